Context: an optimization exercise on an open-source flow, tuned for small area. The choices shown serve that exercise and are no tape-out recipe. Function was checked by simulation only, so behaviour that the tests miss may differ from the original. Order is by start time. A run may have started before the one above it ended, and the first run may already hold edits. Some runs may be left out. An edit can pass the tests and still lose a function that they never use. No activity file was given, so power comes from the tool's default toggle rates.

File: flow/config.mk
export PLATFORM = sky130hd
export DESIGN_NAME = wb_regfile_hilo
export DESIGN_NICKNAME = wb_regfile_hilo
export VERILOG_FILES = /design/flow/design.v
export SDC_FILE = /design/flow/constraint.sdc
export NUM_CORES = 4
export LEC_CHECK = 0
export CAP_MARGIN = 20
export CORE_MARGIN = 2
export CORE_UTILIZATION = 50
export SLEW_MARGIN = 20
File: flow/constraint.sdc
create_clock -name core_clock -period 6.0 [get_ports {clk}]
set_input_delay 1.2000 -clock core_clock [delete_from_list [all_inputs] [get_ports {clk}]]
set_output_delay 1.2000 -clock core_clock [all_outputs]
set_load 0.01 [all_outputs]
File: flow/design.v
module wb_regfile_hilo #(
    parameter int DATA_W = 32,
    parameter int ADDR_W = 5
) (
    input  logic              clk,
    input  logic              rst,
    input  logic              we,
    input  logic [ADDR_W-1:0] waddr,
    input  logic [DATA_W-1:0] wdata,
    input  logic              re1,
    input  logic [ADDR_W-1:0] raddr1,
    output logic [DATA_W-1:0] rdata1,
    input  logic              re2,
    input  logic [ADDR_W-1:0] raddr2,
    output logic [DATA_W-1:0] rdata2,
    input  logic              whilo,
    input  logic [DATA_W-1:0] hi_i,
    input  logic [DATA_W-1:0] lo_i,
    output logic [DATA_W-1:0] hi_o,
    output logic [DATA_W-1:0] lo_o
);
    localparam int NUM_REGS = 2 ** ADDR_W;
    logic [DATA_W-1:0] gpr [NUM_REGS];
    logic [DATA_W-1:0] hi_q;
    logic [DATA_W-1:0] lo_q;
    always_ff @(posedge clk) begin
        if (rst) begin
            for (int i = 0; i < NUM_REGS; i++) begin
                gpr[i] <= '0;
            end
        end else if (we && (waddr != '0)) begin
            gpr[waddr] <= wdata;
        end
    end
    always_ff @(posedge clk) begin
        if (rst) begin
            hi_q <= '0;
            lo_q <= '0;
        end else if (whilo) begin
            hi_q <= hi_i;
            lo_q <= lo_i;
        end
    end
    assign hi_o = hi_q;
    assign lo_o = lo_q;
    function automatic logic [DATA_W-1:0] read_port(
        input logic              rst_v,
        input logic              re,
        input logic [ADDR_W-1:0] raddr,
        input logic              we_v,
        input logic [ADDR_W-1:0] waddr_v,
        input logic [DATA_W-1:0] wdata_v,
        input logic [DATA_W-1:0] stored
    );
        logic [DATA_W-1:0] result;
        result = '0;
        if (rst_v || (raddr == '0) || !re) begin
            result = '0;
        end else if (we_v && (raddr == waddr_v)) begin
            result = wdata_v;
        end else begin
            result = stored;
        end
        read_port = result;
    endfunction
    always_comb begin
        rdata1 = '0;
        rdata1 = read_port(rst, re1, raddr1, we, waddr, wdata, gpr[raddr1]);
    end
    always_comb begin
        rdata2 = '0;
        rdata2 = read_port(rst, re2, raddr2, we, waddr, wdata, gpr[raddr2]);
    end
endmodule
File: flow/run.sh
#!/bin/bash
# synth_recipe.tcl (not shown) runs the flow's synth.tcl, then flattens the netlist and writes it again
# the make line also repeats each setting of config.mk as NAME=value (left out here)
make -C /OpenROAD-flow-scripts/flow DESIGN_CONFIG=/design/flow/config.mk WORK_HOME=/design/flow/orfs CLKGATE_MAP_FILE= SYNTH_SCRIPT=/design/flow/synth_recipe.tcl finish
==> results of run 1 <==
## worst max path at each step
stage	to	slack, ns	cells past startpoint
after global placement	rdata2[24]	0.48	7
after floorplan	gpr[12][0]$_SDFFCE_PN0P_	1.21	6
after detailed placement	rdata2[15]	0.60	7
after CTS	rdata2[15]	0.60	7
final	rdata2[30]	0.55	8
after global routing	rdata2[15]	0.48	7
## cell type report
| type | instances | area [um2] | share of cell area [%] |
|---|---|---|---|
| repair buffers | 444 | 4653 | 6.979 |
| multi-input cells | 2550 | 24480 | 36.71 |
| clock inverters | 50 | 447.9 | 0.6718 |
| inverters | 2 | 7.507 | 0.01126 |
| clock buffers | 160 | 3153 | 4.729 |
| well taps | 1512 | 1892 | 2.837 |
| diodes | 5 | 12.51 | 0.01877 |
| flip-flops and latches | 1088 | 32030 | 48.04 |
## registers in the layout, indices dropped and copies added (netlist names)
signal,cells
hi_q,32
gpr,1024
lo_q,32
## synthesized netlist by cell type, types with 22 or more instances
master	n	area share, %
clkbuf_1	276	1.8
a32o_1	31	0.54
buf_2	88	0.76
nand2_1	67	0.44
mux4_2	338	13
o21bai_1	31	0.40
buf_4	22	0.29
o22ai_1	100	1.1
a211oi_1	55	0.72
nor2_1	134	0.87
nor2b_1	29	0.31
a22oi_1	63	0.82
a221o_1	25	0.43
mux4_1	47	2.1
a21oi_1	32	0.28
and2_1	992	11
nor3_1	32	0.28
o221ai_1	32	0.49
o21ai_0	33	0.29
mux2i_1	416	7.2
dfxtp_1	64	2.2
edfxtp_1	1024	53
## metrics by stage
| stage | total power [mW] | cells | cell area (um2) | worst slack (ns) | util [%] |
|---|---|---|---|---|---|
| after CTS | 18.31 | 5806 | 66690 | 0.6022 | 58.24 |
| after detailed placement | 11.37 | 5596 | 63080 | 0.6006 | 55.10 |
| after global placement | 11.34 | 5591 | 62950 | 0.4817 | 54.98 |
| final | 18.29 | 5811 | 66670 | 0.5538 | 58.23 |
| after global routing | 18.74 | 5806 | 66660 | 0.4755 | 58.22 |
| after floorplan | 10.36 | 4065 | 57850 | 1.213 | - |
## power by group through the flow
stage | logic (mW) | registers, mW | clock network [mW]
finish | 2.31 | 8.93 | 7.06
global route | 2.40 | 8.98 | 7.37
CTS | 2.29 | 8.92 | 7.09
detailed placement | 2.29 | 9.08 | 0
global placement | 2.28 | 9.07 | 0
floorplan | 1.33 | 9.03 | 0
## kinds of logic (layout without fill, tap and decap cells)
group | after synthesis | after routing | synth area share (%)
buffers and inverters | 427 | 656 | 3.433
AOI/OAI and AO/OA | 419 | 419 | 5.351
muxes | 801 | 801 | 22.54
other | 1 | 37 | 0.006495
xor gates and xnor gates | 10 | 10 | 0.1517
DFF | 1088 | 1088 | 55.48
and+or+nand+nor | 1288 | 1288 | 13.04
## routing by layer
| metal | wire length [um] | GRT usage, % | share of wire, % | vias up |
|---|---|---|---|---|
| li1 | - | - | - | 15739 |
| met1 | 79260 | 48.07 | 40 | 19390 |
| met2 | 92240 | 52.58 | 46 | 2226 |
| met3 | 21330 | 6.620 | 11 | 443 |
| met4 | 7790 | 13.16 | 3.9 | 2 |
| met5 | 8 | 0 | 0.0040 | - |
## worst reg2reg max path, stage by stage, from the launching register on
cell,delay (ns)
dfxtp_1,0.31
mux2i_1,0.14
nor2_1,0.06
==> impl_metrics.tcl, run 1 <==
set metrics [dict create \
    power_frac_seq_pct 48.8 \
    cp-start-kind "input pin" \
    critPathMaxStageDelay_ns 0.61 \
    worstPathMaxFanout 7 \
    die-area_um2 118200 \
    grt_start_max_net_pins 80 \
    r2r_slack_ns 5.35 \
    path_class "in -> out" \
    clkPwrFrac_pct 38.6 \
    reg2reg_depth 2 \
    ctsResizeCount 0 \
    regToRegEndpoint "hi_q[18]$_SDFFE_PP0P_" \
    power_density_nw_per_um2 274.4 \
    startpoint "raddr2[3]" \
    pin_count 245 \
    grt.overflow.total 0 \
    grtUsageTotal_pct 34.08 \
    period_minus_slack_ns 5.446 \
    hold_class "reg -> reg" \
    crit_chain "clkdlybuf4s50_1, clkinv_1, buf_4, nand2_1, o22ai_1, a2111oi_0, a22o_1, clkdlybuf4s50_1" \
    crit_arrival_ns 4.25 \
    fp.dieH_um 343.8 \
    drt_iter0_markers 4950 \
    holdWs_ns 0.4917 \
    switchingPower_mw 4.600 \
    cts.sinks 1088 \
    cp_slowest_cell "a2111oi_0" \
    holdPathEnd "lo_q[28]$_SDFFE_PP0P_" \
    dr.pass1.iters 5 \
    cts_buffer_depth 3 \
    cp_top_family "buffers and inverters" \
    fin_worst_skew_ns 0 \
    p_sw_share_pct 25.15 \
    wirelength_um 200600 \
    min_path_cells 2 \
    drive_gt1_share_pct 18.30 \
    rsz0062_at_grt "no" \
    die_w_um 343.8 \
    maxCapViolations 0 \
    synth_cells 4034 \
    synth_edf_count 1024 \
    regToRegStartpoint "hi_q[18]$_SDFFE_PP0P_" \
    cts_inserted_buffers 118 \
    cts_tree "built" \
    max_clock_freq_mhz 183.6 \
    cts.root.buffer_cell "clkbuf_16" \
    slew_violations 0 \
    ys.flop_type "edfxtp_1" \
    avgSynthCellArea_um2 14.31 \
    grt_pass1_wl_um 283000 \
    core_area_um2 114500 \
    path_common_cell "clkdlybuf4s50_1" \
    status "timing/DRC/antenna clean" \
    layout_common_cells "edfxtp_1, and2_1, mux2i_1, mux4_2, clkdlybuf4s50_1" \
    rows 124 \
    grt_pass1_vias 38034 \
    fill_cells 8992 \
    internal_power_mw 13.69 \
    yosysWarnings 1 \
    drtAntennaViolNets 0 \
    gp_congestion 0.8577 \
    fin_nets 4321 \
    wl_per_cell_um 34.53 \
    dpl.hpwl_um 123400 \
    worst_slew_pin_slew_ns 1.154 \
    initial_utilization_pct 50.42 \
    fin_setup_tns_ns 0 \
    crit_required_ns 4.80 \
    path_buf_inv 4 \
    final_common_cell "edfxtp_1" \
    antenna_found_initial 13 \
    vias 37800 \
    end_kind "primary output" \
    path_clk_slew_ns 0.06 \
    slew-limit-headroom_pct 22.84 \
    hold_viol 0 \
    p_comb_share_pct 12.6 \
    syn_area_um2 57730 \
    worst_hold_startpoint "lo_q[28]$_SDFFE_PP0P_" \
    period_share_pct 90.77 \
    htree_levels 3 \
    ys_ff_latch 1088 \
    yosysSeqAreaShare_pct 55.48 \
    clock_latency_ns 0.71 \
    io_buffers 244 \
    syn_to_final_growth_pct 15.48 \
    async_flop_share_pct 0 \
    vias_per_cell 6.505 \
    postCtsSetupBuffers 0 \
    hold_buffers 0 \
    drcViolationCount 0 \
    leakage_nw 23.84 \
    ys_types 50 \
    setup_viol 0 \
    irDropWorstVdd_mv 0.2270 \
]
==> run 2, diff against run 1 <==
==> flow/design.v (replaced) <==
module wb_regfile_hilo #(
    parameter int DATA_W = 32,
    parameter int ADDR_W = 5
) (
    input  logic              clk,
    input  logic              rst,
    input  logic              we,
    input  logic [ADDR_W-1:0] waddr,
    input  logic [DATA_W-1:0] wdata,
    input  logic              re1,
    input  logic [ADDR_W-1:0] raddr1,
    output logic [DATA_W-1:0] rdata1,
    input  logic              re2,
    input  logic [ADDR_W-1:0] raddr2,
    output logic [DATA_W-1:0] rdata2,
    input  logic              whilo,
    input  logic [DATA_W-1:0] hi_i,
    input  logic [DATA_W-1:0] lo_i,
    output logic [DATA_W-1:0] hi_o,
    output logic [DATA_W-1:0] lo_o
);
    localparam int NUM_REGS = 2 ** ADDR_W;
    logic [DATA_W-1:0] gpr [1:NUM_REGS-1];
    logic [DATA_W-1:0] hi_q;
    logic [DATA_W-1:0] lo_q;
    logic [NUM_REGS-1:1] wld, whold;
    genvar r;
    generate
        for (r = 1; r < NUM_REGS; r++) begin : g_reg
            always_comb begin
                wld[r]   = !rst && we && (waddr == ADDR_W'(r));
                whold[r] = !rst && !(we && (waddr == ADDR_W'(r)));
            end
            logic [DATA_W-1:0] gpr_d;
            wb_rf_ao22 #(.W(DATA_W)) u_nxt (
                .a(wld[r]), .d(wdata), .b(whold[r]), .q(gpr[r]), .y(gpr_d));
            always_ff @(posedge clk) begin
                gpr[r] <= gpr_d;
            end
        end
    endgenerate
    logic hld, hhold;
    assign hld   = !rst && whilo;
    assign hhold = !rst && !whilo;
    logic [DATA_W-1:0] hi_d, lo_d;
    wb_rf_ao22 #(.W(DATA_W)) u_hi_nxt (.a(hld), .d(hi_i), .b(hhold), .q(hi_q), .y(hi_d));
    wb_rf_ao22 #(.W(DATA_W)) u_lo_nxt (.a(hld), .d(lo_i), .b(hhold), .q(lo_q), .y(lo_d));
    always_ff @(posedge clk) begin
        hi_q <= hi_d;
        lo_q <= lo_d;
    end
    assign hi_o = hi_q;
    assign lo_o = lo_q;
    function automatic logic [NUM_REGS-1:0] read_sel(
        input logic              rst_v,
        input logic              re,
        input logic [ADDR_W-1:0] raddr,
        input logic              we_v,
        input logic [ADDR_W-1:0] waddr_v
    );
        logic              ok;
        logic              byp;
        logic [NUM_REGS-1:0] s;
        ok   = !rst_v && re && (raddr != '0);
        byp  = ok && we_v && (raddr == waddr_v);
        s[0] = byp;
        for (int i = 1; i < NUM_REGS; i++) begin
            s[i] = ok && !byp && (raddr == ADDR_W'(i));
        end
        read_sel = s;
    endfunction
    logic [DATA_W*NUM_REGS-1:0] rd_in;
    always_comb begin
        rd_in[DATA_W-1:0] = wdata;
        for (int i = 1; i < NUM_REGS; i++) begin
            rd_in[DATA_W*i +: DATA_W] = gpr[i];
        end
    end
    logic [NUM_REGS-1:0] sel1, sel2;
    assign sel1 = read_sel(rst, re1, raddr1, we, waddr);
    assign sel2 = read_sel(rst, re2, raddr2, we, waddr);
    wb_regfile_andor #(.N(NUM_REGS), .W(DATA_W)) u_rd1 (.sel(sel1), .d(rd_in), .y(rdata1));
    wb_regfile_andor #(.N(NUM_REGS), .W(DATA_W)) u_rd2 (.sel(sel2), .d(rd_in), .y(rdata2));
endmodule
module wb_regfile_andor #(
    parameter int N = 32,
    parameter int W = 32
) (
    input  logic [N-1:0]   sel,
    input  logic [N*W-1:0] d,
    output logic [W-1:0]   y
);
    logic [W-1:0] t [11];
    logic [W-1:0] u [3];
    genvar k;
    generate
        for (k = 0; k < 10; k++) begin : g_t
            wb_rf_aoi222 #(.W(W)) u_t (
                .a0(sel[3*k]),   .d0(d[W*(3*k)   +: W]),
                .a1(sel[3*k+1]), .d1(d[W*(3*k+1) +: W]),
                .a2(sel[3*k+2]), .d2(d[W*(3*k+2) +: W]),
                .y(t[k]));
        end
    endgenerate
    wb_rf_aoi22 #(.W(W)) u_t10 (
        .a0(sel[30]), .d0(d[W*30 +: W]), .a1(sel[31]), .d1(d[W*31 +: W]), .y(t[10]));
    wb_rf_nand4 #(.W(W)) u_u0 (.a(t[0]), .b(t[1]), .c(t[2]), .d(t[3]), .y(u[0]));
    wb_rf_nand4 #(.W(W)) u_u1 (.a(t[4]), .b(t[5]), .c(t[6]), .d(t[7]), .y(u[1]));
    wb_rf_nand3 #(.W(W)) u_u2 (.a(t[8]), .b(t[9]), .c(t[10]), .y(u[2]));
    wb_rf_or3   #(.W(W)) u_y  (.a(u[0]), .b(u[1]), .c(u[2]), .y(y));
endmodule
module wb_rf_ao22 #(parameter int W = 32) (
    input  logic         a,
    input  logic [W-1:0] d,
    input  logic         b,
    input  logic [W-1:0] q,
    output logic [W-1:0] y
);
    assign y = ({W{a}} & d) | ({W{b}} & q);
endmodule
module wb_rf_aoi222 #(parameter int W = 32) (
    input  logic         a0, a1, a2,
    input  logic [W-1:0] d0, d1, d2,
    output logic [W-1:0] y
);
    assign y = ~(({W{a0}} & d0) | ({W{a1}} & d1) | ({W{a2}} & d2));
endmodule
module wb_rf_aoi22 #(parameter int W = 32) (
    input  logic         a0, a1,
    input  logic [W-1:0] d0, d1,
    output logic [W-1:0] y
);
    assign y = ~(({W{a0}} & d0) | ({W{a1}} & d1));
endmodule
module wb_rf_nand4 #(parameter int W = 32) (
    input  logic [W-1:0] a, b, c, d,
    output logic [W-1:0] y
);
    assign y = ~(a & b & c & d);
endmodule
module wb_rf_nand3 #(parameter int W = 32) (
    input  logic [W-1:0] a, b, c,
    output logic [W-1:0] y
);
    assign y = ~(a & b & c);
endmodule
module wb_rf_or3 #(parameter int W = 32) (
    input  logic [W-1:0] a, b, c,
    output logic [W-1:0] y
);
    assign y = a | b | c;
endmodule
--- a/flow/config.mk
+++ b/flow/config.mk
@@ -9,3 +9,4 @@
 export CORE_MARGIN = 2
 export CORE_UTILIZATION = 50
 export SLEW_MARGIN = 20
+export SYNTH_HIERARCHICAL = 1
==> run 2 against run 1 <==
Net effect: now fails the layout checks on negative setup slack; critical path depth rose by 3; combinational power shrank 57%; synthesized area fell by 23%; critical path type unchanged.
==> impl_metrics.tcl, run 2 <==
set metrics [dict create \
    status "failed layout checks" \
    so_faults "negative setup slack" \
    path_class "in -> out" \
    synth_edf_count 0 \
    p_sw_share_pct 24.51 \
    clock_latency_ns 0.69 \
    async_flop_share_pct 0 \
    pre_cts_ws_ns -0.2322 \
    end_kind "primary output" \
    p_comb_share_pct 6.5 \
    setup_viol 5 \
    grt.overflow.total 0 \
    ys_ff_latch 1056 \
    r2r_slack_ns 5.23 \
    holdPathEnd "lo_q[3]$_DFF_P_" \
    internal_power_mw 11.50 \
    yosysWarnings 12 \
    worst_hold_startpoint "lo_q[3]$_DFF_P_" \
    pin_count 245 \
    layout_common_cells "dfxtp_1, a22o_1, a222oi_1, buf_4, clkdlybuf4s50_1" \
    dpl.hpwl_um 137900 \
    period_share_pct 102.2 \
    io_buffers 244 \
    grtUsageTotal_pct 45.15 \
    fin_worst_skew_ns 0 \
    gp_congestion 0.9869 \
    grt_start_max_net_pins 65 \
    cts_tree "built" \
    vias_per_cell 8.122 \
    maxCapViolations 0 \
    switchingPower_mw 3.734 \
    synth_top_cell_by_area "dfxtp_1" \
    core_area_um2 88240 \
    power_mw 15.23 \
    rsz0062_at_grt "yes" \
    layout_setup_ws_ns -0.1314 \
    regMostFlops "gpr" \
    leakage_nw 20.51 \
    max_clock_freq_mhz 163.1 \
    holdWs_ns 0.4723 \
    regToRegStartpoint "gpr[2][22]$_DFF_P_" \
    drtAntennaViolNets 0 \
    cts_buffer_depth 3 \
    cts_inserted_buffers 110 \
    fin_cells 5386 \
    irDropWorstVdd_mv 0.2724 \
    fin_util_pct 61.64 \
    hold_buffers 0 \
    power_density_nw_per_um2 280.1 \
    synth_common_cells "dfxtp_1, a22o_1, a222oi_1" \
    die-area_um2 91330 \
    yosysTopAreaCellShare_pct 47.54 \
    worst_slew_pin_slew_ns 1.242 \
    worstPathMaxFanout 13 \
    startpoint "raddr1[0]" \
    place_inst 5151 \
    reg2reg_depth 1 \
    final_common_cell "dfxtp_1" \
    cp-start-kind "input pin" \
    antenna_found_initial 9 \
    syn_area_um2 44470 \
    path_clk_slew_ns 0.06 \
    drt_iter0_markers 10702 \
    clkPwrFrac_pct 46.7 \
    synthTopCellsByArea "dfxtp_1, a22o_1, a222oi_1, buf_6, nand4_1" \
    vias 43747 \
    cts.root.buffer_cell "clkbuf_16" \
    cts.sinks 1056 \
    top_regs "gpr: 992 flops, hi_q: 32 flops, lo_q: 32 flops" \
    ys.flop_type "dfxtp_1" \
    slew_violations 0 \
    slew-limit-headroom_pct 17.21 \
    crit_required_ns 4.80 \
    syn_to_final_growth_pct 22.31 \
    hold_class "reg -> reg" \
    yosysMostFrequentCell "dfxtp_1" \
    wirelength_um 215600 \
    fp.dieH_um 302.2 \
    fin_nets 4250 \
    crit_arrival_ns 4.93 \
    ys_types 40 \
    regToRegEndpoint "gpr[2][22]$_DFF_P_" \
    dr.pass1.iters 22 \
    rows 109 \
    largest_reg_flops 992 \
    hold_viol 0 \
    grt_pass1_vias 42693 \
    avgSynthCellArea_um2 11.85 \
    drive_gt1_share_pct 20.31 \
    grt_pass1_wl_um 302800 \
    initial_utilization_pct 50.39 \
    min_path_cells 1 \
    power_frac_seq_pct 46.9 \
    drcViolationCount 0 \
    die_w_um 302.2 \
    synth_cells 3751 \
    htree_levels 3 \
    wl_per_cell_um 40.04 \
    yosysSeqAreaShare_pct 47.54 \
    period_minus_slack_ns 6.131 \
]
run 2: critical path, stage by stage:
cell and delay [ns]:
clkdlybuf4s50_1 0.46, xor2_1 0.18, nor4_2 0.35, bufbuf_16 0.34, buf_12 0.14, a211oi_4 0.17, buf_12 0.22, a222oi_1 0.32
nand4_1 0.60, or3_4 0.61, dlygate4sd2_1 0.32
run 2: kinds of logic after synthesis:
family          count (synthesis)  share of synthesized area, %
compound gates               1853                         37.83
xor+xnor                       10                        0.1970
buf+inv                       431                         9.328
flops                        1056                         47.54
simple gates                  401                         5.104
run 2: final cells by class:
type                    instances  area (um2)
multi-input cells            2265       20620
fillers                      6983       33850
clock inverters                37       454.2
clock buffers                 161        3268
flip-flops and latches       1056       21140
diodes                          2       5.005
repair buffers                698        7430
well taps                    1165        1458
inverters                       2       7.507
run 2: repair_timing:
action | in CTS | in global routing
pin swaps | 52 | 74
gates cloned | 5 | 1
setup buffers | 16 | 8
hold endpoints to repair | 0 | 0
gates resized for setup | 49 | 47
setup endpoints to repair | 51 | 48
run 2: worst max-delay path by stage:
stage          cells past startpoint    endpoint  slack [ns]
6_report                          11   rdata1[6]       -0.13
5_1_grt                           11   rdata1[6]       -0.10
4_1_cts                           15  rdata2[18]       0.002
3_5_place_dp                      10  rdata2[22]       -0.23
3_3_place_gp                      13   rdata2[1]       -0.30
2_1_floorplan                      9   rdata2[0]        1.43
run 2: stage by stage:
stage                     cell area (um2)  TNS, ns
after global routing                54380  -0.1124
after detailed placement            49990   -4.616
after CTS                           54060        0
after global placement              49900   -6.646
after floorplan                     44470        0
final                               54390  -0.2151
run 2: power by group through the flow:
stage	clock network, mW	registers [mW]	logic (mW)
final	7.11	7.14	0.984
after global routing	7.40	7.15	0.990
after CTS	7.11	7.14	0.936
after detailed placement	0	7.29	0.923
after global placement	0	7.29	0.909
after floorplan	0	7.29	0.343
run 2: layer usage:
metal	share of wire, %	vias to the layer above	routed length [um]	GRT usage (%)
li1	-	17168	-	-
met1	34	21316	73210	53.61
met2	42	4149	91400	67.89
met3	14	1106	30400	14.31
met4	9.5	8	20510	34.83
met5	0.052	-	113	0.2588
==> run 3, diff against run 2 <==
==> flow/flow/run.sh (new file) <==
#!/bin/bash
cp standard.sh standard.sh.txt
export BUFFER_PORTS_ARGS="-buffer_cell sky130_fd_sc_hd__buf_1"
export CTS_ARGS="-sink_clustering_enable -repair_clock_nets -dont_use_dummy_load -buf_list {sky130_fd_sc_hd__clkbuf_4 sky130_fd_sc_hd__clkbuf_8}"
bash standard.sh > standard.log 2>&1
==> flow/standard.sh (new file) <==
#!/bin/bash
# synth_recipe.tcl (not shown) runs the flow's synth.tcl, then flattens the netlist and writes it again
# the make line also repeats each setting of config.mk as NAME=value (left out here)
make -C /OpenROAD-flow-scripts/flow DESIGN_CONFIG=/design/flow/config.mk WORK_HOME=/design/flow/orfs CLKGATE_MAP_FILE= SYNTH_SCRIPT=/design/flow/synth_recipe.tcl "${@:-finish}"
removed: flow/run.sh
==> run 3 against run 2 <==
Net effect: now clean on timing, DRC and antenna; via count fell by 0.93%; critical path type unchanged; clock power fell by 26%; worst setup slack improved by 0.22 ns; largest power group unchanged; global-route usage fell by 0.55 points.
==> impl_metrics.tcl, run 3 <==
set metrics [dict create \
    maxCapViolations 0 \
    layout_setup_ws_ns 0.08516 \
    multi_input_area_um2 20500 \
    drcViolationCount 0 \
    rows 109 \
    stdcell_area_um2 49220 \
    vias_per_cell 8.363 \
    crit_end "rdata2[13]" \
    period_share_pct 98.58 \
    path_class "in -> out" \
    cts_tree "built" \
    setup_viol 0 \
    cts_buffer_depth 3 \
    power_frac_seq_pct 53.9 \
    vias 43339 \
    cts.root.buffer_cell "clkbuf_8" \
    end_kind "primary output" \
    critPathMaxStageDelay_ns 0.58 \
    regArea_um2 21140 \
    synth_common_cells "dfxtp_1, a22o_1, a222oi_1" \
    fill_cells 7449 \
    postCtsSetupBuffers 0 \
    switchingPower_mw 3.419 \
    yosysWarnings 12 \
    place_inst 4982 \
    grtUsageTotal_pct 44.60 \
    worst_slew_pin_slew_ns 1.333 \
    grt_pass1_vias 41450 \
    async_flop_share_pct 0 \
    cts_inserted_buffers 175 \
    wl_per_cell_um 40.87 \
    cp_slowest_cell "a222oi_1" \
    dr.pass1.iters 14 \
    hold_buffers 0 \
    yosysTopAreaCellShare_pct 47.54 \
    htree_levels 4 \
    regToRegStartpoint "gpr[22][30]$_DFF_P_" \
    dpl.hpwl_um 138000 \
    core_area_um2 88240 \
    pin_count 245 \
    initial_utilization_pct 50.39 \
    drt_iter0_markers 10158 \
    rsz0062_at_grt "no" \
    status "timing/DRC/antenna clean" \
    met2_length_um 86940 \
    synth_cells 3751 \
    p_comb_share_pct 6.3 \
    synth_top_cell_by_area "dfxtp_1" \
    fin_nets 4121 \
    crit_chain "buf_1, xor2_1, nor4_4, buf_12, a211oi_4, buf_4, a222oi_1, nand4_1, or3_1, buf_1" \
    leakage_nw 17.60 \
    clkPwrFrac_pct 39.7 \
    reg2reg_depth 1 \
    ctsResizeCount 0 \
    die_w_um 302.2 \
    grt_pass1_wl_um 296100 \
    path_buf_inv 4 \
    synthTopCellsByArea "dfxtp_1, a22o_1, a222oi_1, buf_6, nand4_1" \
    largest_reg_flops 992 \
    hold_class "reg -> reg" \
    ys.flop_type "dfxtp_1" \
    path_clk_slew_ns 0.05 \
    regMostFlops "gpr" \
    cts.sinks 1056 \
    top_regs "gpr: 992 flops, hi_q: 32 flops, lo_q: 32 flops" \
    crit_arrival_ns 4.71 \
    slew_violations 0 \
    power_density_nw_per_um2 269.2 \
    worst-path-stages 10 \
    clock_latency_ns 0.86 \
    startpoint "waddr[0]" \
    synth_edf_count 0 \
    ys_ff_latch 1056 \
    layout_common_cells "dfxtp_1, a22o_1, a222oi_1, buf_1, buf_4" \
    dpl_cell_area_um2 46560 \
    drive_gt1_share_pct 16.64 \
    fin_cells 5182 \
    fin_setup_tns_ns 0 \
    r2r_slack_ns 5.32 \
    ys_types 40 \
    regToRegEndpoint "gpr[22][30]$_DFF_P_" \
    p_sw_share_pct 25.80 \
    cp-start-kind "input pin" \
    avgSynthCellArea_um2 11.85 \
    pre_cts_ws_ns 0.3426 \
    met3_length_um 33650 \
    worstPathMaxFanout 18 \
    slew-limit-headroom_pct 10.83 \
    routedLengthMet1_um 74680 \
    hold_viol 0 \
    max_clock_freq_mhz 169.1 \
    internal_power_mw 9.831 \
    wirelength_um 211800 \
    dr.max_layer_used "met5" \
    syn_area_um2 44470 \
    fin_util_pct 55.78 \
    irDropWorstVdd_mv 0.2267 \
    final_common_cell "dfxtp_1" \
    period_minus_slack_ns 5.915 \
    path_common_cell "buf_1" \
    yosysSeqAreaShare_pct 47.54 \
    gp_congestion 1.024 \
    yosysMostFrequentCell "dfxtp_1" \
    syn_to_final_growth_pct 10.68 \
    drtAntennaViolNets 0 \
    grt_start_max_net_pins 36 \
    crit_required_ns 4.80 \
    fp.dieH_um 302.2 \
    antenna_found_initial 18 \
    die-area_um2 91330 \
    fin_worst_skew_ns 0 \
    cp_top_family "simple AND/OR/NAND/NOR gates" \
    grt.overflow.total 0 \
    io_buffers 244 \
]
==> run 3: cell families after synthesis <==
logic type,share of synthesized area [%]
XOR/XNOR,0.1970
AO/OA/AOI/OAI,37.83
AND/OR/NAND/NOR,5.104
flip-flops,47.54
buffers and inverters,9.328
==> run 3: how the worst min path moves through the flow <==
stage                        from                  to  slack, ns  cells past startpoint
3_3_place_gp     lo_q[23]$_DFF_P_    lo_q[23]$_DFF_P_       0.45                      1
3_5_place_dp      lo_q[8]$_DFF_P_     lo_q[8]$_DFF_P_       0.45                      1
6_report         hi_q[13]$_DFF_P_    hi_q[13]$_DFF_P_       0.46                      1
5_1_grt           hi_q[0]$_DFF_P_     hi_q[0]$_DFF_P_       0.48                      1
2_1_floorplan  gpr[10][0]$_DFF_P_  gpr[10][0]$_DFF_P_       0.46                      1
4_1_cts          hi_q[13]$_DFF_P_    hi_q[13]$_DFF_P_       0.47                      1
==> run 3: cell type report <==
cell class / instances / share of cell area, %
antenna: 15 / 0.07627
tap: 1165 / 2.962
clock buffer: 175 / 4.894
multi-input combinational: 2264 / 41.66
inverter: 2 / 0.01525
timing repair buffer: 505 / 7.436
sequential: 1056 / 42.95
==> run 3: power by group through the flow <==
stage,clock network [mW],registers [mW],logic [mW]
6_report,5.26,7.15,0.840
5_1_grt,5.58,7.15,0.845
4_1_cts,5.28,7.15,0.795
3_5_place_dp,0,7.29,0.793
3_3_place_gp,0,7.29,0.765
2_1_floorplan,0,7.29,0.343
==> run 3: through the flow <==
| stage | hold slack (ns) | power [mW] |
|---|---|---|
| after floorplan | 0.4611 | 7.635 |
| after global placement | 0.4495 | 8.054 |
| after detailed placement | 0.4547 | 8.085 |
| after CTS | 0.4704 | 13.22 |
| after global routing | 0.4788 | 13.58 |
| final | 0.4630 | 13.25 |
==> run 3: per-layer routing <==
metal / vias to the layer above / track usage (%)
met2: 4282 / 63.04
li1: 16785 / -
met4: 18 / 31.07
met5: - / 0.1035
met3: 1061 / 20.25
met1: 21193 / 53.76
==> run 4, diff against run 3 <==
--- a/flow/design.v
+++ b/flow/design.v
@@ -23,14 +23,13 @@
     logic [DATA_W-1:0] gpr [1:NUM_REGS-1];
     logic [DATA_W-1:0] hi_q;
     logic [DATA_W-1:0] lo_q;
-    logic [NUM_REGS-1:1] wld, whold;
+    logic [NUM_REGS-1:1] wm, wld, whold;
     genvar r;
     generate
         for (r = 1; r < NUM_REGS; r++) begin : g_reg
-            always_comb begin
-                wld[r]   = !rst && we && (waddr == ADDR_W'(r));
-                whold[r] = !rst && !(we && (waddr == ADDR_W'(r)));
-            end
+            assign wm[r]    = we && (waddr == ADDR_W'(r));
+            assign wld[r]   = !rst && wm[r];
+            assign whold[r] = !rst && !wm[r];
             logic [DATA_W-1:0] gpr_d;
             wb_rf_ao22 #(.W(DATA_W)) u_nxt (
                 .a(wld[r]), .d(wdata), .b(whold[r]), .q(gpr[r]), .y(gpr_d));
@@ -52,20 +51,19 @@
     assign hi_o = hi_q;
     assign lo_o = lo_q;
     function automatic logic [NUM_REGS-1:0] read_sel(
-        input logic              rst_v,
-        input logic              re,
-        input logic [ADDR_W-1:0] raddr,
-        input logic              we_v,
-        input logic [ADDR_W-1:0] waddr_v
+        input logic                rst_v,
+        input logic                re,
+        input logic [ADDR_W-1:0]   raddr,
+        input logic                we_v,
+        input logic [ADDR_W-1:0]   waddr_v,
+        input logic [NUM_REGS-1:1] wm_v
     );
         logic              ok;
-        logic              byp;
         logic [NUM_REGS-1:0] s;
         ok   = !rst_v && re && (raddr != '0);
-        byp  = ok && we_v && (raddr == waddr_v);
-        s[0] = byp;
+        s[0] = ok && we_v && (raddr == waddr_v);
         for (int i = 1; i < NUM_REGS; i++) begin
-            s[i] = ok && !byp && (raddr == ADDR_W'(i));
+            s[i] = ok && (raddr == ADDR_W'(i)) && !wm_v[i];
         end
         read_sel = s;
     endfunction
@@ -77,8 +75,8 @@
         end
     end
     logic [NUM_REGS-1:0] sel1, sel2;
-    assign sel1 = read_sel(rst, re1, raddr1, we, waddr);
-    assign sel2 = read_sel(rst, re2, raddr2, we, waddr);
+    assign sel1 = read_sel(rst, re1, raddr1, we, waddr, wm);
+    assign sel2 = read_sel(rst, re2, raddr2, we, waddr, wm);
     wb_regfile_andor #(.N(NUM_REGS), .W(DATA_W)) u_rd1 (.sel(sel1), .d(rd_in), .y(rdata1));
     wb_regfile_andor #(.N(NUM_REGS), .W(DATA_W)) u_rd2 (.sel(sel2), .d(rd_in), .y(rdata2));
 endmodule
==> flow/flow/run.sh (replaced) <==
#!/bin/bash
export BUFFER_PORTS_ARGS="-buffer_cell sky130_fd_sc_hd__buf_1"
export CTS_ARGS="-sink_clustering_enable -repair_clock_nets -dont_use_dummy_load -sink_clustering_size 14 -sink_clustering_max_diameter 60 -buf_list {sky130_fd_sc_hd__clkbuf_4 sky130_fd_sc_hd__clkbuf_8}"
bash standard.sh > standard.log 2>&1
--- a/flow/config.mk
+++ b/flow/config.mk
@@ -8,5 +8,6 @@
 export CAP_MARGIN = 20
 export CORE_MARGIN = 2
 export CORE_UTILIZATION = 50
+export SETUP_SLACK_MARGIN = 0.2
 export SLEW_MARGIN = 20
 export SYNTH_HIERARCHICAL = 1
==> run 4 against run 3 <==
Net effect: still clean on timing, DRC and antenna; worst setup slack improved by 0.017 ns; final cell count decreased by 2.4%; via count down 1.9%; sequential share of layout area rose by 2.0 points; clock-buffer cell count down 78; design area is 4.5% lower; fmax grew 0.29%; largest power group unchanged; highest routed layer unchanged.
==> impl_metrics.tcl, run 4 <==
set metrics [dict create \
    status "timing/DRC/antenna clean" \
    synth_top_cell_by_area "dfxtp_1" \
    crit_end "rdata2[1]" \
    grt_pass1_wl_um 296700 \
    hold_viol 0 \
    rsz0062_at_grt "no" \
    clock_latency_ns 0.75 \
    synth_cells 3724 \
    internal_power_mw 8.684 \
    regToRegStartpoint "gpr[11][30]$_DFF_P_" \
    die-area_um2 90870 \
    hold_buffers 0 \
    initial_utilization_pct 50.29 \
    synth_compound_area_share_pct 36.74 \
    avgSynthCellArea_um2 11.88 \
    end_kind "primary output" \
    pin_count 245 \
    cts_buffer_depth 3 \
    syn_to_final_growth_pct 6.299 \
    drcViolationCount 0 \
    yosysMostFrequentCell "dfxtp_1" \
    synth_common_cells "dfxtp_1, a22o_1, a222oi_1" \
    hold_class "reg -> reg" \
    rows 109 \
    die_w_um 301.4 \
    pre_cts_ws_ns 0.2936 \
    p_comb_share_pct 6.7 \
    yosysTopAreaCellShare_pct 47.79 \
    cts.root.buffer_cell "clkbuf_8" \
    syn_area_um2 44240 \
    layout_common_cells "dfxtp_1, a22o_1, a222oi_1, buf_1, buf_4" \
    cp-start-kind "input pin" \
    core_area_um2 87970 \
    max_clock_freq_mhz 169.6 \
    ys_ff_latch 1056 \
    slew_violations 0 \
    setup_viol 0 \
    grt_pass1_vias 41149 \
    synth_xor_area_share_pct 0.1584 \
    crit_arrival_ns 4.70 \
    r2r_slack_ns 5.33 \
    largest_reg_flops 992 \
    synthMuxAreaShare_pct 0 \
    p_sw_share_pct 26.25 \
    wirelength_um 213000 \
    drive_gt1_share_pct 14.81 \
    vias 42496 \
    clkPwrFrac_pct 32.8 \
    wl_per_cell_um 42.10 \
    crit_required_ns 4.80 \
    period_minus_slack_ns 5.898 \
    power_density_nw_per_um2 250.4 \
    grt_start_max_net_pins 65 \
    irDropWorstVdd_mv 0.1867 \
    synthTopCellsByArea "dfxtp_1, a22o_1, a222oi_1, buf_6, nand4_1" \
    regMostFlops "gpr" \
    slew-limit-headroom_pct 13.97 \
    holdWs_ns 0.4718 \
    io_buffers 244 \
    reg2reg_depth 1 \
    worst_slew_pin_slew_ns 1.284 \
    vias_per_cell 8.400 \
    regToRegEndpoint "gpr[11][30]$_DFF_P_" \
    synth_comb_area_leader "compound AO/OA/AOI/OAI gates" \
    switchingPower_mw 3.091 \
    antenna_found_initial 11 \
    power_frac_seq_pct 60.6 \
    final_common_cell "dfxtp_1" \
    yosysSeqAreaShare_pct 47.79 \
    fin_worst_skew_ns 0 \
    cts_tree "built" \
    cts.sinks 1056 \
    top_regs "gpr: 992 flops, hi_q: 32 flops, lo_q: 32 flops" \
    synth-adder-area-share_pct 0 \
    drtAntennaViolNets 0 \
    cts_inserted_buffers 97 \
    startpoint "waddr[4]" \
    dr.pass1.iters 17 \
    period_share_pct 98.30 \
    path_clk_slew_ns 0.09 \
    htree_levels 3 \
    grt.overflow.total 0 \
    worstPathMaxFanout 32 \
    synthSimpleGateAreaFrac_pct 5.957 \
    layout_setup_ws_ns 0.1023 \
    drt_iter0_markers 9940 \
    ys_types 31 \
    dpl.hpwl_um 128100 \
    path_class "in -> out" \
    ys.flop_type "dfxtp_1" \
    fin_cells 5059 \
    maxCapViolations 0 \
    grtUsageTotal_pct 44.84 \
    fin_setup_tns_ns 0 \
    fin_util_pct 53.46 \
    gp_congestion 1.027 \
    fin_nets 4007 \
    synth_edf_count 0 \
    place_inst 4949 \
    yosysWarnings 12 \
    async_flop_share_pct 0 \
    leakage_nw 16.84 \
    fp.dieH_um 301.4 \
]
## run 4: logic make-up after synthesis
logic type / Yosys count
flip-flops: 1056
XOR/XNOR: 8
AND/OR/NAND/NOR: 475
AO/OA/AOI/OAI: 1764
buffers and inverters: 421
## run 4: worst max-delay path: stages
cell and delay, ns:
buf_1 0.38, nand4bb_1 0.20, buf_4 0.25, nor2_1 0.34
nor4_2 0.14, buf_4 0.37, a222oi_1 0.57, nand4_1 0.42
or3_1 0.58, buf_1 0.17
## run 4: how the worst min path moves through the flow
stage / cells past startpoint / to / start / slack [ns]
after global routing: 1 / lo_q[0]$_DFF_P_ / lo_q[0]$_DFF_P_ / 0.49
after global placement: 1 / lo_q[6]$_DFF_P_ / lo_q[6]$_DFF_P_ / 0.45
final: 1 / hi_q[17]$_DFF_P_ / hi_q[17]$_DFF_P_ / 0.47
after floorplan: 1 / gpr[10][0]$_DFF_P_ / gpr[10][0]$_DFF_P_ / 0.46
after CTS: 1 / hi_q[15]$_DFF_P_ / hi_q[15]$_DFF_P_ / 0.47
after detailed placement: 1 / hi_q[17]$_DFF_P_ / hi_q[17]$_DFF_P_ / 0.45
## run 4: cell type report
| cell class | instances | area (um2) |
|---|---|---|
| fill | 7568 | 40940 |
| tap | 1165 | 1458 |
| multi-input combinational | 2247 | 19820 |
| sequential | 1056 | 21140 |
| antenna | 6 | 15.01 |
| timing repair buffer | 488 | 3258 |
| clock buffer | 97 | 1335 |
## run 4: stage by stage
stage / power, mW / cell area [um2]
CTS: 11.72 / 46810
global placement: 7.984 / 45230
finish: 11.78 / 47020
floorplan: 7.621 / 44240
global route: 12.03 / 47010
detailed placement: 8.018 / 45480
## run 4: power groups by stage
stage          clock [mW]  combinational [mW]  sequential [mW]
2_1_floorplan           0               0.329             7.29
3_3_place_gp            0               0.698             7.29
3_5_place_dp            0               0.727             7.29
4_1_cts              3.86               0.729             7.13
5_1_grt              4.11               0.784             7.14
6_report             3.86               0.785             7.13
## run 4: repair_timing
action                                  4_1_cts  5_1_grt
resized for setup                             0        6
endpoints found under the setup margin        0       23
setup buffers                                 0        1
## run 4: metal layers
metal	wire length [um]	GRT usage, %	vias up	share of wire [%]
met1	75090	55.14	20760	35
met2	86550	63.06	4263	41
met4	19230	35.51	10	9.0
met5	65	0	-	0.031
li1	-	-	16510	-
met3	32040	16.35	953	15
==> run 5, diff against run 4 <==
--- a/flow/design.v
+++ b/flow/design.v
@@ -24,10 +24,16 @@
     logic [DATA_W-1:0] hi_q;
     logic [DATA_W-1:0] lo_q;
     logic [NUM_REGS-1:1] wm, wld, whold;
+    logic [3:0] wlo;
+    logic [7:0] whi;
+    always_comb begin
+        for (int j = 0; j < 4; j++) wlo[j] = (waddr[1:0] == 2'(j));
+        for (int k = 0; k < 8; k++) whi[k] = we && (waddr[4:2] == 3'(k));
+    end
     genvar r;
     generate
         for (r = 1; r < NUM_REGS; r++) begin : g_reg
-            assign wm[r]    = we && (waddr == ADDR_W'(r));
+            assign wm[r]    = wlo[r%4] && whi[r/4];
             assign wld[r]   = !rst && wm[r];
             assign whold[r] = !rst && !wm[r];
             logic [DATA_W-1:0] gpr_d;
@@ -50,23 +56,6 @@
     end
     assign hi_o = hi_q;
     assign lo_o = lo_q;
-    function automatic logic [NUM_REGS-1:0] read_sel(
-        input logic                rst_v,
-        input logic                re,
-        input logic [ADDR_W-1:0]   raddr,
-        input logic                we_v,
-        input logic [ADDR_W-1:0]   waddr_v,
-        input logic [NUM_REGS-1:1] wm_v
-    );
-        logic              ok;
-        logic [NUM_REGS-1:0] s;
-        ok   = !rst_v && re && (raddr != '0);
-        s[0] = ok && we_v && (raddr == waddr_v);
-        for (int i = 1; i < NUM_REGS; i++) begin
-            s[i] = ok && (raddr == ADDR_W'(i)) && !wm_v[i];
-        end
-        read_sel = s;
-    endfunction
     logic [DATA_W*NUM_REGS-1:0] rd_in;
     always_comb begin
         rd_in[DATA_W-1:0] = wdata;
@@ -75,10 +64,32 @@
         end
     end
     logic [NUM_REGS-1:0] sel1, sel2;
-    assign sel1 = read_sel(rst, re1, raddr1, we, waddr, wm);
-    assign sel2 = read_sel(rst, re2, raddr2, we, waddr, wm);
+    wb_rf_rdec u_dec1 (.rst(rst), .re(re1), .raddr(raddr1), .we(we), .waddr(waddr),
+                       .wm(wm), .sel(sel1));
+    wb_rf_rdec u_dec2 (.rst(rst), .re(re2), .raddr(raddr2), .we(we), .waddr(waddr),
+                       .wm(wm), .sel(sel2));
     wb_regfile_andor #(.N(NUM_REGS), .W(DATA_W)) u_rd1 (.sel(sel1), .d(rd_in), .y(rdata1));
     wb_regfile_andor #(.N(NUM_REGS), .W(DATA_W)) u_rd2 (.sel(sel2), .d(rd_in), .y(rdata2));
+endmodule
+module wb_rf_rdec (
+    input  logic        rst,
+    input  logic        re,
+    input  logic [4:0]  raddr,
+    input  logic        we,
+    input  logic [4:0]  waddr,
+    input  logic [31:1] wm,
+    output logic [31:0] sel
+);
+    logic       en;
+    logic [3:0] lo;
+    logic [7:0] hi;
+    always_comb begin
+        en = !rst && re;
+        for (int j = 0; j < 4; j++) lo[j] = (raddr[1:0] == 2'(j));
+        for (int k = 0; k < 8; k++) hi[k] = en && (raddr[4:2] == 3'(k));
+        sel[0] = en && (raddr != '0) && we && (raddr == waddr);
+        for (int i = 1; i < 32; i++) sel[i] = lo[i%4] && hi[i/4] && !wm[i];
+    end
 endmodule
 module wb_regfile_andor #(
     parameter int N = 32,
==> run 5 against run 4 <==
Net effect: non-clock buffer count down 44; design area down 0.77%; combinational power about the same; critical path depth unchanged; fmax up 2.2%; clock skew unchanged; core utilization down 0.49 points; critical endpoint is now rdata2[2]; power down 0.40%; clock power down 1%; worst setup slack better by 0.13 ns; highest routed layer unchanged; hold slack better by 0.0024 ns; largest power group unchanged; clock-buffer cell count down 3.
==> impl_metrics.tcl, run 5 <==
set metrics [dict create \
    status "timing/DRC/antenna clean" \
    grt_pass1_wl_um 288300 \
    fin_util_pct 52.96 \
    postCtsSetupBuffers 0 \
    yosysTopAreaCellShare_pct 47.69 \
    grt_pass1_vias 40715 \
    vias 42429 \
    dpl.hpwl_um 120300 \
    die-area_um2 91060 \
    power_frac_seq_pct 60.8 \
    wl_per_cell_um 41.06 \
    multi_input_area_um2 19950 \
    synthTopCellsByArea "dfxtp_1, a22o_1, a222oi_1, buf_6, nand4_1" \
    final_common_cell "dfxtp_1" \
    place_inst 4914 \
    cp_top_family "simple AND/OR/NAND/NOR gates" \
    power_mw 11.73 \
    ys_ff_latch 1056 \
    worstPathMaxFanout 16 \
    io_buffers 244 \
    cp-start-kind "input pin" \
    path_clk_slew_ns 0.09 \
    synth_top_cell_by_area "dfxtp_1" \
    largest_reg_flops 992 \
    grt.overflow.total 0 \
    fp.dieH_um 301.8 \
    htree_levels 3 \
    yosysSeqAreaShare_pct 47.69 \
    internal_power_mw 8.640 \
    drt_iter0_markers 11258 \
    cts_inserted_buffers 94 \
    critPathMaxStageDelay_ns 1.01 \
    crit_required_ns 4.80 \
    cts_tree "built" \
    die_w_um 301.8 \
    path_buf_inv 4 \
    power_density_nw_per_um2 251.3 \
    pin_count 245 \
    cts.sinks 1056 \
    yosysWarnings 13 \
    leakage_nw 16.58 \
    fill_cells 7758 \
    cp_slowest_cell "nor3_2" \
    dr.pass1.iters 14 \
    maxCapViolations 0 \
    initial_utilization_pct 50.32 \
    layout_common_cells "dfxtp_1, a22o_1, a222oi_1, buf_1, buf_4" \
    crit_arrival_ns 4.57 \
    p_comb_share_pct 6.7 \
    irDropWorstVdd_mv 0.1899 \
    cts.root.buffer_cell "clkbuf_8" \
    path_class "in -> out" \
    fin_nets 3964 \
    top_regs "gpr: 992 flops, hi_q: 32 flops, lo_q: 32 flops" \
    max_clock_freq_mhz 173.2 \
    period_minus_slack_ns 5.772 \
    grt_start_max_net_pins 38 \
    grtUsageTotal_pct 43.04 \
    regMostFlops "gpr" \
    fin_worst_skew_ns 0 \
    hold_viol 0 \
    synth_edf_count 0 \
    switchingPower_mw 3.087 \
    period_share_pct 96.21 \
    ys_types 35 \
    wirelength_um 205800 \
    regArea_um2 21140 \
    drive_gt1_share_pct 13.58 \
    yosysMostFrequentCell "dfxtp_1" \
    end_kind "primary output" \
    p_sw_share_pct 26.32 \
    drcViolationCount 0 \
    syn_area_um2 44330 \
    slew_violations 0 \
    avgSynthCellArea_um2 11.89 \
    vias_per_cell 8.464 \
    worst_slew_pin_slew_ns 1.248 \
    slew-limit-headroom_pct 16.33 \
    drtAntennaViolNets 0 \
    syn_to_final_growth_pct 5.264 \
    hold_class "reg -> reg" \
    fin_cells 5013 \
    synth_common_cells "dfxtp_1, a22o_1, a222oi_1" \
    crit_chain "buf_1, buf_4, nand4bb_1, nor2_1, nor3_2, buf_4, a222oi_1, nand3_1, or3_1, buf_1" \
    fin_setup_tns_ns 0 \
    hold_buffers 0 \
    async_flop_share_pct 0 \
    setup_viol 0 \
    rsz0062_at_grt "no" \
    gp_congestion 0.9717 \
    rows 109 \
    clock_latency_ns 0.79 \
    antenna_found_initial 15 \
    clkPwrFrac_pct 32.5 \
    synth_cells 3728 \
    ys.flop_type "dfxtp_1" \
    cts_buffer_depth 3 \
    core_area_um2 88100 \
]
-- run 5: area by class of cell --
cell class | instances | share of cell area, %
clock buffers | 94 | 2.773
multi-input cells | 2251 | 42.74
flip-flops and latches | 1056 | 45.30
diodes | 3 | 0.01609
well taps | 1165 | 3.124
repair buffers | 444 | 6.038
-- run 5: cells by family (layout without fill, tap and decap cells) --
group,count (synthesis),count (layout),share of synthesized area [%]
AOI/OAI and AO/OA,1795,1795,37.07
xor gates and xnor gates,8,8,0.1581
buffers and inverters,421,538,9.295
DFF,1056,1056,47.69
other,0,3,0
and+or+nand+nor,448,448,5.792
-- run 5: worst paths after layout --
check,slack [ns],cells past startpoint,startpoint,end
min reg2reg,0.47,1,lo_q[26]$_DFF_P_,lo_q[26]$_DFF_P_
max reg2reg,5.33,1,gpr[14][30]$_DFF_P_,gpr[14][30]$_DFF_P_
min,0.47,1,lo_q[26]$_DFF_P_,lo_q[26]$_DFF_P_
max,0.23,10,waddr[1],rdata2[2]
-- run 5: per-module statistics from Yosys, one instance, submodules excluded, excerpt --
module / cells / flops+latches / copies in the design
wb_regfile_hilo: 1200 / 1056 / 1
wb_rf_rdec: 61 / 0 / 2
-- run 5: metrics by stage --
stage               worst slack [ns]  hold slack, ns  area (um2)
global placement              0.4679          0.4508       45090
CTS                           0.3782          0.4767       46580
finish                        0.2276          0.4742       46660
floorplan                      1.717          0.4611       44330
global route                  0.2324          0.4967       46660
detailed placement            0.3788          0.4531       45290
-- run 5: power by group through the flow --
stage                     registers, mW  clock network [mW]  logic [mW]
after floorplan                    7.29                   0       0.329
after global placement             7.29                   0       0.700
after detailed placement           7.29                   0       0.733
after CTS                          7.13                3.78       0.734
after global routing               7.14                4.03       0.785
final                              7.13                3.81       0.787
-- run 5: what timing repair did --
action	4_1_cts	5_1_grt
setup endpoints to repair	0	8
endpoints found under the hold margin	0	0
gates resized for setup	0	1
-- run 5: per-layer routing --
layer  vias to the layer above  GRT usage [%]  wire length, um
met3                      1019          18.52            34760
li1                      16428              -                -
met5                         -         0.2070               89
met2                      4177          61.80            85240
met4                        12          24.63            13240
met1                     20793          53.84            72490
==> run 6, diff against run 5 <==
--- a/flow/config.mk
+++ b/flow/config.mk
@@ -7,7 +7,8 @@
 export LEC_CHECK = 0
 export CAP_MARGIN = 20
 export CORE_MARGIN = 2
-export CORE_UTILIZATION = 50
+export CORE_UTILIZATION = 65
+export PLACE_DENSITY = 0.72
 export SETUP_SLACK_MARGIN = 0.2
 export SLEW_MARGIN = 20
 export SYNTH_HIERARCHICAL = 1
==> run 6 against run 5 <==
Net effect: still clean on timing, DRC and antenna; design area decreased by 0.19%; synthesized cell count unchanged; critical path type unchanged; first-iteration DRC count decreased by 4.1%.
==> impl_metrics.tcl, run 6 <==
set metrics [dict create \
    status "timing/DRC/antenna clean" \
    path_class "in -> out" \
    power_frac_seq_pct 62.2 \
    ys_types 35 \
    pre_cts_ws_ns 0.5411 \
    fin_nets 3998 \
    core_area_um2 67400 \
    switchingPower_mw 2.952 \
    yosysWarnings 13 \
    syn_area_um2 44330 \
    dpl.hpwl_um 118600 \
    dr.pass1.iters 14 \
    cts_tree "built" \
    final_common_cell "dfxtp_1" \
    crit_required_ns 4.80 \
    vias_per_cell 9.055 \
    io_buffers 244 \
    wl_per_cell_um 39.63 \
    gp_congestion 1.004 \
    fill_cells 5057 \
    ys_ff_latch 1056 \
    synth_top_cell_by_area "dfxtp_1" \
    avgSynthCellArea_um2 11.89 \
    hold_viol 0 \
    hold_class "reg -> reg" \
    hold_buffers 0 \
    setup_viol 0 \
    drtAntennaViolNets 0 \
    vias 43191 \
    worstPathMaxFanout 25 \
    cts_inserted_buffers 86 \
    end_kind "primary output" \
    die-area_um2 70300 \
    htree_levels 3 \
    p_sw_share_pct 25.73 \
    period_share_pct 96.04 \
    cp-start-kind "input pin" \
    grtUsageTotal_pct 50.90 \
    clock_latency_ns 0.71 \
    drive_gt1_share_pct 13.92 \
    yosysSeqAreaShare_pct 47.69 \
    multi_input_area_um2 19950 \
    synth_common_cells "dfxtp_1, a22o_1, a222oi_1" \
    synth_cells 3728 \
    irDropWorstVdd_mv 0.2243 \
    slew_violations 0 \
    initial_utilization_pct 65.77 \
    grt.overflow.total 0 \
    globalRouteMet1Util_pct 63.11 \
    cts.sinks 1056 \
    antenna_found_initial 17 \
    ys.flop_type "dfxtp_1" \
    internal_power_mw 8.523 \
    cts.root.buffer_cell "clkbuf_8" \
    grt_start_max_net_pins 65 \
    p_comb_share_pct 6.7 \
    use_met2_pct 70.60 \
    grtUsageMet3_pct 23.16 \
    regMostFlops "gpr" \
    drt_iter0_markers 10791 \
    grt_pass1_wl_um 269600 \
    postCtsSetupBuffers 0 \
    synth_edf_count 0 \
    grt_pass1_vias 40970 \
    async_flop_share_pct 0 \
    maxCapViolations 0 \
    rsz0062_at_grt "no" \
    grt_busiest_layer "met2" \
    wirelength_um 189000 \
    pin_count 245 \
    period_minus_slack_ns 5.763 \
    max_clock_freq_mhz 173.5 \
    slew-limit-headroom_pct 16.41 \
    regArea_um2 21140 \
    clkPwrFrac_pct 31.2 \
    yosysTopAreaCellShare_pct 47.69 \
    syn_to_final_growth_pct 5.069 \
    rows 95 \
    layout_setup_ws_ns 0.2374 \
    layout_common_cells "dfxtp_1, a22o_1, a222oi_1, buf_1, buf_4" \
    yosysMostFrequentCell "dfxtp_1" \
    fin_setup_tns_ns 0 \
    crit_arrival_ns 4.56 \
    largest_reg_flops 992 \
    ctsResizeCount 0 \
    synthTopCellsByArea "dfxtp_1, a22o_1, a222oi_1, buf_6, nand4_1" \
    worst_slew_pin_slew_ns 1.254 \
    power_density_nw_per_um2 246.4 \
    fin_worst_skew_ns 0 \
    cts_buffer_depth 3 \
    leakage_nw 16.68 \
    top_regs "gpr: 992 flops, hi_q: 32 flops, lo_q: 32 flops" \
    path_clk_slew_ns 0.09 \
    fp.dieH_um 265.1 \
    drcViolationCount 0 \
    die_w_um 265.1 \
]
## run 6: cell count changes in the layout (fill, tap and decap cells not counted), sizes merged
| cell | delta |
|---|---|
| diode | +15 |
| clkbuf | -22 |
| buf | +56 |
## run 6: per-module statistics from Yosys (local to each module, per instance), excerpt
module           times used  flip-flops and latches
wb_rf_rdec                2                       0
wb_regfile_hilo           1                    1056
## run 6: power by group through the flow
stage | logic, mW | registers [mW] | clock network (mW)
6_report | 0.763 | 7.13 | 3.58
5_1_grt | 0.755 | 7.14 | 3.80
4_1_cts | 0.704 | 7.13 | 3.53
3_5_place_dp | 0.702 | 7.29 | 0
3_3_place_gp | 0.682 | 7.29 | 0
2_1_floorplan | 0.329 | 7.29 | 0
## run 6: worst paths after layout
path	startpoint	end	slack (ns)	cells past startpoint
worst min register to register	hi_q[29]$_DFF_P_	hi_q[29]$_DFF_P_	0.48	1
worst max register to register	gpr[7][30]$_DFF_P_	gpr[7][30]$_DFF_P_	5.31	1
worst max-delay path	waddr[4]	rdata2[12]	0.24	9
worst min-delay path	hi_q[29]$_DFF_P_	hi_q[29]$_DFF_P_	0.48	1
## run 6: critical path: stages
cell	delay [ns]
buf_1	0.44
nand4b_1	0.39
nor2_1	0.43
nor3_2	0.25
buf_12	0.29
a222oi_1	0.66
nand4_1	0.29
or3_1	0.43
buf_1	0.14
## run 6: logic make-up after synthesis
group	share of synthesized area, %
flip-flops	47.69
XOR/XNOR	0.1581
buffers and inverters	9.295
AO/OA/AOI/OAI	37.07
AND/OR/NAND/NOR	5.792
## run 6: layout make-up
class                      count  area share [%]
sequential                  1056           45.39
multi-input combinational   2251           42.84
timing repair buffer         486           6.791
clock buffer                  86           2.541
tap                          873           2.345
antenna                       18         0.09671
## run 6: layer usage
metal | part of all wire [%] | vias up
met1 | 34 | 20747
met2 | 40 | 4693
met5 | 0.090 | -
met3 | 19 | 1208
met4 | 8.0 | 4
li1 | - | 16539
## run 6: through the flow
step	instances	hold WS [ns]	power, mW	utilization (%)	cell area, um2
after floorplan	3728	0.4611	7.621	-	44330
after global placement	4664	0.4529	7.969	67.17	45270
after detailed placement	4665	0.4515	7.994	67.22	45300
after CTS	4751	0.4780	11.36	68.97	46480
after global routing	4755	0.4917	11.69	69.05	46540
final	4770	0.4785	11.48	69.11	46580
==> run 7, diff against run 6 <==
==> flow/config.mk (replaced) <==
export PLATFORM = sky130hd
export DESIGN_NAME = wb_regfile_hilo
export DESIGN_NICKNAME = wb_regfile_hilo
export VERILOG_FILES = /design/flow/design.v
export SDC_FILE = /design/flow/constraint.sdc
export NUM_CORES = 4
export LEC_CHECK = 0
export CAP_MARGIN = 10
export CORE_MARGIN = 2
export CORE_UTILIZATION = 50
export SETUP_SLACK_MARGIN = 0.3
export SLEW_MARGIN = 10
export SYNTH_HIERARCHICAL = 1
==> run 7 against run 6 <==
Net effect: routed wire length up 8.8%; via count down 1.3%; critical path depth up 1; critical path type unchanged; hold slack worse by 0.0047 ns; final cell count up 5.2%; clock-buffer cell count up 7; still clean.
==> impl_metrics.tcl, run 7 <==
set metrics [dict create \
    grt_pass1_wl_um 288900 \
    p_sw_share_pct 26.23 \
    syn_area_um2 44330 \
    leakage_nw 16.47 \
    async_flop_share_pct 0 \
    fill_cells 7738 \
    clock_latency_ns 0.76 \
    cp-start-kind "input pin" \
    p_comb_share_pct 6.6 \
    largest_reg_flops 992 \
    drive_gt1_share_pct 13.47 \
    cts.root.buffer_cell "clkbuf_8" \
    yosysSeqAreaShare_pct 47.69 \
    path_clk_slew_ns 0.07 \
    antenna_found_initial 22 \
    drtAntennaViolNets 0 \
    multi_input_area_um2 19950 \
    cts_tree "built" \
    regArea_um2 21140 \
    core_area_um2 88100 \
    vias_per_cell 8.500 \
    grt_pass1_vias 41016 \
    crit_arrival_ns 4.52 \
    cts.sinks 1056 \
    hold_class "reg -> reg" \
    period_minus_slack_ns 5.719 \
    status "timing/DRC/antenna clean" \
    internal_power_mw 8.613 \
    worstPathMaxFanout 16 \
    syn_to_final_growth_pct 4.886 \
    ys.flop_type "dfxtp_1" \
    fin_setup_tns_ns 0 \
    clkPwrFrac_pct 32.3 \
    ys_types 35 \
    yosysMostFrequentCell "dfxtp_1" \
    postCtsSetupBuffers 0 \
    final_common_cell "dfxtp_1" \
    critPathMaxStageDelay_ns 1.08 \
    rows 109 \
    synth_common_cells "dfxtp_1, a22o_1, a222oi_1" \
    yosysWarnings 13 \
    maxCapViolations 0 \
    fp.dieH_um 301.8 \
    fin_nets 3956 \
    wl_per_cell_um 41.00 \
    place_inst 4907 \
    fin_worst_skew_ns 0 \
    regMostFlops "gpr" \
    drcViolationCount 0 \
    synth_cells 3728 \
    dr.pass1.iters 15 \
    slew_violations 0 \
    avgSynthCellArea_um2 11.89 \
    max_clock_freq_mhz 174.9 \
    end_kind "primary output" \
    power_frac_seq_pct 61.1 \
    grt.overflow.total 0 \
    ys_ff_latch 1056 \
    wirelength_um 205700 \
    grtUsageTotal_pct 43.10 \
    fin_cells 5017 \
    top_regs "gpr: 992 flops, hi_q: 32 flops, lo_q: 32 flops" \
    path_class "in -> out" \
    cts_inserted_buffers 93 \
    setup_viol 0 \
    vias 42643 \
    period_share_pct 95.32 \
    layout_common_cells "dfxtp_1, a22o_1, a222oi_1, buf_1, buf_4" \
    htree_levels 3 \
    io_buffers 244 \
    slew-limit-headroom_pct 9.302 \
    yosysTopAreaCellShare_pct 47.69 \
    rsz0062_at_grt "no" \
    synth_edf_count 0 \
    power_density_nw_per_um2 251.1 \
    worst_slew_pin_slew_ns 1.353 \
    die_w_um 301.8 \
    irDropWorstVdd_mv 0.1770 \
    initial_utilization_pct 50.32 \
    die-area_um2 91060 \
    drt_iter0_markers 10593 \
    gp_congestion 0.9717 \
    cts_buffer_depth 3 \
    cp_slowest_cell "nor3_2" \
    crit_chain "buf_1, nand2b_1, buf_4, nor2_1, nor3_2, buf_4, a222oi_1, nand3_1, or3_1, buf_1" \
    grt_start_max_net_pins 65 \
    hold_viol 0 \
    switchingPower_mw 3.062 \
    pin_count 245 \
    synth_top_cell_by_area "dfxtp_1" \
    synthTopCellsByArea "dfxtp_1, a22o_1, a222oi_1, buf_6, nand4_1" \
    crit_required_ns 4.80 \
    dpl.hpwl_um 119400 \
]
==> run 7: cell counts after synthesis <==
Identical to the previous run, type by type.
==> run 7: per-layer routing <==
| layer | vias to the layer above | track usage (%) | part of all wire (%) |
|---|---|---|---|
| met2 | 4206 | 62.16 | 41 |
| li1 | 16423 | - | - |
| met3 | 1103 | 17.96 | 16 |
| met1 | 20893 | 54.03 | 35 |
| met4 | 18 | 24.63 | 6.9 |
| met5 | - | 0.5694 | 0.088 |
==> run 7: kinds of logic (layout without fill, tap and decap cells) <==
group,count (synthesis),count (layout),synth area share [%]
flip-flops,1056,1056,47.69
buffers and inverters,421,530,9.295
AO/OA/AOI/OAI,1795,1795,37.07
AND/OR/NAND/NOR,448,448,5.792
other,0,15,0
XOR/XNOR,8,8,0.1581
==> run 7: final cells by class <==
| type | count | share of cell area [%] |
|---|---|---|
| flip-flops and latches | 1056 | 45.47 |
| multi-input cells | 2251 | 42.91 |
| repair buffers | 437 | 5.649 |
| well taps | 1165 | 3.135 |
| clock buffers | 93 | 2.753 |
| diodes | 15 | 0.08073 |
==> run 7: path summary, 6_finish.rpt <==
kind | cells past startpoint | slack, ns | startpoint | end
setup reg to reg | 1 | 5.33 | gpr[14][30]$_DFF_P_ | gpr[14][30]$_DFF_P_
setup / recovery | 10 | 0.28 | waddr[2] | rdata2[2]
hold / removal | 1 | 0.47 | hi_q[29]$_DFF_P_ | hi_q[29]$_DFF_P_
hold reg to reg | 1 | 0.47 | hi_q[29]$_DFF_P_ | hi_q[29]$_DFF_P_
==> run 7: stage by stage <==
| step | power (mW) | cell area, um2 | worst slack, ns | utilization, % | hold WS, ns |
|---|---|---|---|---|---|
| after floorplan | 7.621 | 44330 | 1.717 | - | 0.4611 |
| after CTS | 11.60 | 46370 | 0.3698 | 52.63 | 0.4763 |
| after detailed placement | 8.008 | 45090 | 0.3699 | 51.18 | 0.4518 |
| after global routing | 11.92 | 46470 | 0.3468 | 52.75 | 0.4867 |
| after global placement | 7.987 | 45090 | 0.4679 | 51.18 | 0.4508 |
| final | 11.68 | 46490 | 0.2809 | 52.77 | 0.4739 |
==> run 7: power groups by stage <==
stage	Clock (mW)	Combinational (mW)	Sequential [mW]
after detailed placement	0	0.716	7.29
after CTS	3.76	0.718	7.13
after global placement	0	0.700	7.29
after floorplan	0	0.329	7.29
final	3.77	0.770	7.13
after global routing	4.01	0.769	7.14
==> run 7: what timing repair did <==
item | 4_1_cts | 5_1_grt
endpoints found under the setup margin | 0 | 32
gates resized for setup | 0 | 8
hold buffers | 0 | 0
hold endpoints to repair | 0 | 0
==> run 7: per-module statistics from Yosys, one instance, submodules excluded, excerpt <==
module,cells,times used,cell area (um2),flops+latches
wb_rf_rdec,61,2,354.1,0
wb_regfile_hilo,1200,1,21900,1056
==> run 7: worst max-delay path, delay by kind of cell <==
kind                   cells  cell delay [ns]
AND/OR/NAND/NOR            5             1.98
buffers and inverters      4             1.17
AO/OA/AOI/OAI              1             0.15
==> run 8, diff against run 7 <==
--- a/flow/config.mk
+++ b/flow/config.mk
@@ -5,9 +5,9 @@
 export SDC_FILE = /design/flow/constraint.sdc
 export NUM_CORES = 4
 export LEC_CHECK = 0
-export CAP_MARGIN = 10
+export CAP_MARGIN = 0
 export CORE_MARGIN = 2
 export CORE_UTILIZATION = 50
-export SETUP_SLACK_MARGIN = 0.3
-export SLEW_MARGIN = 10
+export SETUP_SLACK_MARGIN = 0.2
+export SLEW_MARGIN = 0
 export SYNTH_HIERARCHICAL = 1
==> run 8 against run 7 <==
Net effect: synthesized cell count did not move; worst setup slack worse by 0.12 ns; synthesized area stayed put; still clean; sequential power hardly changed; largest power group unchanged; highest routed layer unchanged.
==> impl_metrics.tcl, run 8 <==
set metrics [dict create \
    wl_per_cell_um 41.11 \
    core_area_um2 88100 \
    irDropWorstVdd_mv 0.1782 \
    stdcell_area_um2 46470 \
    regToRegStartpoint "gpr[12][30]$_DFF_P_" \
    crit_arrival_ns 4.64 \
    synth_common_cells "dfxtp_1, a22o_1, a222oi_1" \
    pin_count 245 \
    synthMuxAreaShare_pct 0 \
    top_regs "gpr: 992 flops, hi_q: 32 flops, lo_q: 32 flops" \
    path_clk_slew_ns 0.08 \
    synth-adder-area-share_pct 0 \
    cts.root.buffer_cell "clkbuf_8" \
    gp_congestion 0.9717 \
    ys.flop_type "dfxtp_1" \
    status "timing/DRC/antenna clean" \
    drive_gt1_share_pct 13.32 \
    synth_xor_area_share_pct 0.1581 \
    yosysTopAreaCellShare_pct 47.69 \
    drcViolationCount 0 \
    cts.sinks 1056 \
    cts_tree "built" \
    syn_to_final_growth_pct 4.835 \
    fin_util_pct 52.75 \
    yosysSeqAreaShare_pct 47.69 \
    fp.dieH_um 301.8 \
    hold_class "reg -> reg" \
    drtAntennaViolNets 0 \
    slew-limit-headroom_pct 7.811 \
    power_density_nw_per_um2 251.3 \
    vias_per_cell 8.548 \
    startpoint "waddr[1]" \
    die-area_um2 91060 \
    die_w_um 301.8 \
    dpl_cell_area_um2 45090 \
    io_buffers 244 \
    fin_nets 3956 \
    rsz0062_at_grt "no" \
    maxCapViolations 0 \
    cp-start-kind "input pin" \
    ys_ff_latch 1056 \
    clock_latency_ns 0.76 \
    grt_pass1_wl_um 288900 \
    path_class "in -> out" \
    async_flop_share_pct 0 \
    hold_viol 0 \
    synth_comb_area_leader "compound AO/OA/AOI/OAI gates" \
    avgSynthCellArea_um2 11.89 \
    synth_cells 3728 \
    layout_setup_ws_ns 0.1566 \
    grt.overflow.total 0 \
    r2r_slack_ns 5.33 \
    rows 109 \
    yosysMostFrequentCell "dfxtp_1" \
    wirelength_um 206200 \
    yosysWarnings 13 \
    pre_cts_ws_ns 0.3699 \
    fin_setup_tns_ns 0 \
    layout_common_cells "dfxtp_1, a22o_1, a222oi_1, buf_1, buf_4" \
    crit_required_ns 4.80 \
    drt_iter0_markers 10789 \
    cts_inserted_buffers 93 \
    dpl.hpwl_um 119400 \
    ys_types 35 \
    period_minus_slack_ns 5.843 \
    worst_slew_pin_slew_ns 1.375 \
    synthTopCellsByArea "dfxtp_1, a22o_1, a222oi_1, buf_6, nand4_1" \
    synth_compound_area_share_pct 37.07 \
    slew_violations 0 \
    dr.pass1.iters 17 \
    max_clock_freq_mhz 171.1 \
    worst_hold_startpoint "lo_q[1]$_DFF_P_" \
    setup_viol 0 \
    grt_start_max_net_pins 65 \
    antenna_found_initial 21 \
    htree_levels 3 \
    initial_utilization_pct 50.32 \
    final_common_cell "dfxtp_1" \
    synth_top_cell_by_area "dfxtp_1" \
    synthSimpleGateAreaFrac_pct 5.792 \
    cts_buffer_depth 3 \
    period_share_pct 97.39 \
    syn_area_um2 44330 \
    holdWs_ns 0.4737 \
    fin_worst_skew_ns 0 \
    worstPathMaxFanout 16 \
    end_kind "primary output" \
    regMostFlops "gpr" \
    leakage_nw 16.47 \
    synth_edf_count 0 \
    grt_pass1_vias 41016 \
    grtUsageTotal_pct 43.10 \
    vias 42876 \
    postCtsSetupBuffers 0 \
    largest_reg_flops 992 \
]
[run 8: cell counts after synthesis]
Identical to the previous run, type by type.
[run 8: logic make-up after synthesis]
| group | count (synthesis) |
|---|---|
| buffers and inverters | 421 |
| xor gates and xnor gates | 8 |
| DFF | 1056 |
| and+or+nand+nor | 448 |
| AOI/OAI and AO/OA | 1795 |
[run 8: what timing repair did]
action                                  4_1_cts  5_1_grt
hold buffers                                  0        0
endpoints found under the hold margin         0        0
gates resized for setup                       0        2
endpoints found under the setup margin        0       12
[run 8: worst paths after layout]
| check | endpoint | cells past startpoint |
|---|---|---|
| worst max-delay path | rdata2[2] | 10 |
| worst min-delay path | lo_q[1]$_DFF_P_ | 1 |
| worst max register to register | gpr[12][30]$_DFF_P_ | 1 |
| worst min register to register | lo_q[1]$_DFF_P_ | 1 |
[run 8: critical path, stage by stage]
cell and delay [ns]:
buf_1 0.32, buf_4 0.24, nand4bb_1 0.32, nor2_1 0.13, nor3_2 1.10, buf_4 0.44, a222oi_1 0.16, nand3_1 0.25
or3_1 0.25, buf_1 0.19
[run 8: cell type report]
| class | instances | area, um2 |
|---|---|---|
| flip-flops and latches | 1056 | 21140 |
| repair buffers | 437 | 2623 |
| well taps | 1165 | 1458 |
| clock buffers | 93 | 1280 |
| fillers | 7733 | 41630 |
| multi-input cells | 2251 | 19940 |
| diodes | 14 | 35.03 |
[run 8: Yosys stat by module (local to each module, per instance), a selection]
module | cell area, um2 | times used | flops+latches | cells
wb_rf_rdec | 354.1 | 2 | 0 | 61
wb_regfile_hilo | 21900 | 1 | 1056 | 1200
[run 8: layer usage]
layer | wire, um | global-route usage, % | part of all wire [%] | up-vias
met3 | 34120 | 17.96 | 17 | 1079
met1 | 72850 | 54.03 | 35 | 21026
met2 | 85050 | 62.16 | 41 | 4325
met5 | 139 | 0.5694 | 0.067 | -
li1 | - | - | - | 16430
met4 | 14070 | 24.63 | 6.8 | 16
[run 8: where the power goes]
group	internal [mW]	leakage, nW	total (mW)	switching (mW)
clock	1.38	0.669	3.78	2.40
combinational	0.155	7.28	0.770	0.615
sequential	7.08	8.52	7.13	0.0548
[run 8: per-stage QoR]
step	instances	total power, mW
floorplan	3728	7.621
global placement	4907	7.987
detailed placement	4907	8.008
CTS	5000	11.60
global route	5007	11.92
finish	5016	11.68
==> run 9, diff against run 8 <==
==> flow/flow/run.sh (replaced) <==
#!/bin/bash
export BUFFER_PORTS_ARGS="-buffer_cell sky130_fd_sc_hd__buf_1"
export CTS_ARGS="-sink_clustering_enable -repair_clock_nets -dont_use_dummy_load -sink_clustering_size 17 -sink_clustering_max_diameter 65 -buf_list {sky130_fd_sc_hd__clkbuf_4 sky130_fd_sc_hd__clkbuf_8}"
bash standard.sh > standard.log 2>&1
--- a/flow/config.mk
+++ b/flow/config.mk
@@ -5,9 +5,9 @@
 export SDC_FILE = /design/flow/constraint.sdc
 export NUM_CORES = 4
 export LEC_CHECK = 0
-export CAP_MARGIN = 0
+export CAP_MARGIN = 10
 export CORE_MARGIN = 2
 export CORE_UTILIZATION = 50
-export SETUP_SLACK_MARGIN = 0.2
-export SLEW_MARGIN = 0
+export SETUP_SLACK_MARGIN = 0.3
+export SLEW_MARGIN = 10
 export SYNTH_HIERARCHICAL = 1
==> run 9 against run 8 <==
Net effect: register-to-register slack about the same; power fell by 2.7%; fmax grew 0.61%; die area is the same; clock skew stayed put; via count down 0.90%; first-iteration DRC count is 0.70% lower; largest cell class unchanged.
==> impl_metrics.tcl, run 9 <==
set metrics [dict create \
    status "timing/DRC/antenna clean" \
    fin_util_pct 52.51 \
    synth_cells 3728 \
    top_regs "gpr: 992 flops, hi_q: 32 flops, lo_q: 32 flops" \
    hold_viol 0 \
    dr.pass1.iters 13 \
    yosysSeqAreaShare_pct 47.69 \
    vias_per_cell 8.503 \
    crit_chain "buf_1, buf_4, nand4bb_1, nor2_1, nor3_2, buf_4, a222oi_1, nand3_1, or3_1, buf_1" \
    synthTopCellsByArea "dfxtp_1, a22o_1, a222oi_1, buf_6, nand4_1" \
    multi_input_area_um2 19950 \
    ctsResizeCount 0 \
    fin_nets 3940 \
    grt.overflow.total 0 \
    cts.root.buffer_cell "clkbuf_8" \
    path_class "in -> out" \
    pre_cts_ws_ns 0.3699 \
    stdcell_area_um2 46260 \
    regMostFlops "gpr" \
    maxCapViolations 0 \
    dpl_cell_area_um2 45090 \
    power_density_nw_per_um2 245.5 \
    rows 109 \
    core_area_um2 88100 \
    drt_iter0_markers 10713 \
    io_buffers 244 \
    fill_cells 7732 \
    regArea_um2 21140 \
    end_kind "primary output" \
    grt_pass1_wl_um 287800 \
    regToRegEndpoint "gpr[13][30]$_DFF_P_" \
    yosysMostFrequentCell "dfxtp_1" \
    cts_inserted_buffers 77 \
    crit_required_ns 4.80 \
    slew_violations 0 \
    max_clock_freq_mhz 172.2 \
    crit_arrival_ns 4.61 \
    syn_to_final_growth_pct 4.364 \
    fin_worst_skew_ns 0 \
    ys.flop_type "dfxtp_1" \
    cts_tree "built" \
    slew-limit-headroom_pct 10.19 \
    layout_common_cells "dfxtp_1, a22o_1, a222oi_1, buf_1, buf_4" \
    irDropWorstVdd_mv 0.1757 \
    initial_utilization_pct 50.32 \
    pin_count 245 \
    power_mw 11.36 \
    hold_class "reg -> reg" \
    clkPwrFrac_pct 30.4 \
    vias 42490 \
    cts_buffer_depth 3 \
    worstPathMaxFanout 16 \
    p_sw_share_pct 26.14 \
    grtUsageTotal_pct 42.89 \
    postCtsSetupBuffers 0 \
    cp_top_family "simple AND/OR/NAND/NOR gates" \
    regToRegStartpoint "gpr[13][30]$_DFF_P_" \
    clock_latency_ns 0.72 \
    gp_congestion 0.9717 \
    grt_start_max_net_pins 65 \
    wl_per_cell_um 41.12 \
    wirelength_um 205500 \
    drcViolationCount 0 \
    synth_top_cell_by_area "dfxtp_1" \
    p_comb_share_pct 6.8 \
    switchingPower_mw 2.969 \
    die_w_um 301.8 \
    worst_hold_startpoint "hi_q[29]$_DFF_P_" \
    async_flop_share_pct 0 \
    synth_common_cells "dfxtp_1, a22o_1, a222oi_1" \
    cts.sinks 1056 \
    leakage_nw 16.36 \
    internal_power_mw 8.390 \
    syn_area_um2 44330 \
    dpl.hpwl_um 119400 \
    yosysTopAreaCellShare_pct 47.69 \
    ys_ff_latch 1056 \
    min_path_cells 1 \
    synth_edf_count 0 \
    grt_pass1_vias 40797 \
    setup_viol 0 \
    yosysWarnings 13 \
    layout_setup_ws_ns 0.1921 \
    critPathMaxStageDelay_ns 1.04 \
    holdPathEnd "hi_q[29]$_DFF_P_" \
    power_frac_seq_pct 62.8 \
    worst_slew_pin_slew_ns 1.340 \
    r2r_slack_ns 5.32 \
    cp_slowest_cell "nor3_2" \
    final_common_cell "dfxtp_1" \
    path_clk_slew_ns 0.07 \
    fp.dieH_um 301.8 \
    period_share_pct 96.80 \
    path_buf_inv 4 \
    avgSynthCellArea_um2 11.89 \
    drtAntennaViolNets 0 \
    htree_levels 3 \
    ys_types 35 \
    largest_reg_flops 992 \
    drive_gt1_share_pct 13.14 \
    rsz0062_at_grt "no" \
    reg2reg_depth 1 \
    period_minus_slack_ns 5.808 \
    antenna_found_initial 19 \
    hold_buffers 0 \
    cp-start-kind "input pin" \
    fin_setup_tns_ns 0 \
    die-area_um2 91060 \
]
-- run 9: cell counts after synthesis --
No cell type changed its count.
-- run 9: final cells by class --
| class | count | area share (%) |
|---|---|---|
| antenna | 11 | 0.05950 |
| clock buffer | 77 | 2.291 |
| multi-input combinational | 2251 | 43.13 |
| sequential | 1056 | 45.70 |
| tap | 1165 | 3.151 |
| timing repair buffer | 437 | 5.677 |
-- run 9: power by group through the flow --
| stage | clock network, mW | logic [mW] | registers [mW] |
|---|---|---|---|
| after floorplan | 0 | 0.329 | 7.29 |
| after global placement | 0 | 0.700 | 7.29 |
| after detailed placement | 0 | 0.716 | 7.29 |
| after CTS | 3.46 | 0.718 | 7.13 |
| after global routing | 3.71 | 0.768 | 7.14 |
| final | 3.45 | 0.769 | 7.13 |
-- run 9: cell families (layout without fill, tap and decap cells) --
family | after synthesis | after routing | share of synthesized area, %
buffers and inverters | 421 | 514 | 9.295
flip-flops | 1056 | 1056 | 47.69
other | 0 | 11 | 0
XOR/XNOR | 8 | 8 | 0.1581
AO/OA/AOI/OAI | 1795 | 1795 | 37.07
AND/OR/NAND/NOR | 448 | 448 | 5.792
-- run 9: stage by stage --
step                      hold WS, ns  cells
after detailed placement       0.4518   4907
after global routing           0.4878   4988
after floorplan                0.4611   3728
after CTS                      0.4761   4984
final                          0.4720   4997
after global placement         0.4508   4907
-- run 9: routing by layer --
layer  vias to the layer above  GRT usage, %  share of wire (%)
li1                      16397             -                  -
met1                     20880         53.69                 35
met2                      4130         62.16                 41
met3                      1065         17.53                 16
met4                        18         24.62                6.9
met5                         -        0.3623               0.11
-- run 9: Yosys stat by module (local to each module, per instance), a selection --
| module | flip-flops and latches | cells inside | area, um2 |
|---|---|---|---|
| wb_regfile_hilo | 1056 | 1200 | 21900 |
| wb_rf_rdec | 0 | 61 | 354.1 |
-- run 9: worst max-delay path by stage --
stage,startpoint,end,slack [ns],cells past startpoint
CTS,waddr[4],rdata1[20],0.37,9
global placement,waddr[4],rdata2[17],0.47,9
floorplan,waddr[4],rdata1[10],1.72,8
finish,waddr[0],rdata2[2],0.19,10
global route,waddr[0],rdata2[2],0.30,10
detailed placement,waddr[4],rdata1[18],0.37,9
==> run 10, diff against run 9 <==
--- a/flow/config.mk
+++ b/flow/config.mk
@@ -7,7 +7,7 @@
 export LEC_CHECK = 0
 export CAP_MARGIN = 10
 export CORE_MARGIN = 2
-export CORE_UTILIZATION = 50
+export CORE_UTILIZATION = 44
 export SETUP_SLACK_MARGIN = 0.3
 export SLEW_MARGIN = 10
 export SYNTH_HIERARCHICAL = 1
==> run 10 against run 9 <==
Net effect: clock power is 7.2% higher; non-clock buffer count is 21 higher; core utilization is 5.7 points lower; design area is 1.1% higher; critical endpoint is now rdata1[30]; power is 2.0% higher; fmax is 0.34% higher; highest routed layer unchanged; clock-buffer cell count is 12 higher; routed wire length is 3.8% lower.
==> impl_metrics.tcl, run 10 <==
set metrics [dict create \
    regToRegEndpoint "gpr[10][30]$_DFF_P_" \
    vias 41259 \
    yosysWarnings 13 \
    dpl_cell_area_um2 45490 \
    ys_ff_latch 1056 \
    min_path_cells 1 \
    grt_pass1_vias 38194 \
    setup_viol 0 \
    die_w_um 321.4 \
    r2r_slack_ns 5.32 \
    rows 116 \
    ys_types 35 \
    maxCapViolations 0 \
    leakage_nw 16.58 \
    ys.flop_type "dfxtp_1" \
    slew-limit-headroom_pct 24.32 \
    wirelength_um 197600 \
    fin_setup_tns_ns 0 \
    synth_common_cells "dfxtp_1, a22o_1, a222oi_1" \
    dr.pass1.iters 15 \
    grt_pass1_wl_um 279100 \
    hold_class "reg -> reg" \
    regToRegStartpoint "gpr[10][30]$_DFF_P_" \
    wl_per_cell_um 38.29 \
    path_class "in -> out" \
    crit_required_ns 4.80 \
    period_share_pct 96.47 \
    worst_slew_pin_slew_ns 1.129 \
    multi_input_area_um2 19950 \
    avgSynthCellArea_um2 11.89 \
    worstPathMaxFanout 13 \
    path_clk_slew_ns 0.05 \
    cts.sinks 1056 \
    cts_buffer_depth 3 \
    regArea_um2 21140 \
    use_met2_pct 52.70 \
    yosysSeqAreaShare_pct 47.69 \
    drt_iter0_markers 9927 \
    largest_reg_flops 992 \
    synthTopCellsByArea "dfxtp_1, a22o_1, a222oi_1, buf_6, nand4_1" \
    drive_gt1_share_pct 14.01 \
    yosysTopAreaCellShare_pct 47.69 \
    final_common_cell "dfxtp_1" \
    cts.root.buffer_cell "clkbuf_8" \
    vias_per_cell 7.994 \
    worst_hold_startpoint "hi_q[23]$_DFF_P_" \
    stdcell_area_um2 46760 \
    reg2reg_depth 1 \
    globalRouteMet1Util_pct 46.27 \
    hold_viol 0 \
    holdPathEnd "hi_q[23]$_DFF_P_" \
    holdWs_ns 0.4621 \
    pre_cts_ws_ns 0.4173 \
    yosysMostFrequentCell "dfxtp_1" \
    rsz0062_at_grt "no" \
    drcViolationCount 0 \
    synth_top_cell_by_area "dfxtp_1" \
    pin_count 245 \
    end_kind "primary output" \
    grtUsageTotal_pct 36.49 \
    async_flop_share_pct 0 \
    period_minus_slack_ns 5.788 \
    cts_inserted_buffers 89 \
    drtAntennaViolNets 0 \
    grtUsageMet3_pct 13.49 \
    power_density_nw_per_um2 247.7 \
    syn_area_um2 44330 \
    max_clock_freq_mhz 172.8 \
    crit_arrival_ns 4.59 \
    cp-start-kind "input pin" \
    irDropWorstVdd_mv 0.1392 \
    synth_edf_count 0 \
    fp.dieH_um 321.4 \
    cts_tree "built" \
    dpl.hpwl_um 115500 \
    fin_nets 3973 \
    top_regs "gpr: 992 flops, hi_q: 32 flops, lo_q: 32 flops" \
    regMostFlops "gpr" \
    die-area_um2 103300 \
    io_buffers 244 \
    hold_buffers 0 \
    grt.overflow.total 0 \
    fin_util_pct 46.76 \
    initial_utilization_pct 44.33 \
    grt_busiest_layer "met2" \
    antenna_found_initial 18 \
    status "timing/DRC/antenna clean" \
    htree_levels 3 \
    clock_latency_ns 0.78 \
    slew_violations 0 \
    fill_cells 9192 \
    synth_cells 3728 \
    layout_setup_ws_ns 0.2120 \
    syn_to_final_growth_pct 5.496 \
    core_area_um2 100000 \
    grt_start_max_net_pins 65 \
    fin_worst_skew_ns 0 \
    layout_common_cells "dfxtp_1, a22o_1, a222oi_1, buf_1, buf_4" \
    gp_congestion 1.005 \
]
==> run 10: modules after synthesis, one instance, submodules excluded, excerpt <==
module,flops+latches,times used,cells inside,area [um2]
wb_regfile_hilo,1056,1,1200,21900
wb_rf_rdec,0,2,61,354.1
==> run 10: cells by family after synthesis <==
logic type      Yosys count  synth area share, %
xor+xnor                  8               0.1581
simple gates            448                5.792
compound gates         1795                37.07
buf+inv                 421                9.295
flops                  1056                47.69
==> run 10: layer usage <==
| metal | wire length (um) | vias to the layer above | share of wire, % |
|---|---|---|---|
| li1 | - | 16453 | - |
| met5 | 179 | - | 0.091 |
| met4 | 13340 | 16 | 6.8 |
| met3 | 31050 | 902 | 16 |
| met1 | 71940 | 19973 | 36 |
| met2 | 81120 | 3915 | 41 |
==> run 10: metrics by stage <==
step | total power [mW] | instances
after floorplan | 7.621 | 3728
after global placement | 7.995 | 5062
after detailed placement | 7.999 | 5062
after CTS | 11.55 | 5151
after global routing | 11.88 | 5154
final | 11.58 | 5161
==> run 10: timing repair <==
action                                 CTS  global route
setup endpoints to repair                0            18
setup buffers                            0             0
gates resized for setup                  0             4
endpoints found under the hold margin    0             0
==> run 10: layout make-up <==
cell class / count / area share [%]
multi-input combinational: 2251 / 42.66
tap: 1298 / 3.473
timing repair buffer: 458 / 5.993
antenna: 9 / 0.04816
clock buffer: 89 / 2.619
sequential: 1056 / 45.21
==> run 10: worst max-delay path, cell delays in order <==
cell and delay (ns):
buf_1 0.16, buf_4 0.21, nand4bb_1 0.47, nor2_1 0.37, nor3_2 0.20, buf_4 0.27
a222oi_1 0.43, nand4_1 0.45, or3_1 0.64, buf_1 0.18
==> run 10: how the worst max path moves through the flow <==
stage	start	to	slack [ns]
2_1_floorplan	waddr[4]	rdata1[10]	1.72
3_3_place_gp	waddr[2]	rdata1[13]	0.47
3_5_place_dp	waddr[2]	rdata1[13]	0.42
4_1_cts	waddr[2]	rdata1[13]	0.40
5_1_grt	we	rdata2[20]	0.30
6_report	waddr[1]	rdata1[30]	0.21
==> run 10: power breakdown <==
| part | total [mW] | internal, mW | switching, mW |
|---|---|---|---|
| registers | 7.13 | 7.08 | 0.0532 |
| clock network | 3.70 | 1.32 | 2.38 |
| logic | 0.749 | 0.157 | 0.592 |
| total | 11.6 | 8.56 | 3.02 |

-- afterwards: timing with drivers on the ports --
How much do the figures lean on ideal ports? The routed layouts below were timed once more, with nothing changed but the port constraints. Step 1, drivers: a clkbuf_16 drives clk and a buf_2 each remaining input, both assumed. Step 2 also shifts input and output timing later by t, the mid clock arrival at the registers, as if the neighbouring blocks saw the same clock. Slacks: ideal / step 1 / step 2; pairs: ideal / step 1.
run	shift t [ns]	setup WS [ns]	hold WS [ns]	cell pins on the clock port's net
run 1	0.792	0.554 / 0.514 / 0.514	0.492 / 0.492 / 0.492	1
run 2	0.780	-0.131 / -0.179 / -0.179	0.472 / 0.472 / 0.472	1
run 3	0.943	0.085 / 0.063 / 0.063	0.463 / 0.463 / 0.463	1
run 4	0.842	0.102 / 0.058 / 0.058	0.472 / 0.472 / 0.472	1
run 5	0.820	0.228 / 0.102 / 0.102	0.474 / 0.474 / 0.474	1
run 6	0.766	0.237 / 0.204 / 0.204	0.479 / 0.479 / 0.479	1
run 7	0.807	0.281 / 0.202 / 0.202	0.474 / 0.474 / 0.474	1
run 8	0.807	0.157 / 0.040 / 0.040	0.474 / 0.474 / 0.474	1
run 9	0.782	0.192 / 0.058 / 0.058	0.472 / 0.472 / 0.472	1
run 10	0.820	0.212 / 0.186 / 0.186	0.462 / 0.462 / 0.462	1
For run 9, which loses most, drivers alone change the setup slack by -0.134 ns; drivers and shift together by -0.134 ns.
